This is an optimization exercise on Yosys and OpenROAD, whose aim is small area, a short achievable clock period and few clock cycles, not a production implementation.
In this exercise RTL edits were held to simulation tests only and were not proved equivalent to the original.
Order is by start time. A run may have started before the one above it ended, and the first run may already hold edits.
Not every run is shown, and edits may drop behaviour that the tests do not exercise.

[flow/design.v]
package arcd_pkg;
   localparam int NUM_ALERTS = 32;
   localparam int TIME_BITS  = 48;
   localparam int ADDR_W     = $clog2(NUM_ALERTS);
   localparam int IDX_W      = 5;
   localparam int DELAY_W    = 32;
   localparam int CSR_IDX_W  = 2;
   typedef enum logic [2:0] {
      OP_RAISE      = 3'd0,
      OP_RAISE_NOW  = 3'd1,
      OP_CANCEL     = 3'd2,
      OP_CANCEL_NOW = 3'd3,
      OP_TICK       = 3'd4
   } op_type;
   typedef enum logic [2:0] {
      ST_ABSENT   = 3'd0,
      ST_RISING   = 3'd1,
      ST_MAYRISE  = 3'd2,
      ST_RAISED   = 3'd3,
      ST_DROPPING = 3'd4
   } status_type;
   typedef enum logic [1:0] {
      NOTE_NONE     = 2'd0,
      NOTE_RAISED   = 2'd1,
      NOTE_CANCELED = 2'd2
   } notice_type;
   typedef enum logic [CSR_IDX_W-1:0] {
      CSR_RISE_DELAY    = 2'd0,
      CSR_MAYRISE_DELAY = 2'd1,
      CSR_DROP_DELAY    = 2'd2
   } csr_type;
   typedef enum logic [1:0] {
      FSM_IDLE,
      FSM_EXEC,
      FSM_SWEEP,
      FSM_FLUSH
   } fsm_type;
   typedef struct packed {
      logic [2:0]           operation;
      logic [IDX_W-1:0]     alert_index;
      logic [TIME_BITS-1:0] now_ms;
   } req_type;
   typedef struct packed {
      logic [IDX_W-1:0] entry_index;
      logic [2:0]       old_state;
      logic [2:0]       new_state;
      logic             changed;
      logic [1:0]       notice;
      logic             last;
   } rsp_type;
   typedef struct packed {
      logic [DELAY_W-1:0] rise_delay;
      logic [DELAY_W-1:0] mayrise_delay;
      logic [DELAY_W-1:0] drop_delay;
   } cfg_type;
   typedef struct packed {
      status_type           status;
      logic [TIME_BITS-1:0] rise_time;
      logic [TIME_BITS-1:0] visible_time;
      logic [TIME_BITS-1:0] cancel_time;
   } entry_type;
   typedef struct packed {
      logic       changed;
      status_type old_state;
      status_type new_state;
      notice_type notice;
   } upd_type;
endpackage
module arcd_ram #(
   parameter int WIDTH = 8,
   parameter int DEPTH = 32
) (
   input  logic                     clock,
   input  logic                     wr_en,
   input  logic [$clog2(DEPTH)-1:0] wr_addr,
   input  logic [WIDTH-1:0]         wr_data,
   input  logic                     rd_en,
   input  logic [$clog2(DEPTH)-1:0] rd_addr,
   output logic [WIDTH-1:0]         rd_data
);
   logic [WIDTH-1:0] mem_ff [DEPTH];
   logic [WIDTH-1:0] rd_data_ff;
   always_ff @(posedge clock) begin
      if (wr_en) begin
         mem_ff[wr_addr] <= wr_data;
      end
      if (rd_en) begin
         rd_data_ff <= mem_ff[rd_addr];
      end
   end
   assign rd_data = rd_data_ff;
endmodule
import arcd_pkg::*;
module arcd_eval (
   input  logic [2:0]           op,
   input  arcd_pkg::entry_type            entry_q,
   input  logic [arcd_pkg::TIME_BITS-1:0] now,
   input  arcd_pkg::cfg_type              cfg,
   output arcd_pkg::entry_type            entry_d,
   output arcd_pkg::upd_type              upd
);
   logic [TIME_BITS-1:0] add_base;
   logic [DELAY_W-1:0]   add_delay;
   logic [TIME_BITS:0]   add_sum;
   logic [TIME_BITS-1:0] add_sat;
   logic                 vis_due;
   logic                 cancel_due;
   arcd_pkg::status_type           olds;
   arcd_pkg::notice_type           note_v;
   assign olds = entry_q.status;
   always_comb begin
      if (op == OP_RAISE) begin
         add_base  = (olds == ST_ABSENT) ? now : entry_q.rise_time;
         add_delay = cfg.rise_delay;
      end else begin
         add_base  = now;
         add_delay = (olds == ST_RISING) ? cfg.mayrise_delay : cfg.drop_delay;
      end
   end
   assign add_sum    = {1'b0, add_base} + (TIME_BITS+1)'(add_delay);
   assign add_sat    = add_sum[TIME_BITS] ? '1 : add_sum[TIME_BITS-1:0];
   assign vis_due    = (entry_q.visible_time <= now);
   assign cancel_due = (entry_q.cancel_time <= now);
   always_comb begin
      entry_d = entry_q;
      note_v    = NOTE_NONE;
      unique case (op)
         OP_RAISE: begin
            if (olds == ST_MAYRISE && vis_due) begin
               entry_d.status       = ST_RAISED;
               entry_d.visible_time = '0;
               note_v                 = NOTE_RAISED;
            end else if (olds == ST_MAYRISE || olds == ST_ABSENT) begin
               if (olds == ST_ABSENT) begin
                  entry_d.rise_time = now;
               end
               entry_d.visible_time = add_sat;
               entry_d.status       = ST_RISING;
            end else if (olds == ST_DROPPING) begin
               entry_d.status      = ST_RAISED;
               entry_d.cancel_time = '0;
            end
         end
         OP_RAISE_NOW: begin
            if (olds == ST_ABSENT || olds == ST_RISING || olds == ST_MAYRISE) begin
               if (olds == ST_ABSENT) begin
                  entry_d.rise_time = now;
               end
               entry_d.status       = ST_RAISED;
               entry_d.visible_time = '0;
               note_v                 = NOTE_RAISED;
            end else if (olds == ST_DROPPING) begin
               entry_d.status      = ST_RAISED;
               entry_d.cancel_time = '0;
            end
         end
         OP_CANCEL: begin
            if (olds == ST_RISING) begin
               entry_d.status      = ST_MAYRISE;
               entry_d.cancel_time = add_sat;
            end else if (olds == ST_RAISED) begin
               entry_d.status      = ST_DROPPING;
               entry_d.cancel_time = add_sat;
            end
         end
         OP_CANCEL_NOW: begin
            if (olds == ST_RISING || olds == ST_MAYRISE) begin
               entry_d.status = ST_ABSENT;
            end else if (olds == ST_RAISED || olds == ST_DROPPING) begin
               entry_d.status = ST_ABSENT;
               note_v           = NOTE_CANCELED;
            end
         end
         OP_TICK: begin
            if (olds == ST_RISING || olds == ST_MAYRISE) begin
               if (vis_due) begin
                  entry_d.status       = ST_RAISED;
                  entry_d.visible_time = '0;
                  note_v                 = NOTE_RAISED;
               end else if (olds == ST_MAYRISE && cancel_due) begin
                  entry_d.status = ST_ABSENT;
               end
            end else if (olds == ST_DROPPING && cancel_due) begin
               entry_d.status = ST_ABSENT;
               note_v           = NOTE_CANCELED;
            end
         end
         default: begin
            entry_d = entry_q;
         end
      endcase
   end
   assign upd.changed   = (entry_d.status != olds);
   assign upd.old_state = olds;
   assign upd.new_state = entry_d.status;
   assign upd.notice    = note_v;
endmodule
import arcd_pkg::*;
module alert_raise_cancel_debounce (
   input  logic                 clock,
   input  logic                 reset,
   input  logic                 start,
   output logic                 busy,
   input  arcd_pkg::req_type              req_data,
   output logic                 rsp_strobe,
   output arcd_pkg::rsp_type              rsp_data,
   input  logic                 csr_we,
   input  logic [arcd_pkg::CSR_IDX_W-1:0] csr_index,
   input  logic [arcd_pkg::DELAY_W-1:0]   csr_wdata
);
   arcd_pkg::fsm_type               state_ff, state_in;
   logic [NUM_ALERTS-1:0] valid_ff, valid_in;
   arcd_pkg::cfg_type               cfg_ff, cfg_in;
   logic                  rsp_valid_ff, rsp_valid_in;
   logic                  pend_valid_ff, pend_valid_in;
   logic                  rd_valid_ff, rd_valid_in;
   logic [2:0]            op_ff, op_in;
   logic [IDX_W-1:0]      idx_ff, idx_in;
   logic [TIME_BITS-1:0]  now_ff, now_in;
   logic [ADDR_W-1:0]     eval_idx_ff, eval_idx_in;
   arcd_pkg::rsp_type               rsp_data_ff, rsp_data_in;
   arcd_pkg::rsp_type               pend_ff, pend_in;
   logic                  rd_en, wr_en;
   logic [ADDR_W-1:0]     rd_addr, wr_addr;
   arcd_pkg::entry_type             rd_entry, entry_q, entry_d;
   arcd_pkg::upd_type               upd;
   logic                  accept;
   logic                  is_tick;
   logic                  is_request;
   logic                  idx_ok;
   logic                  sweep_end;
   arcd_pkg::rsp_type               upd_rsp;
   assign accept     = start && !busy;
   assign is_tick    = (req_data.operation == OP_TICK);
   assign is_request = (req_data.operation == OP_RAISE)
                    || (req_data.operation == OP_RAISE_NOW)
                    || (req_data.operation == OP_CANCEL)
                    || (req_data.operation == OP_CANCEL_NOW);
   assign idx_ok     = (int'(idx_ff) < NUM_ALERTS);
   assign sweep_end  = (eval_idx_ff == ADDR_W'(NUM_ALERTS - 1));
   arcd_ram #(
      .WIDTH (3 + 3 * TIME_BITS),
      .DEPTH (NUM_ALERTS)
   ) u_entry_ram (
      .clock   (clock),
      .wr_en   (wr_en),
      .wr_addr (wr_addr),
      .wr_data (entry_d),
      .rd_en   (rd_en),
      .rd_addr (rd_addr),
      .rd_data (rd_entry)
   );
   always_comb begin
      entry_q = rd_entry;
      if (!rd_valid_ff) begin
         entry_q.status = ST_ABSENT;
      end
   end
   arcd_eval u_eval (
      .op      (op_ff),
      .entry_q (entry_q),
      .now     (now_ff),
      .cfg     (cfg_ff),
      .entry_d (entry_d),
      .upd     (upd)
   );
   always_comb begin
      upd_rsp.entry_index = (state_ff == FSM_SWEEP) ? IDX_W'(eval_idx_ff) : idx_ff;
      upd_rsp.old_state   = upd.old_state;
      upd_rsp.new_state   = upd.new_state;
      upd_rsp.changed     = upd.changed;
      upd_rsp.notice      = upd.notice;
      upd_rsp.last        = 1'b0;
   end
   always_comb begin
      state_in = state_ff;
      unique case (state_ff)
         FSM_IDLE: begin
            if (accept && is_tick) begin
               state_in = FSM_SWEEP;
            end else if (accept && is_request) begin
               state_in = FSM_EXEC;
            end
         end
         FSM_EXEC: begin
            state_in = FSM_IDLE;
         end
         FSM_SWEEP: begin
            if (sweep_end) begin
               state_in = FSM_FLUSH;
            end
         end
         FSM_FLUSH: begin
            state_in = FSM_IDLE;
         end
      endcase
   end
   always_comb begin
      rd_en         = 1'b0;
      rd_addr       = eval_idx_ff + 1'b1;
      wr_en         = 1'b0;
      wr_addr       = eval_idx_ff;
      rsp_valid_in  = 1'b0;
      rsp_data_in   = rsp_data_ff;
      pend_valid_in = pend_valid_ff;
      pend_in       = pend_ff;
      eval_idx_in   = eval_idx_ff;
      op_in         = op_ff;
      idx_in        = idx_ff;
      now_in        = now_ff;
      unique case (state_ff)
         FSM_IDLE: begin
            if (accept) begin
               op_in  = req_data.operation;
               idx_in = req_data.alert_index;
               now_in = req_data.now_ms;
               if (is_tick) begin
                  rd_en         = 1'b1;
                  rd_addr       = '0;
                  eval_idx_in   = '0;
                  pend_valid_in = 1'b0;
               end else if (is_request) begin
                  rd_en   = 1'b1;
                  rd_addr = req_data.alert_index[ADDR_W-1:0];
               end
            end
         end
         FSM_EXEC: begin
            wr_en        = idx_ok;
            wr_addr      = idx_ff[ADDR_W-1:0];
            rsp_valid_in = 1'b1;
            if (idx_ok) begin
               rsp_data_in = upd_rsp;
            end else begin
               rsp_data_in.entry_index = idx_ff;
               rsp_data_in.old_state   = ST_ABSENT;
               rsp_data_in.new_state   = ST_ABSENT;
               rsp_data_in.changed     = 1'b0;
               rsp_data_in.notice      = NOTE_NONE;
            end
            rsp_data_in.last = 1'b1;
         end
         FSM_SWEEP: begin
            wr_en = 1'b1;
            if (upd.changed) begin
               if (pend_valid_ff) begin
                  rsp_valid_in = 1'b1;
                  rsp_data_in  = pend_ff;
               end
               pend_in       = upd_rsp;
               pend_valid_in = 1'b1;
            end
            if (!sweep_end) begin
               rd_en       = 1'b1;
               eval_idx_in = eval_idx_ff + 1'b1;
            end
         end
         FSM_FLUSH: begin
            if (pend_valid_ff) begin
               rsp_valid_in     = 1'b1;
               rsp_data_in      = pend_ff;
               rsp_data_in.last = 1'b1;
            end
            pend_valid_in = 1'b0;
         end
      endcase
   end
   always_comb begin
      valid_in = valid_ff;
      if (wr_en) begin
         valid_in[wr_addr] = 1'b1;
      end
   end
   assign rd_valid_in = rd_en ? valid_ff[rd_addr] : rd_valid_ff;
   always_comb begin
      cfg_in = cfg_ff;
      if (csr_we) begin
         unique case (csr_index)
            CSR_RISE_DELAY:    cfg_in.rise_delay    = csr_wdata;
            CSR_MAYRISE_DELAY: cfg_in.mayrise_delay = csr_wdata;
            CSR_DROP_DELAY:    cfg_in.drop_delay    = csr_wdata;
            default:           cfg_in = cfg_ff;
         endcase
      end
   end
   always_ff @(posedge clock) begin
      if (reset) begin
         state_ff      <= FSM_IDLE;
         valid_ff      <= '0;
         cfg_ff        <= '0;
         rsp_valid_ff  <= 1'b0;
         pend_valid_ff <= 1'b0;
         rd_valid_ff   <= 1'b0;
      end else begin
         state_ff      <= state_in;
         valid_ff      <= valid_in;
         cfg_ff        <= cfg_in;
         rsp_valid_ff  <= rsp_valid_in;
         pend_valid_ff <= pend_valid_in;
         rd_valid_ff   <= rd_valid_in;
      end
   end
   always_ff @(posedge clock) begin
      op_ff       <= op_in;
      idx_ff      <= idx_in;
      now_ff      <= now_in;
      eval_idx_ff <= eval_idx_in;
      rsp_data_ff <= rsp_data_in;
      pend_ff     <= pend_in;
   end
   assign busy       = (state_ff != FSM_IDLE);
   assign rsp_strobe = rsp_valid_ff;
   assign rsp_data   = rsp_data_ff;
endmodule
[flow/run.sh]
#!/bin/bash
# synth_recipe.tcl (not shown) runs the flow's synth.tcl, then flattens the netlist and writes it again
# the make line also repeats each setting of config.mk as NAME=value (left out here)
make -C /OpenROAD-flow-scripts/flow DESIGN_CONFIG=/design/flow/config.mk WORK_HOME=/design/flow/orfs CLKGATE_MAP_FILE= SYNTH_SCRIPT=/design/flow/synth_recipe.tcl finish
[flow/config.mk]
export PLATFORM = sky130hd
export DESIGN_NAME = alert_raise_cancel_debounce
export DESIGN_NICKNAME = alert_raise_cancel_debounce
export VERILOG_FILES = /design/flow/design.v
export SDC_FILE = /design/flow/constraint.sdc
export NUM_CORES = 4
export LEC_CHECK = 0
export CAP_MARGIN = 20
export CORE_MARGIN = 2
export CORE_UTILIZATION = 40
export SLEW_MARGIN = 20
export SYNTH_MEMORY_MAX_BITS = 8192
[flow/constraint.sdc]
create_clock -name core_clock -period 8.0 [get_ports {clock}]
set_input_delay 1.6000 -clock core_clock [delete_from_list [all_inputs] [get_ports {clock}]]
set_output_delay 1.6000 -clock core_clock [all_outputs]
set_load 0.01 [all_outputs]
==> results.sh, run 1 <==
export IMPL_die_h_um=724.8
export IMPL_critPathMaxStageDelay_ns=0.85
export IMPL_crit_chain="nand2_1 -> nor3_2 -> buf_4 -> buf_4 -> mux2i_1 -> o21ai_0 -> ha_1 -> and2_1 -> a2111oi_0 -> or3_1 -> o211ai_2 -> a211oi_2 -> nor4_1 -> xnor2_1 -> nor2_1 -> o21ai_4"
export IMPL_post_route_min_period_ns=6.992
export IMPL_slew_headroom_pct=17.24
export IMPL_end_kind="flop"
export IMPL_cts_num_sinks=5073
export IMPL_synthesis_nets=16757
export IMPL_nets=16572
export IMPL_crit_buf_inv=2
export IMPL_max_clock_freq_mhz=143.0
export IMPL_cts_buffers=530
export IMPL_rows=264
export IMPL_hold_path_startpoint="cfg_ff[27]"
export IMPL_post_cts_buffers=0
export IMPL_cts_tree="built"
export IMPL_areaGrowthSynthToFinish_pct=13.34
export IMPL_grt_pass1_wl_mm=961.1
export IMPL_tightest_slew_ns=1.241
export IMPL_critPathLaunchType="flop"
export IMPL_final_cells=23677
export IMPL_worstSetupStartpoint="rd_valid_ff"
export IMPL_detail_route_vias_per_cell=6.005
export IMPL_seq_area_mm2=0.1510
export IMPL_drive_gt1_share_pct=7.811
export IMPL_clock_path_buffers=4
export IMPL_multiInputGateArea_mm2=0.05305
export IMPL_placed_area_mm2=0.2187
export IMPL_syn_avg_cell_area_um2=12.58
export IMPL_synth_edf_count=4940
export IMPL_final_cell_area_mm2=0.2355
export IMPL_core_mm2=0.5173
export IMPL_boundaryPins=111
export IMPL_die_area_mm2=0.5253
export IMPL_met2_usage_pct=37.55
export IMPL_root_buffer="clkbuf_16"
export IMPL_busiest_layer="met2"
export IMPL_syn_area_mm2=0.2078
export IMPL_drc=0
export IMPL_die_x_um=724.8
export IMPL_critPathTopFamily="compound AO/OA/AOI/OAI gates"
export IMPL_synthCells=16522
export IMPL_finalCritPeriodShare_pct=87.40
export IMPL_rsz0062_at_grt="false"
export IMPL_pre_cts_slack_ns=0.9915
export IMPL_post_drt_wl_per_cell_um=28.68
export IMPL_min_path_type="flop to flop"
export IMPL_yosysSeqAreaShare_pct=72.67
export IMPL_dr_pass1_iters=8
export IMPL_via_count=142172
export IMPL_antenna_found_initial=26
export IMPL_clkTransAtPathRegs_ns=0.06
export IMPL_crit_type="flop to flop"
export IMPL_postRouteAntennaNets=0
export IMPL_n_fill_cell=45833
export IMPL_insertion_delay_ns=1.08
export IMPL_ys_ff_latch=5073
export IMPL_place_inst=22715
export IMPL_cp_slowest_cell="a211oi_2"
export IMPL_grt_overflow_total=0
export IMPL_ys_warn_count=3
export IMPL_layout_setup_ws_ns=1.008
export IMPL_grt_pass1_vias=131287
export IMPL_whs_ns=0.4548
export IMPL_crit_fanout=32
export IMPL_synth_cell_type_count=74
export IMPL_cts_resized=0
export IMPL_postCtsHoldBufs=0
export IMPL_hold_violations=0
export IMPL_start_util_pct=40.17
export IMPL_cp_data_arrival_time_ns=7.72
export IMPL_crit_required_ns=8.72
export IMPL_slew_violations=0
export IMPL_maxCapViolCount=0
export IMPL_grt_use_met1_pct=35.69
export IMPL_skew_ns=0.08791
export IMPL_timing_rr_start="rd_valid_ff"
export IMPL_grt_start_max_net_pins=184
export IMPL_crit_top_cell="buf_4"
export IMPL_track_usage_pct=24.85
export IMPL_drt_iter0_drc=20351
export IMPL_portBuffers=110
export IMPL_cts_htree_levels=6
export IMPL_ys_flop_type="edfxtp_1"
export IMPL_routabilityCongestion=0.8853
export IMPL_setup_viol=0
export IMPL_async_flop_share_pct=0
export IMPL_routed_wl_mm=679.0
export IMPL_dp_hpwl_mm=344.3
export IMPL_status="no timing/DRC/antenna violations"
export IMPL_grtUsageMet3_pct=4.477
-- synth_stat cells (11+ instances only) --
cell / n / share of area (%)
mux2i_1: 41 / 0.20
a31oi_1: 13 / 0.039
clkbuf_1: 1091 / 2.0
nand2_1: 3157 / 5.7
buf_2: 102 / 0.25
a22o_1: 13 / 0.055
mux2_2: 11 / 0.060
and3_1: 19 / 0.057
nand2b_1: 16 / 0.048
edfxtp_1: 4940 / 71
o211ai_1: 595 / 2.1
nor3_1: 1506 / 3.6
nor4_1: 14 / 0.042
xor2_1: 17 / 0.072
nand3_1: 1494 / 3.6
o21ai_0: 483 / 1.2
a211oi_1: 169 / 0.61
nand4_1: 27 / 0.081
inv_1: 73 / 0.13
a311oi_1: 298 / 1.3
dfxtp_1: 133 / 1.3
o21ai_1: 58 / 0.14
xnor2_1: 26 / 0.11
or3_1: 603 / 1.8
ha_1: 140 / 0.84
a21oi_1: 507 / 1.2
a21o_1: 22 / 0.079
o31ai_1: 12 / 0.043
nor2_1: 758 / 1.4
buf_1: 60 / 0.11
-- kinds of logic after synthesis --
logic type | share of synthesized area [%]
compound gates | 7.046
simple gates | 16.52
mux | 0.2679
buf+inv | 2.467
xor+xnor | 0.1812
fa+ha+maj | 0.8526
flops | 72.67
-- per-stage QoR --
stage	setup TNS (ns)	utilization (%)
floorplan	-87.02	-
global placement	0	42.23
finish	0	45.53
detailed placement	0	42.28
global route	0	45.52
CTS	0	45.42
-- cells in the final DEF (no fill, tap or decap), types with 75 or more instances in the layout --
cell,Yosys,final
o211ai_1,595,595
a21oi_1,507,504
buf_4,3,272
nand2_1,3157,3154
nor3_1,1506,1505
nand3_1,1494,1494
a211oi_1,169,168
o21ai_0,483,408
o21ai_4,0,75
dfxtp_1,133,133
clkbuf_16,0,547
clkinv_1,0,107
clkdlybuf4s50_1,0,109
clkbuf_1,1091,135
ha_1,140,138
or3_1,603,603
buf_12,0,150
nor2_1,758,724
edfxtp_1,4940,4940
a311oi_1,298,298
-- final timing paths --
path	depth (start not counted)	slack, ns	end
setup reg to reg	16	1.01	u_entry_ram.mem_ff[4][82]
setup / recovery	16	1.01	u_entry_ram.mem_ff[4][82]
hold / removal	2	0.45	cfg_ff[27]
hold reg to reg	2	0.45	cfg_ff[27]
-- area by class of cell --
type                    count  area share [%]
multi-input cells       10120           22.52
flip-flops and latches   5073           64.11
inverters                  73          0.1174
clock inverters           235          0.8043
diodes                     28         0.02975
repair buffers            539           2.648
well taps                6916           3.674
clock buffers             693           6.091
-- flip-flops by register name, summed over array words and instances (netlist names), 2 cells and up --
register,count
now_ff,48
rsp_data_ff,15
cfg_ff,96
state_ff,2
pend_ff,13
op_ff,3
u_entry_ram.rd_data_ff,147
idx_ff,5
eval_idx_ff,5
u_entry_ram.mem_ff,4704
valid_ff,32
-- worst reg2reg max path: stages (launching register included) --
cell and delay (ns):
dfxtp_1 0.55, nand2_1 0.29, nor3_2 0.53, buf_4 0.43, buf_4 0.41, mux2i_1 0.26, o21ai_0 0.12, ha_1 0.39
and2_1 0.21, a2111oi_0 0.38, or3_1 0.20, o211ai_2 0.21, a211oi_2 0.86, nor4_1 0.23, xnor2_1 0.70, nor2_1 0.28
o21ai_4 0.63
-- metal layers --
layer	share of wire, %	up-vias	wire, µm
met5	0.0060	-	41
met4	4.1	6	27950
met3	11	1227	73660
met2	44	8136	301100
met1	41	71433	276300
li1	-	61370	-
Testbench counts, summed over its fixed seeds: cycles 93,800.
Power of run 1 is not shown: the default activity estimate is doubtful for this run.
==> run 2, diff against run 1 <==
==> flow/design.v (replaced) <==
package arcd_pkg;
   localparam int NUM_ALERTS = 32;
   localparam int TIME_BITS  = 48;
   localparam int IDX_W      = 5;
   localparam int DELAY_W    = 32;
   localparam logic [2:0] OP_RAISE      = 3'd0;
   localparam logic [2:0] OP_RAISE_NOW  = 3'd1;
   localparam logic [2:0] OP_CANCEL     = 3'd2;
   localparam logic [2:0] OP_CANCEL_NOW = 3'd3;
   localparam logic [2:0] OP_TICK       = 3'd4;
   localparam logic [2:0] ST_ABSENT   = 3'd0;
   localparam logic [2:0] ST_RISING   = 3'd1;
   localparam logic [2:0] ST_MAYRISE  = 3'd2;
   localparam logic [2:0] ST_RAISED   = 3'd3;
   localparam logic [2:0] ST_DROPPING = 3'd4;
   localparam logic [1:0] NOTE_NONE     = 2'd0;
   localparam logic [1:0] NOTE_RAISED   = 2'd1;
   localparam logic [1:0] NOTE_CANCELED = 2'd2;
endpackage
module arcd_sat_add #(
   parameter int TW = 48,
   parameter int DW = 32
) (
   input  logic [TW-1:0] a,
   input  logic [DW-1:0] d,
   output logic [TW-1:0] s
);
   logic [TW:0] sum;
   assign sum = {1'b0, a} + (TW+1)'(d);
   assign s   = sum[TW] ? '1 : sum[TW-1:0];
endmodule
import arcd_pkg::*;
module arcd_eval (
   input  logic       sel,       
   input  logic       tick,      
   input  logic [2:0] op,
   input  logic [2:0] st,
   input  logic       vis_due,
   input  logic       cancel_due,
   output logic [2:0] st_d,
   output logic [1:0] note,
   output logic       set_rise,
   output logic       set_vis,
   output logic       set_cancel
);
   always_comb begin
      st_d       = st;
      note       = NOTE_NONE;
      set_rise   = 1'b0;
      set_vis    = 1'b0;
      set_cancel = 1'b0;
      if (tick) begin
         if (st == ST_RISING || st == ST_MAYRISE) begin
            if (vis_due) begin
               st_d = ST_RAISED;
               note = NOTE_RAISED;
            end else if (st == ST_MAYRISE && cancel_due) begin
               st_d = ST_ABSENT;
            end
         end else if (st == ST_DROPPING && cancel_due) begin
            st_d = ST_ABSENT;
            note = NOTE_CANCELED;
         end
      end else if (sel) begin
         case (op)
            OP_RAISE: begin
               if (st == ST_MAYRISE && vis_due) begin
                  st_d = ST_RAISED;
                  note = NOTE_RAISED;
               end else if (st == ST_ABSENT || st == ST_MAYRISE) begin
                  st_d     = ST_RISING;
                  set_rise = (st == ST_ABSENT);
                  set_vis  = 1'b1;
               end else if (st == ST_DROPPING) begin
                  st_d = ST_RAISED;
               end
            end
            OP_RAISE_NOW: begin
               if (st == ST_ABSENT || st == ST_RISING || st == ST_MAYRISE) begin
                  st_d     = ST_RAISED;
                  note     = NOTE_RAISED;
                  set_rise = (st == ST_ABSENT);
               end else if (st == ST_DROPPING) begin
                  st_d = ST_RAISED;
               end
            end
            OP_CANCEL: begin
               if (st == ST_RISING) begin
                  st_d       = ST_MAYRISE;
                  set_cancel = 1'b1;
               end else if (st == ST_RAISED) begin
                  st_d       = ST_DROPPING;
                  set_cancel = 1'b1;
               end
            end
            OP_CANCEL_NOW: begin
               if (st == ST_RISING || st == ST_MAYRISE) begin
                  st_d = ST_ABSENT;
               end else if (st == ST_RAISED || st == ST_DROPPING) begin
                  st_d = ST_ABSENT;
                  note = NOTE_CANCELED;
               end
            end
            default: ;
         endcase
      end
   end
endmodule
import arcd_pkg::*;
module alert_raise_cancel_debounce (
   input  logic        clock,
   input  logic        reset,
   input  logic        start,
   output logic        busy,
   input  logic [55:0] req_data,
   output logic        rsp_strobe,
   output logic [14:0] rsp_data,
   input  logic        csr_we,
   input  logic [1:0]  csr_index,
   input  logic [31:0] csr_wdata
);
   localparam int N  = NUM_ALERTS;
   localparam int TW = TIME_BITS;
   localparam int DW = DELAY_W;
   function automatic logic [1:0] gp_node(input logic [1:0] hi, input logic [1:0] lo);
      gp_node = {hi[1] | (hi[0] & lo[1]), hi[0] & lo[0]};
   endfunction
   function automatic logic le48(input logic [TW-1:0] a, input logic [TW-1:0] b);
      logic [1:0] l0 [48];
      logic [1:0] l1 [24];
      logic [1:0] l2 [12];
      logic [1:0] l3 [6];
      logic [1:0] l4 [3];
      for (int i = 0; i < 48; i++) l0[i] = {a[i] & ~b[i], a[i] | ~b[i]};
      for (int i = 0; i < 24; i++) l1[i] = gp_node(l0[2*i+1], l0[2*i]);
      for (int i = 0; i < 12; i++) l2[i] = gp_node(l1[2*i+1], l1[2*i]);
      for (int i = 0; i < 6; i++)  l3[i] = gp_node(l2[2*i+1], l2[2*i]);
      for (int i = 0; i < 3; i++)  l4[i] = gp_node(l3[2*i+1], l3[2*i]);
      l4[0] = gp_node(l4[1], l4[0]);
      l4[0] = gp_node(l4[2], l4[0]);
      le48 = ~l4[0][1];
   endfunction
   logic          busy_ff;
   logic          v0_ff;
   logic [2:0]    op0_ff;
   logic [4:0]    idx0_ff;
   logic [TW-1:0] now0_ff;
   logic          cw0_ff;
   logic [1:0]    ci0_ff;
   logic [DW-1:0] cd0_ff;
   always_ff @(posedge clock) begin
      if (reset) begin
         v0_ff  <= 1'b0;
         cw0_ff <= 1'b0;
      end else begin
         v0_ff  <= start && !busy_ff;
         cw0_ff <= csr_we;
      end
   end
   always_ff @(posedge clock) begin
      op0_ff  <= req_data[55:53];
      idx0_ff <= req_data[52:48];
      now0_ff <= req_data[47:0];
      ci0_ff  <= csr_index;
      cd0_ff  <= csr_wdata;
   end
   logic [DW-1:0] rise_dly_ff, mayrise_dly_ff, drop_dly_ff;
   always_ff @(posedge clock) begin
      if (reset) begin
         rise_dly_ff    <= '0;
         mayrise_dly_ff <= '0;
         drop_dly_ff    <= '0;
      end else if (cw0_ff) begin
         if (ci0_ff == 2'd0) rise_dly_ff    <= cd0_ff;
         if (ci0_ff == 2'd1) mayrise_dly_ff <= cd0_ff;
         if (ci0_ff == 2'd2) drop_dly_ff    <= cd0_ff;
      end
   end
   logic [2:0]    st_ff   [N];
   logic [TW-1:0] rise_ff [N];
   logic [TW-1:0] vis_ff  [N];
   logic [TW-1:0] can_ff  [N];
   logic          v2_ff;
   logic [2:0]    op2_ff;
   logic [4:0]    idx2_ff;
   logic [TW-1:0] now2_ff;
   logic [TW-1:0] rise2_ff;
   logic [N-1:0]  pvd_ff, pcd_ff;
   logic          fx_vis_ff, fx_can_ff;
   logic [4:0]    fx_idx_ff;
   logic [TW-1:0] fx_val_ff;
   logic          is_tick, is_req;
   logic [N-1:0]  sel;
   logic [N-1:0]  vis_due, can_due;
   logic [2:0]    st_d     [N];
   logic [N-1:0]  set_rise, set_vis, set_can;
   always_ff @(posedge clock) begin
      if (reset) v2_ff <= 1'b0;
      else       v2_ff <= v0_ff;
   end
   for (genvar i = 0; i < N; i++) begin : g_cmp
      always_ff @(posedge clock) begin
         pvd_ff[i] <= le48(vis_ff[i], now0_ff);
         pcd_ff[i] <= le48(can_ff[i], now0_ff);
      end
   end
   always_ff @(posedge clock) begin
      op2_ff  <= op0_ff;
      idx2_ff <= idx0_ff;
      now2_ff <= now0_ff;
      if (is_req && r_set_rise && idx2_ff == idx0_ff) rise2_ff <= now2_ff;
      else                   rise2_ff <= rise_ff[idx0_ff];
   end
   assign is_tick = v2_ff && (op2_ff == OP_TICK);
   assign is_req  = v2_ff && (op2_ff[2] == 1'b0);
   logic fx_due;
   assign fx_due = le48(fx_val_ff, now2_ff);
   for (genvar i = 0; i < N; i++) begin : g_due
      assign vis_due[i] = (is_tick && fx_vis_ff && fx_idx_ff == 5'(i)) ? fx_due : pvd_ff[i];
      assign can_due[i] = (is_tick && fx_can_ff && fx_idx_ff == 5'(i)) ? fx_due : pcd_ff[i];
   end
   logic [2:0]    s_sel;
   assign s_sel = st_ff[idx2_ff];
   logic [TW-1:0] vis_now, vis_rise, can_may, can_drop, vis_wd, can_wd;
   arcd_sat_add #(.TW(TW), .DW(DW)) u_vis_now  (.a(now2_ff),  .d(rise_dly_ff),    .s(vis_now));
   arcd_sat_add #(.TW(TW), .DW(DW)) u_vis_rise (.a(rise2_ff), .d(rise_dly_ff),    .s(vis_rise));
   arcd_sat_add #(.TW(TW), .DW(DW)) u_can_may  (.a(now2_ff),  .d(mayrise_dly_ff), .s(can_may));
   arcd_sat_add #(.TW(TW), .DW(DW)) u_can_drop (.a(now2_ff),  .d(drop_dly_ff),    .s(can_drop));
   assign vis_wd = (s_sel == ST_ABSENT) ? vis_now : vis_rise;
   assign can_wd = (s_sel == ST_RISING) ? can_may : can_drop;
   logic [2:0] r_new;
   logic [1:0] r_note;
   logic       r_set_rise, r_set_vis, r_set_can;
   arcd_eval u_req_eval (
      .sel        (is_req),
      .tick       (1'b0),
      .op         (op2_ff),
      .st         (s_sel),
      .vis_due    (pvd_ff[idx2_ff]),
      .cancel_due (pcd_ff[idx2_ff]),
      .st_d       (r_new),
      .note       (r_note),
      .set_rise   (r_set_rise),
      .set_vis    (r_set_vis),
      .set_cancel (r_set_can)
   );
   logic [2:0] t_new [N];
   for (genvar i = 0; i < N; i++) begin : g_ent
      assign sel[i] = is_req && (idx2_ff == 5'(i));
      arcd_eval u_tick_eval (
         .sel        (1'b0),
         .tick       (1'b1),
         .op         (OP_TICK),
         .st         (st_ff[i]),
         .vis_due    (vis_due[i]),
         .cancel_due (can_due[i]),
         .st_d       (t_new[i]),
         .note       (),
         .set_rise   (),
         .set_vis    (),
         .set_cancel ()
      );
      assign st_d[i]     = is_tick ? t_new[i] : (sel[i] ? r_new : st_ff[i]);
      assign set_rise[i] = sel[i] && r_set_rise;
      assign set_vis[i]  = sel[i] && r_set_vis;
      assign set_can[i]  = sel[i] && r_set_can;
      always_ff @(posedge clock) begin
         if (reset) st_ff[i] <= ST_ABSENT;
         else       st_ff[i] <= st_d[i];
      end
      always_ff @(posedge clock) begin
         if (set_rise[i]) rise_ff[i] <= now2_ff;
         if (set_vis[i])  vis_ff[i]  <= vis_wd;
         if (set_can[i])  can_ff[i]  <= can_wd;
      end
   end
   always_ff @(posedge clock) begin
      if (reset) begin
         fx_vis_ff <= 1'b0;
         fx_can_ff <= 1'b0;
      end else begin
         fx_vis_ff <= is_req && r_set_vis;
         fx_can_ff <= is_req && r_set_can;
      end
   end
   always_ff @(posedge clock) begin
      fx_idx_ff <= idx2_ff;
      fx_val_ff <= (op2_ff == OP_RAISE) ? vis_wd : can_wd;
   end
   logic [14:0] req_rsp;
   assign req_rsp = {idx2_ff, s_sel, r_new, (r_new != s_sel), r_note, 1'b1};
   logic [N-1:0] chg;
   logic [1:0]   kind_d [N];
   for (genvar i = 0; i < N; i++) begin : g_chg
      assign chg[i]    = (t_new[i] != st_ff[i]);
      assign kind_d[i] = {t_new[i] == ST_ABSENT, st_ff[i] == ST_MAYRISE};
   end
   logic [N-1:0] m_ff;
   logic [1:0]   kind_ff [N];
   logic [N-1:0] m_low, m_rest;
   logic [4:0]   m_idx;
   logic [1:0]   m_kind;
   logic         m_any, m_last;
   logic [14:0]  tick_rsp;
   always_comb begin
      logic below;
      below = 1'b0;
      for (int i = 0; i < N; i++) begin
         m_low[i] = m_ff[i] & ~below;
         below    = below | m_ff[i];
      end
   end
   assign m_rest = m_ff & ~m_low;
   assign m_any  = |m_ff;
   assign m_last = ~|m_rest;
   always_comb begin
      m_idx = '0;
      for (int b = 0; b < 5; b++) begin
         for (int i = 0; i < N; i++) begin
            if (i[b]) m_idx[b] = m_idx[b] | m_low[i];
         end
      end
   end
   assign m_kind = kind_ff[m_idx];
   always_comb begin
      tick_rsp = {m_idx, 3'd0, 3'd0, 1'b1, 2'd0, m_last};
      unique case (m_kind)
         2'd0: begin tick_rsp[9:7] = ST_RISING;   tick_rsp[6:4] = ST_RAISED; tick_rsp[2:1] = NOTE_RAISED;   end
         2'd1: begin tick_rsp[9:7] = ST_MAYRISE;  tick_rsp[6:4] = ST_RAISED; tick_rsp[2:1] = NOTE_RAISED;   end
         2'd2: begin tick_rsp[9:7] = ST_DROPPING; tick_rsp[6:4] = ST_ABSENT; tick_rsp[2:1] = NOTE_CANCELED; end
         2'd3: begin tick_rsp[9:7] = ST_MAYRISE;  tick_rsp[6:4] = ST_ABSENT; tick_rsp[2:1] = NOTE_NONE;     end
      endcase
   end
   function automatic logic [3:0] th_add(input logic [3:0] a, input logic [3:0] b);
      th_add[0] = a[0] | b[0];
      th_add[1] = a[1] | b[1] | (a[0] & b[0]);
      th_add[2] = a[2] | b[2] | (a[1] & b[0]) | (a[0] & b[1]);
      th_add[3] = a[3] | b[3] | (a[2] & b[0]) | (a[1] & b[1]) | (a[0] & b[2]);
   endfunction
   function automatic logic ge4(input logic [N-1:0] v);
      logic [3:0] l [2*N];
      for (int i = 0; i < N; i++) l[N+i] = {3'b0, v[i]};
      for (int i = N-1; i >= 1; i--) l[i] = th_add(l[2*i], l[2*i+1]);
      ge4 = l[1][3];
   endfunction
   logic        rsp_v_ff, sk_v_ff;
   logic [14:0] rsp_ff, sk_ff;
   logic        busy_d;
   always_comb begin
      if (is_tick) busy_d = ge4(chg);
      else         busy_d = ge4(m_rest);
      if (start && !busy_ff && req_data[55:53] == OP_TICK) busy_d = 1'b1;
      if (v0_ff && op0_ff == OP_TICK) busy_d = 1'b1;
   end
   always_ff @(posedge clock) begin
      if (reset) begin
         m_ff     <= '0;
         rsp_v_ff <= 1'b0;
         sk_v_ff  <= 1'b0;
         busy_ff  <= 1'b0;
      end else begin
         busy_ff <= busy_d;
         if (is_tick) m_ff <= chg;
         else         m_ff <= m_rest;
         rsp_v_ff <= m_any || sk_v_ff || is_req;
         sk_v_ff  <= is_req && (m_any || sk_v_ff);
      end
   end
   always_ff @(posedge clock) begin
      if (m_any)        rsp_ff <= tick_rsp;
      else if (sk_v_ff) rsp_ff <= sk_ff;
      else              rsp_ff <= req_rsp;
      if (is_req)       sk_ff  <= req_rsp;
      if (is_tick) begin
         for (int i = 0; i < N; i++) kind_ff[i] <= kind_d[i];
      end
   end
   assign busy       = busy_ff;
   assign rsp_strobe = rsp_v_ff;
   assign rsp_data   = rsp_ff;
endmodule
==> run 2 against run 1 <==
Net effect: synthesized area is 9.6% higher; die area is 9.5% higher; non-clock buffer count increased by 226; clock-buffer cell count grew 95; synthesized cell count up 4.3%; final cell count increased by 8.1%; critical path depth grew 3; final area up 11%; clock skew fell by 0.012 ns; global-route usage rose by 3.0 points.
==> results.sh, run 2 <==
export IMPL_status="no timing/DRC/antenna violations"
export IMPL_crit_type="flop to flop"
export IMPL_max_clock_freq_mhz=140.0
export IMPL_slew_headroom_pct=8.319
export IMPL_final_cell_mix="edfxtp_1 (4,686), maj3_1 (1,376), nand2_1 (1,101)"
export IMPL_seq_area_mm2=0.1519
export IMPL_slew_violations=0
export IMPL_cts_buffers=574
export IMPL_synthTopCellsByCount="edfxtp_1 (4,686), maj3_1 (1,376), nand2_1 (1,104)"
export IMPL_setup_viol=0
export IMPL_grt_start_max_net_pins=124
export IMPL_detail_route_vias_per_cell=6.279
export IMPL_final_common_cell="edfxtp_1"
export IMPL_grt_overflow_total=0
export IMPL_end_kind="flop"
export IMPL_start_util_pct=40.09
export IMPL_ys_warn_count=671
export IMPL_cts_resized=0
export IMPL_rows=277
export IMPL_die_x_um=758.5
export IMPL_synth_cell_type_count=89
export IMPL_hold_violations=0
export IMPL_insertion_delay_ns=1.12
export IMPL_synthCells=17230
export IMPL_whs_ns=0.3435
export IMPL_ys_flop_type="edfxtp_1"
export IMPL_finalCritPeriodShare_pct=89.30
export IMPL_critPathMaxStageDelay_ns=0.86
export IMPL_r2r_slack_ns=0.86
export IMPL_ys_ff_latch=5244
export IMPL_dr_pass1_iters=8
export IMPL_min_to="op2_ff[2]"
export IMPL_top_regs="can_ff (1536), rise_ff (1536), vis_ff (1536)"
export IMPL_crit_fanout=44
export IMPL_maxCapViolCount=0
export IMPL_synthesis_nets=17456
export IMPL_cts_htree_levels=6
export IMPL_nets=17772
export IMPL_portBuffers=110
export IMPL_rsz0062_at_grt="false"
export IMPL_min_path_type="flop to flop"
export IMPL_yosysSeqAreaShare_pct=66.70
export IMPL_post_cts_buffers=0
export IMPL_n_fill_cell=49831
export IMPL_reg2reg_depth=19
export IMPL_grt_pass1_vias=152194
export IMPL_routed_wl_mm=831.4
export IMPL_antenna_found_initial=66
export IMPL_track_usage_pct=27.90
export IMPL_multiInputGateArea_mm2=0.07159
export IMPL_drc=0
export IMPL_boundaryPins=111
export IMPL_post_drt_wl_per_cell_um=32.49
export IMPL_post_route_min_period_ns=7.144
export IMPL_final_cells=25589
export IMPL_clkTransAtPathRegs_ns=0.06
export IMPL_dp_hpwl_mm=526.2
export IMPL_rr_endpoint="busy_ff"
export IMPL_via_count=160667
export IMPL_syn_area_mm2=0.2277
export IMPL_min_path_cells=0
export IMPL_cts_num_sinks=5244
export IMPL_yosysTopAreaCell="edfxtp_1"
export IMPL_synth_edf_count=4686
export IMPL_skew_ns=0.07637
export IMPL_drt_iter0_drc=21021
export IMPL_fin_tns_setup_ns=0
export IMPL_routabilityCongestion=1.007
export IMPL_postCtsHoldBufs=0
export IMPL_timing_rr_start="now2_ff[32]"
export IMPL_yosysMostFrequentCell="edfxtp_1"
export IMPL_tightest_slew_ns=1.372
export IMPL_die_area_mm2=0.5753
export IMPL_areaGrowthSynthToFinish_pct=14.73
export IMPL_async_flop_share_pct=0
export IMPL_cts_tree="built"
export IMPL_grt_pass1_wl_mm=1148
export IMPL_crit_chain="buf_4 -> inv_1 -> a22oi_1 -> o211ai_1 -> a221o_1 -> a211o_1 -> or4_1 -> a21boi_4 -> buf_4 -> mux2i_1 -> o41ai_1 -> nor3_1 -> a21oi_1 -> nor3_1 -> o311ai_0 -> a211oi_1 -> a31oi_1 -> nor4_1 -> o221ai_1"
export IMPL_place_inst=24502
export IMPL_core_mm2=0.5680
export IMPL_root_buffer="clkbuf_16"
export IMPL_die_h_um=758.5
export IMPL_hold_path_startpoint="op0_ff[2]"
export IMPL_critPathLaunchType="flop"
export IMPL_yosys_top_cells_area="edfxtp_1 (62%), maj3_1 (6.0%), dfxtp_1 (4.9%), a21oi_1 (2.0%), o22ai_1 (2.0%)"
export IMPL_crit_required_ns=9.01
export IMPL_synth_top_area_share_pct=61.80
export IMPL_cp_slowest_cell="o41ai_1"
export IMPL_syn_avg_cell_area_um2=13.22
export IMPL_clock_path_buffers=4
export IMPL_postRouteAntennaNets=0
export IMPL_drive_gt1_share_pct=10.88
export IMPL_cp_data_arrival_time_ns=8.15
[run 2: area by class of cell]
class / instances / area share, %
flip-flops and latches: 5244 / 58.15
diodes: 38 / 0.03640
inverters: 579 / 0.8621
multi-input cells: 10382 / 27.40
clock inverters: 260 / 0.9904
well taps: 7533 / 3.608
repair buffers: 765 / 2.923
clock buffers: 788 / 6.025
[run 2: layer usage]
layer	share of wire (%)	up-vias	wire length (µm)	GRT usage [%]
li1	-	68160	-	-
met1	40	81968	330200	37.31
met2	45	8766	371700	43.48
met3	11	1763	87540	6.415
met4	5.0	10	41460	12.20
met5	0.054	-	447	0.3837
[run 2: kinds of logic (layout without fill, tap and decap cells)]
group | count (synthesis) | after routing | share of synthesized area (%)
flip-flops | 5244 | 5244 | 66.70
multiplexers | 98 | 98 | 0.5017
adder cells (fa/ha/maj) | 1568 | 1568 | 7.084
AO/OA/AOI/OAI | 4867 | 4867 | 14.82
XOR/XNOR | 145 | 145 | 0.5577
other | 0 | 38 | 0
AND/OR/NAND/NOR | 3704 | 3704 | 7.691
buffers and inverters | 1604 | 2392 | 2.647
[run 2: worst max-delay path: cells and delay by family (launching register included)]
kind | cells | cell delay [ns]
DFF | 1 | 0.31
AOI/OAI and AO/OA | 11 | 4.22
muxes | 1 | 0.21
buffers and inverters | 3 | 1.21
and+or+nand+nor | 4 | 1.06
[run 2: through the flow]
stage,instance area (µm²),setup WS (ns),util (%)
final,261300,0.8557,45.99
after CTS,261100,1.042,45.97
after detailed placement,242800,1.106,42.75
after global placement,242800,1.102,42.74
after floorplan,227700,1.533,-
after global routing,261200,0.5811,45.98
[run 2: how the worst max path moves through the flow]
stage | startpoint | end | slack, ns | cells past startpoint
after global placement | now0_ff[1] | pvd_ff[19] | 1.10 | 17
after global routing | now2_ff[32] | busy_ff | 0.58 | 19
final | now2_ff[32] | busy_ff | 0.86 | 19
after detailed placement | now2_ff[32] | busy_ff | 1.11 | 19
after CTS | now2_ff[32] | busy_ff | 1.04 | 19
after floorplan | idx2_ff[3] | vis_ff[0][0] | 1.53 | 14
Testbench counts for the RTL of run 2, summed over its fixed seeds: cycles 29,111.
Power of run 2 is not shown: the default activity estimate is doubtful for this run.
==> run 3, diff against run 2 <==
--- a/flow/design.v
+++ b/flow/design.v
@@ -31,2 +31,83 @@
 endmodule
+module arcd_cmp #(
+   parameter int TW = 48
+) (
+   input  logic [TW-1:0] a,
+   input  logic [TW-1:0] b,
+   output logic          le
+);
+   function automatic logic [1:0] gp_node(input logic [1:0] hi, input logic [1:0] lo);
+      gp_node = {hi[1] | (hi[0] & lo[1]), hi[0] & lo[0]};
+   endfunction
+   logic [1:0] l0 [48];
+   logic [1:0] l1 [24];
+   logic [1:0] l2 [12];
+   logic [1:0] l3 [6];
+   logic [1:0] l4 [3];
+   logic [1:0] l5;
+   logic [1:0] l6;
+   always_comb begin
+      for (int i = 0; i < 48; i++) l0[i] = {a[i] & ~b[i], a[i] | ~b[i]};
+      for (int i = 0; i < 24; i++) l1[i] = gp_node(l0[2*i+1], l0[2*i]);
+      for (int i = 0; i < 12; i++) l2[i] = gp_node(l1[2*i+1], l1[2*i]);
+      for (int i = 0; i < 6; i++)  l3[i] = gp_node(l2[2*i+1], l2[2*i]);
+      for (int i = 0; i < 3; i++)  l4[i] = gp_node(l3[2*i+1], l3[2*i]);
+      l5 = gp_node(l4[1], l4[0]);
+      l6 = gp_node(l4[2], l5);
+   end
+   assign le = ~l6[1];
+endmodule
+module arcd_rise_sum #(
+   parameter int N  = 32,
+   parameter int TW = 48,
+   parameter int DW = 32
+) (
+   input  logic [N*TW-1:0] rise,
+   input  logic [N-1:0]  oh,
+   input  logic [DW-1:0] dly,
+   output logic [31:0]   lo,
+   output logic          c,
+   output logic [15:0]   hi,
+   output logic [15:0]   hi1
+);
+   logic [TW-1:0] r;
+   logic [32:0]   s;
+   always_comb begin
+      r = '0;
+      for (int i = 0; i < N; i++) r = r | (rise[i*TW +: TW] & {TW{oh[i]}});
+   end
+   assign s   = {1'b0, r[31:0]} + {1'b0, dly};
+   assign lo  = s[31:0];
+   assign c   = s[32];
+   assign hi  = r[47:32];
+   assign hi1 = r[47:32] + 16'd1;
+endmodule
+module arcd_cmp_n #(
+   parameter int TW = 48
+) (
+   input  logic [TW-1:0] a,
+   input  logic [TW-1:0] nb,
+   output logic          le
+);
+   function automatic logic [1:0] gp_node(input logic [1:0] hi, input logic [1:0] lo);
+      gp_node = {hi[1] | (hi[0] & lo[1]), hi[0] & lo[0]};
+   endfunction
+   logic [1:0] l0 [48];
+   logic [1:0] l1 [24];
+   logic [1:0] l2 [12];
+   logic [1:0] l3 [6];
+   logic [1:0] l4 [3];
+   logic [1:0] l5;
+   logic [1:0] l6;
+   always_comb begin
+      for (int i = 0; i < 48; i++) l0[i] = {a[i] & nb[i], a[i] | nb[i]};
+      for (int i = 0; i < 24; i++) l1[i] = gp_node(l0[2*i+1], l0[2*i]);
+      for (int i = 0; i < 12; i++) l2[i] = gp_node(l1[2*i+1], l1[2*i]);
+      for (int i = 0; i < 6; i++)  l3[i] = gp_node(l2[2*i+1], l2[2*i]);
+      for (int i = 0; i < 3; i++)  l4[i] = gp_node(l3[2*i+1], l3[2*i]);
+      l5 = gp_node(l4[1], l4[0]);
+      l6 = gp_node(l4[2], l5);
+   end
+   assign le = ~l6[1];
+endmodule
 import arcd_pkg::*;
@@ -108,2 +189,21 @@
 endmodule
+module arcd_tick (
+   input  logic [2:0] st,
+   input  logic       vis_due,
+   input  logic       cancel_due,
+   output logic [2:0] st_d
+);
+   always_comb begin
+      st_d = st;
+      if (st == ST_RISING || st == ST_MAYRISE) begin
+         if (vis_due) begin
+            st_d = ST_RAISED;
+         end else if (st == ST_MAYRISE && cancel_due) begin
+            st_d = ST_ABSENT;
+         end
+      end else if (st == ST_DROPPING && cancel_due) begin
+         st_d = ST_ABSENT;
+      end
+   end
+endmodule
 import arcd_pkg::*;
@@ -124,20 +224,2 @@
    localparam int DW = DELAY_W;
-   function automatic logic [1:0] gp_node(input logic [1:0] hi, input logic [1:0] lo);
-      gp_node = {hi[1] | (hi[0] & lo[1]), hi[0] & lo[0]};
-   endfunction
-   function automatic logic le48(input logic [TW-1:0] a, input logic [TW-1:0] b);
-      logic [1:0] l0 [48];
-      logic [1:0] l1 [24];
-      logic [1:0] l2 [12];
-      logic [1:0] l3 [6];
-      logic [1:0] l4 [3];
-      for (int i = 0; i < 48; i++) l0[i] = {a[i] & ~b[i], a[i] | ~b[i]};
-      for (int i = 0; i < 24; i++) l1[i] = gp_node(l0[2*i+1], l0[2*i]);
-      for (int i = 0; i < 12; i++) l2[i] = gp_node(l1[2*i+1], l1[2*i]);
-      for (int i = 0; i < 6; i++)  l3[i] = gp_node(l2[2*i+1], l2[2*i]);
-      for (int i = 0; i < 3; i++)  l4[i] = gp_node(l3[2*i+1], l3[2*i]);
-      l4[0] = gp_node(l4[1], l4[0]);
-      l4[0] = gp_node(l4[2], l4[0]);
-      le48 = ~l4[0][1];
-   endfunction
    logic          busy_ff;
@@ -146,14 +228,8 @@
    logic [4:0]    idx0_ff;
+   logic [N-1:0]  oh0_ff;      
    logic [TW-1:0] now0_ff;
-   logic          cw0_ff;
-   logic [1:0]    ci0_ff;
-   logic [DW-1:0] cd0_ff;
+   logic [TW-1:0] now0n_ff;    
    always_ff @(posedge clock) begin
-      if (reset) begin
-         v0_ff  <= 1'b0;
-         cw0_ff <= 1'b0;
-      end else begin
-         v0_ff  <= start && !busy_ff;
-         cw0_ff <= csr_we;
-      end
+      if (reset) v0_ff <= 1'b0;
+      else       v0_ff <= start && !busy_ff;
    end
@@ -162,5 +238,5 @@
       idx0_ff <= req_data[52:48];
+      for (int i = 0; i < N; i++) oh0_ff[i] <= (req_data[52:48] == 5'(i));
       now0_ff <= req_data[47:0];
-      ci0_ff  <= csr_index;
-      cd0_ff  <= csr_wdata;
+      now0n_ff <= ~req_data[47:0];
    end
@@ -172,6 +248,6 @@
          drop_dly_ff    <= '0;
-      end else if (cw0_ff) begin
-         if (ci0_ff == 2'd0) rise_dly_ff    <= cd0_ff;
-         if (ci0_ff == 2'd1) mayrise_dly_ff <= cd0_ff;
-         if (ci0_ff == 2'd2) drop_dly_ff    <= cd0_ff;
+      end else if (csr_we) begin
+         if (csr_index == 2'd0) rise_dly_ff    <= csr_wdata;
+         if (csr_index == 2'd1) mayrise_dly_ff <= csr_wdata;
+         if (csr_index == 2'd2) drop_dly_ff    <= csr_wdata;
       end
@@ -185,4 +261,9 @@
    logic [4:0]    idx2_ff;
+   logic [N-1:0]  oh2_ff;
    logic [TW-1:0] now2_ff;
-   logic [TW-1:0] rise2_ff;
+   logic [TW-1:0] vis_now_ff, can_may_ff, can_drop_ff;
+   logic [31:0]   rlo_ff;      
+   logic          rc_ff;       
+   logic [15:0]   rhi_ff;      
+   logic [15:0]   rhi1_ff;     
    logic [N-1:0]  pvd_ff, pcd_ff;
@@ -190,3 +271,4 @@
    logic [4:0]    fx_idx_ff;
-   logic [TW-1:0] fx_val_ff;
+   logic [N-1:0]  fxv_ff, fxc_ff;    
+   logic          fx_due_ff;   
    logic          is_tick, is_req;
@@ -201,13 +283,47 @@
    for (genvar i = 0; i < N; i++) begin : g_cmp
+      logic vd, cd;
+      if (i < N/2) begin : g_t
+         arcd_cmp #(.TW(TW)) u_vis_cmp (.a(vis_ff[i]), .b(now0_ff), .le(vd));
+         arcd_cmp #(.TW(TW)) u_can_cmp (.a(can_ff[i]), .b(now0_ff), .le(cd));
+      end else begin : g_n
+         arcd_cmp_n #(.TW(TW)) u_vis_cmp (.a(vis_ff[i]), .nb(now0n_ff), .le(vd));
+         arcd_cmp_n #(.TW(TW)) u_can_cmp (.a(can_ff[i]), .nb(now0n_ff), .le(cd));
+      end
       always_ff @(posedge clock) begin
-         pvd_ff[i] <= le48(vis_ff[i], now0_ff);
-         pcd_ff[i] <= le48(can_ff[i], now0_ff);
+         pvd_ff[i] <= vd;
+         pcd_ff[i] <= cd;
       end
    end
+   logic [TW-1:0] vis_now, can_may, can_drop;
+   logic [31:0]   rlo;
+   logic          rc;
+   logic [15:0]   rhi, rhi1;
+   arcd_sat_add #(.TW(TW), .DW(DW)) u_vis_now  (.a(now0_ff), .d(rise_dly_ff),    .s(vis_now));
+   arcd_sat_add #(.TW(TW), .DW(DW)) u_can_may  (.a(now0_ff), .d(mayrise_dly_ff), .s(can_may));
+   arcd_sat_add #(.TW(TW), .DW(DW)) u_can_drop (.a(now0_ff), .d(drop_dly_ff),    .s(can_drop));
+   logic [N*TW-1:0] rise_flat;
+   for (genvar i = 0; i < N; i++) begin : g_rflat
+      assign rise_flat[i*TW +: TW] = rise_ff[i];
+   end
+   arcd_rise_sum #(.N(N), .TW(TW), .DW(DW)) u_rise_sum (
+      .rise (rise_flat),
+      .oh   (oh0_ff),
+      .dly  (rise_dly_ff),
+      .lo   (rlo),
+      .c    (rc),
+      .hi   (rhi),
+      .hi1  (rhi1)
+   );
    always_ff @(posedge clock) begin
-      op2_ff  <= op0_ff;
-      idx2_ff <= idx0_ff;
-      now2_ff <= now0_ff;
-      if (is_req && r_set_rise && idx2_ff == idx0_ff) rise2_ff <= now2_ff;
-      else                   rise2_ff <= rise_ff[idx0_ff];
+      op2_ff      <= op0_ff;
+      idx2_ff     <= idx0_ff;
+      oh2_ff      <= oh0_ff;
+      now2_ff     <= now0_ff;
+      vis_now_ff  <= vis_now;
+      can_may_ff  <= can_may;
+      can_drop_ff <= can_drop;
+      rlo_ff      <= rlo;
+      rc_ff       <= rc;
+      rhi_ff      <= rhi;
+      rhi1_ff     <= rhi1;
    end
@@ -216,16 +332,27 @@
    logic fx_due;
-   assign fx_due = le48(fx_val_ff, now2_ff);
+   assign fx_due = fx_due_ff;
    for (genvar i = 0; i < N; i++) begin : g_due
-      assign vis_due[i] = (is_tick && fx_vis_ff && fx_idx_ff == 5'(i)) ? fx_due : pvd_ff[i];
-      assign can_due[i] = (is_tick && fx_can_ff && fx_idx_ff == 5'(i)) ? fx_due : pcd_ff[i];
+      assign vis_due[i] = fxv_ff[i] ? fx_due : pvd_ff[i];
+      assign can_due[i] = fxc_ff[i] ? fx_due : pcd_ff[i];
    end
    logic [2:0]    s_sel;
-   assign s_sel = st_ff[idx2_ff];
-   logic [TW-1:0] vis_now, vis_rise, can_may, can_drop, vis_wd, can_wd;
-   arcd_sat_add #(.TW(TW), .DW(DW)) u_vis_now  (.a(now2_ff),  .d(rise_dly_ff),    .s(vis_now));
-   arcd_sat_add #(.TW(TW), .DW(DW)) u_vis_rise (.a(rise2_ff), .d(rise_dly_ff),    .s(vis_rise));
-   arcd_sat_add #(.TW(TW), .DW(DW)) u_can_may  (.a(now2_ff),  .d(mayrise_dly_ff), .s(can_may));
-   arcd_sat_add #(.TW(TW), .DW(DW)) u_can_drop (.a(now2_ff),  .d(drop_dly_ff),    .s(can_drop));
-   assign vis_wd = (s_sel == ST_ABSENT) ? vis_now : vis_rise;
-   assign can_wd = (s_sel == ST_RISING) ? can_may : can_drop;
+   logic          pvd_sel, pcd_sel;
+   always_comb begin
+      s_sel   = '0;
+      pvd_sel = 1'b0;
+      pcd_sel = 1'b0;
+      for (int i = 0; i < N; i++) begin
+         s_sel   = s_sel   | (st_ff[i] & {3{oh2_ff[i]}});
+         pvd_sel = pvd_sel | (pvd_ff[i] & oh2_ff[i]);
+         pcd_sel = pcd_sel | (pcd_ff[i] & oh2_ff[i]);
+      end
+   end
+   logic [TW-1:0] vis_rise, vis_wd, can_wd;
+   always_comb begin
+      if (!rc_ff)               vis_rise = {rhi_ff, rlo_ff};
+      else if (&rhi_ff)         vis_rise = '1;
+      else                      vis_rise = {rhi1_ff, rlo_ff};
+   end
+   assign vis_wd = (s_sel == ST_ABSENT) ? vis_now_ff : vis_rise;
+   assign can_wd = (s_sel == ST_RISING) ? can_may_ff : can_drop_ff;
    logic [2:0] r_new;
@@ -238,4 +365,4 @@
       .st         (s_sel),
-      .vis_due    (pvd_ff[idx2_ff]),
-      .cancel_due (pcd_ff[idx2_ff]),
+      .vis_due    (pvd_sel),
+      .cancel_due (pcd_sel),
       .st_d       (r_new),
@@ -248,7 +375,4 @@
    for (genvar i = 0; i < N; i++) begin : g_ent
-      assign sel[i] = is_req && (idx2_ff == 5'(i));
-      arcd_eval u_tick_eval (
-         .sel        (1'b0),
-         .tick       (1'b1),
-         .op         (OP_TICK),
+      assign sel[i] = is_req && oh2_ff[i];
+      arcd_tick u_tick_eval (
          .st         (st_ff[i]),
@@ -256,7 +380,3 @@
          .cancel_due (can_due[i]),
-         .st_d       (t_new[i]),
-         .note       (),
-         .set_rise   (),
-         .set_vis    (),
-         .set_cancel ()
+         .st_d       (t_new[i])
       );
@@ -276,2 +396,9 @@
    end
+   logic fx_le, le_vn, le_vr, le_cm, le_cd;
+   arcd_cmp #(.TW(TW)) u_fx_vn (.a(vis_now_ff),  .b(now0_ff), .le(le_vn));
+   arcd_cmp #(.TW(TW)) u_fx_vr (.a(vis_rise),    .b(now0_ff), .le(le_vr));
+   arcd_cmp #(.TW(TW)) u_fx_cm (.a(can_may_ff),  .b(now0_ff), .le(le_cm));
+   arcd_cmp #(.TW(TW)) u_fx_cd (.a(can_drop_ff), .b(now0_ff), .le(le_cd));
+   assign fx_le = (op2_ff == OP_RAISE) ? ((s_sel == ST_ABSENT) ? le_vn : le_vr)
+                                       : ((s_sel == ST_RISING) ? le_cm : le_cd);
    always_ff @(posedge clock) begin
@@ -280,2 +407,4 @@
          fx_can_ff <= 1'b0;
+         fxv_ff    <= '0;
+         fxc_ff    <= '0;
       end else begin
@@ -283,2 +412,4 @@
          fx_can_ff <= is_req && r_set_can;
+         fxv_ff    <= set_vis;
+         fxc_ff    <= set_can;
       end
@@ -287,3 +418,3 @@
       fx_idx_ff <= idx2_ff;
-      fx_val_ff <= (op2_ff == OP_RAISE) ? vis_wd : can_wd;
+      fx_due_ff <= fx_le;
    end
@@ -345,2 +476,26 @@
    endfunction
+   function automatic logic tick_chg(input logic [2:0] st, input logic vd, input logic cd);
+      tick_chg = ((st == ST_RISING || st == ST_MAYRISE) && vd)
+              || (st == ST_MAYRISE && cd)
+              || (st == ST_DROPPING && cd);
+   endfunction
+   function automatic logic [3:0] th_cnt(input logic [N-1:0] v);
+      logic [3:0] l [2*N];
+      for (int i = 0; i < N; i++) l[N+i] = {3'b0, v[i]};
+      for (int i = N-1; i >= 1; i--) l[i] = th_add(l[2*i], l[2*i+1]);
+      th_cnt = l[1];
+   endfunction
+   logic [N-1:0] fx_sel, chg_ex;
+   logic [3:0]   cnt_ex;
+   logic         fx_any, chg_fx, tick_ge4;
+   assign fx_any = fx_vis_ff || fx_can_ff;
+   for (genvar i = 0; i < N; i++) begin : g_cnt
+      assign fx_sel[i] = fxv_ff[i] || fxc_ff[i];
+      assign chg_ex[i] = !fx_sel[i] && tick_chg(st_ff[i], pvd_ff[i], pcd_ff[i]);
+   end
+   assign cnt_ex   = th_cnt(chg_ex);
+   assign chg_fx   = fx_any && tick_chg(st_ff[fx_idx_ff],
+                                        fx_vis_ff ? fx_due : pvd_ff[fx_idx_ff],
+                                        fx_can_ff ? fx_due : pcd_ff[fx_idx_ff]);
+   assign tick_ge4 = cnt_ex[3] || (cnt_ex[2] && chg_fx);
    logic        rsp_v_ff, sk_v_ff;
@@ -349,3 +504,3 @@
    always_comb begin
-      if (is_tick) busy_d = ge4(chg);
+      if (is_tick) busy_d = tick_ge4;
       else         busy_d = ge4(m_rest);
--- a/flow/config.mk
+++ b/flow/config.mk
@@ -9,4 +9,7 @@
 export CORE_MARGIN = 2
-export CORE_UTILIZATION = 40
+export CORE_UTILIZATION = 45
+export SETUP_SLACK_MARGIN = 4.5
 export SLEW_MARGIN = 20
+export SYNTH_HIERARCHICAL = 1
 export SYNTH_MEMORY_MAX_BITS = 8192
+export TNS_END_PERCENT = 5
==> run 3 against run 2 <==
Net effect: still clean; fmax is 72% higher; routed wire length rose by 14%; clock-buffer cell count down 13; non-clock buffer count rose by 246; flip-flop and latch count is 255 higher; final area is 10% higher.
==> results.sh, run 3 <==
export IMPL_yosysTopAreaCell="edfxtp_1"
export IMPL_track_usage_pct=32.10
export IMPL_syn_avg_cell_area_um2=12.45
export IMPL_antenna_found_initial=128
export IMPL_final_cell_mix="edfxtp_1 (4,686), inv_1 (1,836), nor2_1 (1,192)"
export IMPL_synthTopCellsByCount="edfxtp_1 (4,686), inv_1 (1,838), nor2_1 (1,199)"
export IMPL_tightest_slew_ns=1.223
export IMPL_rows=271
export IMPL_grt_use_met1_pct=42.76
export IMPL_crit_type="flop to flop"
export IMPL_die_area_mm2=0.5520
export IMPL_ys_ff_latch=5499
export IMPL_start_util_pct=45.16
export IMPL_timing_rr_start="now0_ff[26]"
export IMPL_place_inst=27043
export IMPL_slew_headroom_pct=18.33
export IMPL_drc=0
export IMPL_nets=21197
export IMPL_yosysMostFrequentCell="edfxtp_1"
export IMPL_core_mm2=0.5442
export IMPL_busiest_layer="met2"
export IMPL_end_kind="flop"
export IMPL_maxCapViolCount=0
export IMPL_ys_warn_count=41
export IMPL_cp_data_arrival_time_ns=5.01
export IMPL_synth_simple_area_share_pct=9.708
export IMPL_grt_pass1_wl_mm=1269
export IMPL_synth_top_area_share_pct=57.26
export IMPL_critPathLaunchType="flop"
export IMPL_reg2reg_depth=8
export IMPL_post_route_min_period_ns=4.155
export IMPL_cts_tree="built"
export IMPL_syn_area_mm2=0.2458
export IMPL_top_regs="can_ff (1536), rise_ff (1536), vis_ff (1536)"
export IMPL_dr_pass1_iters=13
export IMPL_clkTransAtPathRegs_ns=0.06
export IMPL_hold_violations=0
export IMPL_grtUsageMet3_pct=7.751
export IMPL_final_util_pct=53.02
export IMPL_die_x_um=743.0
export IMPL_root_buffer="clkbuf_16"
export IMPL_routabilityCongestion=0.9484
export IMPL_synthesis_nets=19972
export IMPL_final_cells=28747
export IMPL_via_count=187929
export IMPL_n_fill_cell=45485
export IMPL_crit_fanout=43
export IMPL_synthCells=19743
export IMPL_grt_start_max_net_pins=134
export IMPL_areaGrowthSynthToFinish_pct=17.41
export IMPL_fin_tns_setup_ns=0
export IMPL_crit_required_ns=8.86
export IMPL_synth_xor_area_share_pct=0.7413
export IMPL_met2_usage_pct=48.23
export IMPL_rr_endpoint="pcd_ff[14]"
export IMPL_cts_buffers=596
export IMPL_synth_comb_area_leader="compound AO/OA/AOI/OAI gates"
export IMPL_synthAdderAreaFrac_pct=3.429
export IMPL_drt_iter0_drc=28291
export IMPL_critPathMaxStageDelay_ns=1.08
export IMPL_grt_pass1_vias=173335
export IMPL_detail_route_vias_per_cell=6.537
export IMPL_cts_num_sinks=5499
export IMPL_slew_violations=0
export IMPL_min_to="idx2_ff[1]"
export IMPL_max_clock_freq_mhz=240.7
export IMPL_synth_edf_count=4686
export IMPL_setup_viol=0
export IMPL_grt_overflow_total=0
export IMPL_synth_compound_area_share_pct=17.49
export IMPL_cts_htree_levels=6
export IMPL_crit_buf_inv=1
export IMPL_hold_path_startpoint="idx0_ff[1]"
export IMPL_final_common_cell="edfxtp_1"
export IMPL_yosysSeqAreaShare_pct=63.88
export IMPL_clock_path_buffers=4
export IMPL_routed_wl_mm=947.4
export IMPL_dp_hpwl_mm=564.0
export IMPL_synth_area_mux_share_pct=1.139
export IMPL_die_h_um=743.0
export IMPL_r2r_slack_ns=3.85
export IMPL_status="no timing/DRC/antenna violations"
export IMPL_crit_chain="buf_4 -> nand2b_1 -> maj3_1 -> a21bo_1 -> maj3_2 -> o21ai_1 -> nand4_1 -> a41oi_2"
export IMPL_async_flop_share_pct=0
export IMPL_cp_slowest_cell="a41oi_2"
export IMPL_rsz0062_at_grt="true"
export IMPL_critPathTopFamily="compound AO/OA/AOI/OAI gates"
export IMPL_drive_gt1_share_pct=14.66
export IMPL_portBuffers=110
export IMPL_yosys_top_cells_area="edfxtp_1 (57%), dfxtp_1 (6.6%), a22oi_1 (3.3%), inv_1 (2.8%), a21oi_1 (1.9%)"
export IMPL_min_path_type="flop to flop"
export IMPL_finalCritPeriodShare_pct=51.93
export IMPL_skew_ns=0.1259
export IMPL_boundaryPins=111
export IMPL_min_path_cells=0
export IMPL_synth_cell_type_count=114
export IMPL_postCtsHoldBufs=0
export IMPL_insertion_delay_ns=1.14
export IMPL_post_drt_wl_per_cell_um=32.96
export IMPL_postRouteAntennaNets=0
export IMPL_ys_flop_type="edfxtp_1"
[run 3: stage by stage]
stage          instance area (µm²)  setup slack (ns)  hold slack, ns
2_1_floorplan               245900             4.031          0.3096
3_3_place_gp                258500             2.599          0.3111
3_5_place_dp                258500             2.594          0.3121
4_1_cts                     283200             3.993          0.3263
5_1_grt                     288400             3.910          0.3322
6_report                    288500             3.845          0.3274
[run 3: cell type report]
| class | instances | area (µm²) | area share (%) |
|---|---|---|---|
| repair buffers | 1011 | 11650 | 4.039 |
| well taps | 7234 | 9051 | 3.137 |
| flip-flops and latches | 5499 | 157500 | 54.59 |
| inverters | 1840 | 6939 | 2.405 |
| diodes | 57 | 142.6 | 0.04944 |
| repair inverters | 1 | 8.758 | 0.003036 |
| multi-input cells | 12019 | 83970 | 29.10 |
| clock buffers | 775 | 16140 | 5.592 |
| clock inverters | 311 | 3113 | 1.079 |
[run 3: worst max path at each step]
| stage | startpoint | cells after the start | slack (ns) | endpoint |
|---|---|---|---|---|
| final | now0_ff[26] | 8 | 3.85 | pcd_ff[14] |
| after CTS | oh0_ff[0] | 13 | 3.99 | rc_ff |
| after global routing | oh0_ff[24] | 14 | 3.91 | rlo_ff[30] |
| after detailed placement | oh2_ff[26] | 10 | 2.59 | vis_ff[25][1] |
| after global placement | oh2_ff[12] | 9 | 2.60 | can_ff[16][14] |
| after floorplan | st_ff[8][2] | 12 | 4.03 | rise_ff[14][0] |
[run 3: Yosys stat by module, one instance, submodules excluded, excerpt]
module | cells | cell area (µm²) | copies in the design | flops+latches
alert_raise_cancel_debounce | 8342 | 174100 | 1 | 5499
arcd_eval | 50 | 335.3 | 1 | 0
arcd_tick | 9 | 61.31 | 32 | 0
[run 3: repair_timing]
item / 4_1_cts / 5_1_grt
pin swaps: 58 / 113
resized for setup: 507 / 501
setup buffers: 185 / 219
cloned: 107 / 49
setup endpoints to repair: 8084 / 8051
[run 3: cell families after synthesis]
| kind of cell | count (synthesis) |
|---|---|
| muxes | 236 |
| xor gates and xnor gates | 208 |
| DFF | 5499 |
| AOI/OAI and AO/OA | 5940 |
| other | 1 |
| buffers and inverters | 2334 |
| adders and majority gates | 783 |
| and+or+nand+nor | 4742 |
[run 3: layer usage]
layer	up-vias	routed length, µm	part of all wire, %
met5	-	428	0.045
met4	62	61740	6.5
met3	2187	117100	12
met2	11786	406300	43
met1	93684	361800	38
li1	80210	-	-
Testbench counts for the RTL of run 3, summed over its fixed seeds: cycles 29,111.
Power of run 3 is not shown: the default activity estimate is doubtful for this run.

## static timing again, ports no longer ideal
The results above use ideal ports. As a check the final layouts listed here were re-extracted and re-timed, cells and wires unchanged. Step 1 (the two cells are an assumption about what drives the block):
set clk [get_ports {clock}]
set_driving_cell -lib_cell sky130_fd_sc_hd__clkbuf_16 $clk
set_driving_cell -lib_cell sky130_fd_sc_hd__buf_2 [delete_from_list [all_inputs] $clk]
Step 2 moves the port delays by t, midway between the first and last clock arrival at a register: inputs arrive t later, outputs are due t later. That takes back most of the time a late clock gives input paths. a / b / c = ideal ports / drivers / drivers and shift; a / b = the first two.
| run | t (ns) | setup WS [ns] | worst setup path at the end |
|---|---|---|---|
| run 1 | 1.161 | 1.008 / 1.008 / 1.008 | register to register |
| run 2 | 1.206 | 0.856 / 0.856 / 0.856 | register to register |
| run 3 | 1.204 | 3.845 / 3.845 / 3.268 | input to register |
After both steps every run listed still meets setup and hold. For run 3, which loses most, drivers alone change the setup slack by 0.000 ns; drivers and shift together by -0.577 ns.
